Source: an optimization exercise on an open RTL-to-GDS flow (aim: small area). Production flows keep margins and buffers that such runs may drop.
Function was checked by simulation only, so behaviour that the tests miss may differ from the original.
Runs are listed by start time; runs that overlapped did not see each other's results, and the first one shown may already differ from the original design.
Not every run is shown, and edits may drop behaviour that the tests do not exercise.
No activity file was given, so power comes from the tool's default toggle rates.

`flow/config.mk`:
```
export PLATFORM = sky130hd
export DESIGN_NAME = regfile
export DESIGN_NICKNAME = regfile
export VERILOG_FILES = /design/flow/design.v
export SDC_FILE = /design/flow/constraint.sdc
export NUM_CORES = 4
export LEC_CHECK = 0
export CAP_MARGIN = 20
export CORE_MARGIN = 2
export CORE_UTILIZATION = 35
export SLEW_MARGIN = 20
export SYNTH_HIERARCHICAL = 1
export SYNTH_MINIMUM_KEEP_SIZE = 0
```
`flow/run.sh`:
```
#!/bin/bash
# synth_recipe.tcl (not shown) runs the flow's synth.tcl, then flattens the netlist and writes it again
# the make line also repeats each setting of config.mk as NAME=value (left out here)
make -C /OpenROAD-flow-scripts/flow DESIGN_CONFIG=/design/flow/config.mk WORK_HOME=/design/flow/orfs CLKGATE_MAP_FILE= SYNTH_SCRIPT=/design/flow/synth_recipe.tcl finish
```
`flow/constraint.sdc`:
```
create_clock -name core_clock -period 7.0 [get_ports {clk}]
set_input_delay 1.4000 -clock core_clock [delete_from_list [all_inputs] [get_ports {clk}]]
set_output_delay 1.4000 -clock core_clock [all_outputs]
set_load 0.01 [all_outputs]
```
`flow/design.v`:
```
module rf_hold (
    input  logic en,
    input  logic en_n,
    input  logic d,
    input  logic q,
    output logic nq
);
    assign nq = (d & en) | (q & en_n);
endmodule
module rf_aoi222 (
    input  logic [2:0] s,
    input  logic [2:0] d,
    output logic       y_n
);
    assign y_n = ~|(s & d);
endmodule
module rf_rdmux (
    input  logic [30:0] sel,
    input  logic [30:0] d,
    output logic        o
);
    logic [10:0] t_n;
    for (genvar k = 0; k < 10; k++) begin : g_aoi
        rf_aoi222 u_aoi (.s(sel[3*k+2:3*k]), .d(d[3*k+2:3*k]), .y_n(t_n[k]));
    end
    assign t_n[10] = ~(sel[30] & d[30]);
    assign o = ~&t_n;
endmodule
module regfile (
    input  logic        clk,
    input  logic        rst,
    input  logic        we,
    input  logic [4:0]  waddr,
    input  logic [31:0] wdata,
    input  logic        re1,
    input  logic [4:0]  raddr1,
    output logic [31:0] rdata1,
    input  logic        re2,
    input  logic [4:0]  raddr2,
    output logic [31:0] rdata2
);
    logic [31:0] mem_q [1:31];
    logic [31:0] mem_d [1:31];
    logic [31:0] wd;
    logic [31:1] wen, sel1, sel2;
    assign wd = wdata & {32{~rst}};
    always_comb begin
        for (int i = 1; i < 32; i++) begin
            wen[i]  = rst | (we && (waddr == 5'(i)));
            sel1[i] = !rst && re1 && (raddr1 == 5'(i));
            sel2[i] = !rst && re2 && (raddr2 == 5'(i));
        end
    end
    for (genvar i = 1; i < 32; i++) begin : g_reg
        for (genvar b = 0; b < 32; b++) begin : g_bit
            rf_hold u_hold (.en(wen[i]), .en_n(~wen[i]), .d(wd[b]), .q(mem_q[i][b]),
                            .nq(mem_d[i][b]));
        end
    end
    always_ff @(posedge clk) begin
        for (int i = 1; i < 32; i++) begin
            mem_q[i] <= mem_d[i];
        end
    end
    for (genvar b = 0; b < 32; b++) begin : g_rd
        logic [30:0] col;
        for (genvar i = 1; i < 32; i++) begin : g_col
            assign col[i-1] = mem_q[i][b];
        end
        rf_rdmux u_rd1 (.sel(sel1), .d(col), .o(rdata1[b]));
        rf_rdmux u_rd2 (.sel(sel2), .d(col), .o(rdata2[b]));
    end
endmodule
```
==> results of run 1 <==
==> final cells by class <==
cell class | count | share of cell area, %
flip-flops and latches | 992 | 42.0
multi-input cells | 2074 | 40.1
repair buffers | 374 | 6.93
clock buffers | 143 | 6.17
well taps | 1414 | 3.74
clock inverters | 38 | 1.04
diodes | 3 | 0.0159
==> Yosys stat by module, one instance, submodules excluded <==
module / copies in the design / cell area (µm²)
regfile: 1 / 21300
rf_aoi222: 640 / 10.0
rf_hold: 992 / 8.76
rf_rdmux: 64 / 27.5
==> where the power goes <==
part           internal, mW  switching (mW)
registers              6.13           0.391
logic                 0.539           0.756
clock network          3.26            2.37
==> metal layers <==
layer / part of all wire, % / wire length (µm) / up-vias
li1: - / - / 15477
met1: 38 / 70400 / 18554
met2: 40 / 73300 / 3401
met3: 16 / 30100 / 525
met4: 6.1 / 11300 / 14
met5: 0.049 / 90 / -
==> cells in the mapped netlist (all sizes together) <==
| library cell | count | area, µm² |
|---|---|---|
| or3b | 2 | 17.5 |
| nor2 | 1 | 3.75 |
| or2 | 2 | 12.5 |
| nand2 | 68 | 255 |
| nor4 | 14 | 87.6 |
| clkbuf | 26 | 97.6 |
| buf | 18 | 95.1 |
| a22o | 992 | 8690 |
| a21oi | 31 | 155 |
| nor2b | 34 | 213 |
| a222oi | 640 | 6410 |
| nor4bb | 3 | 30.0 |
| nand2b | 8 | 50.1 |
| and4b | 3 | 30.0 |
| a21o | 31 | 233 |
| a2111o | 64 | 721 |
| nor4b | 1 | 15.0 |
| nand4 | 128 | 801 |
| dfxtp | 992 | 19900 |
| and4 | 1 | 8.76 |
| and2 | 1 | 6.26 |
| nand3b | 2 | 15.0 |
| nor3 | 48 | 340 |
==> metrics by stage <==
stage                     total power, mW  instance area, µm²
after floorplan                      7.24               38100
final                                13.5               47300
after global placement               7.83               43700
after detailed placement             7.85               43700
after CTS                            13.4               47100
after global routing                 13.8               47300
==> logic make-up after synthesis <==
kind of cell	after synthesis
buffers and inverters	44
AOI/OAI and AO/OA	1758
DFF	992
and+or+nand+nor	316
==> cells in the final DEF (no fill, tap or decap), drive strengths merged <==
cell type / netlist / layout
clkbuf: 26 / 143
a21o: 31 / 31
buf: 18 / 260
clkinv: 0 / 21
nor2: 1 / 1
nand4: 128 / 128
nor4: 14 / 14
and4b: 3 / 3
a21oi: 31 / 31
nand2: 68 / 68
nand3b: 2 / 2
and2: 1 / 1
clkdlybuf4s50: 0 / 114
bufinv: 0 / 10
nor2b: 34 / 34
inv: 0 / 4
nor4b: 1 / 1
nor4bb: 3 / 3
dfxtp: 992 / 992
and4: 1 / 1
nor3: 48 / 48
nand2b: 8 / 8
a22o: 992 / 992
or2: 2 / 2
clkinvlp: 0 / 3
or3b: 2 / 2
a2111o: 64 / 64
diode: 0 / 3
a222oi: 640 / 640
==> final timing paths <==
path / to / start / cells past startpoint / slack, ns
setup / recovery: rdata2[14] / raddr2[4] / 10 / 0.17
hold / removal: mem_q[11][22] / mem_q[11][22] / 1 / 0.50
setup reg to reg: mem_q[31][31] / mem_q[31][31] / 1 / 6.31
hold reg to reg: mem_q[11][22] / mem_q[11][22] / 1 / 0.50
==> results.json, run 1 <==
{
  "status": "complete, no violations",
  "vias": 37971,
  "cp_slowest_stage_delay_ns": 0.62,
  "syn2layout_area_growth_pct": 23.9,
  "cp_data_arrival_time_ns": 5.43,
  "drt_iter0_markers": 9353,
  "synth_cell_types": 26,
  "synth_comb_area_leader": "compound AO/OA/AOI/OAI gates",
  "vias_per_cell": 7.54,
  "final_util_pct": 43.6,
  "grt_pass1_vias": 34714,
  "max_cap_violations": 0,
  "yosys-mux-area-fraction_pct": 0,
  "cp_common_cell": "buf_4",
  "synth_compound_area_share_pct": 42.5,
  "grt.total_usage_pct": 31.6,
  "synthAdderAreaFrac_pct": 0,
  "ys_warn_count": 10,
  "clkTransAtPathRegs_ns": 0.06,
  "regMostFlops": "mem_q",
  "p_leak_nw": 18.5,
  "ys_ff_latch": 992,
  "finalHoldViolCount": 0,
  "final_nets": 3594,
  "overflow": 0,
  "slowest_stage": "a222oi_1",
  "grt_busiest_layer": "met2",
  "endpoint_kind": "output port",
  "holdWs_ns": 0.497,
  "drv_slew": 0,
  "synth_cells": 3110,
  "cts.sinks": 992,
  "grt_max_degree": 40,
  "die_h_um": 334,
  "initial_core_util_pct": 35.2,
  "grtUsageMet1_pct": 42.9,
  "fin_skew_ns": 0,
  "rows": 121,
  "gp_congestion": 0.980,
  "timing.fmax_ghz": 0.147,
  "place_ws_ns": 0.426,
  "cts_tree": "built",
  "syn_area_um2": 38100,
  "setup_viol_count_final": 0,
  "use_met3_pct": 12.0,
  "grt_pass1_wl_um": 261000,
  "numCtsBuffers": 100,
  "root_buffer": "clkbuf_16",
  "avgSynthCellArea_um2": 12.3,
  "top_regs": "mem_q (992)",
  "startpoint_type": "input pin",
  "required_ns": 5.60,
  "slew_headroom_pct": 14.4,
  "p_per_area_nw_per_um2": 285,
  "yosys.area_share.simple_pct": 4.94,
  "ant_nets": 0,
  "regArea_um2": 19900,
  "grt_util_met2_pct": 43.1,
  "instances_no_fill": 5038,
  "synth-seq-area-share_pct": 52.1,
  "hold_class": "reg2reg",
  "path_cells": "clkdlybuf4s50_1 > or3b_1 > buf_4 > buf_4 > nor3_4 > buf_4 > a222oi_1 > nand4_1 > a2111o_1 > clkdlybuf4s50_1",
  "drt_pass1_iterations": 15,
  "rsz0062_at_grt": "false",
  "wl_per_cell_um": 36.8,
  "grt_antenna_before_repair": 9,
  "drive_above_1_share_pct": 15.4,
  "hold_buffers": 0,
  "largest_reg_flops": 992,
  "place_inst": 4849,
  "path_max_fanout": 19,
  "port_buffers": 115,
  "worstSkewPairLatency_ns": 0.68,
  "hpwlAfterDp_um": 112000,
  "dieWidth_um": 334,
  "critPathKind": "in2out",
  "post_cts_buffers": 0,
  "nFillCells": 9985,
  "cp_num_buf_inv": 5,
  "core_area_um2": 108000,
  "worstMarginPinSlew_ns": 1.28,
  "clk_path_buf_depth": 3,
  "num_io_pins": 116,
  "finalCritPeriodShare_pct": 97.5,
  "ir_worst_vdd_mv": 0.177,
  "synth-xor-area-share_pct": 0,
  "tns_ns": 0,
  "cts_resized": 0,
  "crit_family": "buffers and inverters",
  "htreeDepth": 3,
  "synth_nets": 3162,
  "die_area_um2": 112000,
  "route.detailed.drc": 0,
  "drt-total-wl_um": 185000,
  "multi_input_area_um2": 19000,
  "fin_ws_ns": 0.174,
  "min_period_ns": 6.83
}
==> run 2: changes to the inputs <==
--- a/flow/design.v
+++ b/flow/design.v
@@ -27,4 +27,39 @@
     assign o = ~&t_n;
 endmodule
+module rf_dec4_n (
+    input  logic [1:0] a,
+    input  logic       en,
+    output logic [3:0] y_n
+);
+    for (genvar k = 0; k < 4; k++) begin : g_y
+        assign y_n[k] = !(en && (a == 2'(k)));
+    end
+endmodule
+module rf_dec4 (
+    input  logic [1:0] a,
+    input  logic       en,
+    output logic [3:0] y
+);
+    for (genvar k = 0; k < 4; k++) begin : g_y
+        assign y[k] = en && (a == 2'(k));
+    end
+endmodule
+module rf_dec8_n (
+    input  logic [2:0] a,
+    input  logic       en,
+    output logic [7:0] y_n
+);
+    for (genvar k = 0; k < 8; k++) begin : g_y
+        assign y_n[k] = !(en && (a == 3'(k)));
+    end
+endmodule
+module rf_dec8 (
+    input  logic [2:0] a,
+    output logic [7:0] y
+);
+    for (genvar k = 0; k < 8; k++) begin : g_y
+        assign y[k] = (a == 3'(k));
+    end
+endmodule
 module regfile (
     input  logic        clk,
@@ -42,17 +77,26 @@
     logic [31:0] mem_q [1:31];
     logic [31:0] mem_d [1:31];
-    logic [31:0] wd;
-    logic [31:1] wen, sel1, sel2;
-    assign wd = wdata & {32{~rst}};
+    logic [31:1] wen, hold, sel1, sel2;
+    logic [3:0]  wlo, wlo_n, r1lo_n, r2lo_n;
+    logic [7:0]  whi, whi_r_n, r1hi_n, r2hi_n;
+    rf_dec4_n u_wlo_n (.a(waddr[1:0]),  .en(we),   .y_n(wlo_n));
+    rf_dec4   u_wlo   (.a(waddr[1:0]),  .en(we),   .y(wlo));
+    rf_dec8   u_whi   (.a(waddr[4:2]),             .y(whi));
+    rf_dec8_n u_whi_n (.a(waddr[4:2]),  .en(!rst), .y_n(whi_r_n));
+    rf_dec4_n u_r1lo  (.a(raddr1[1:0]), .en(re1),  .y_n(r1lo_n));
+    rf_dec8_n u_r1hi  (.a(raddr1[4:2]), .en(!rst), .y_n(r1hi_n));
+    rf_dec4_n u_r2lo  (.a(raddr2[1:0]), .en(re2),  .y_n(r2lo_n));
+    rf_dec8_n u_r2hi  (.a(raddr2[4:2]), .en(!rst), .y_n(r2hi_n));
     always_comb begin
         for (int i = 1; i < 32; i++) begin
-            wen[i]  = rst | (we && (waddr == 5'(i)));
-            sel1[i] = !rst && re1 && (raddr1 == 5'(i));
-            sel2[i] = !rst && re2 && (raddr2 == 5'(i));
+            wen[i]  = !(wlo_n[i % 4] || whi_r_n[i / 4]);
+            hold[i] = !((wlo[i % 4] && whi[i / 4]) || rst);
+            sel1[i] = !(r1lo_n[i % 4] || r1hi_n[i / 4]);
+            sel2[i] = !(r2lo_n[i % 4] || r2hi_n[i / 4]);
         end
     end
     for (genvar i = 1; i < 32; i++) begin : g_reg
         for (genvar b = 0; b < 32; b++) begin : g_bit
-            rf_hold u_hold (.en(wen[i]), .en_n(~wen[i]), .d(wd[b]), .q(mem_q[i][b]),
+            rf_hold u_hold (.en(wen[i]), .en_n(hold[i]), .d(wdata[b]), .q(mem_q[i][b]),
                             .nq(mem_d[i][b]));
         end
==> flow/flow/run.sh (new file) <==
#!/bin/bash
# The standard layout with two changes: clock tree synthesis without dummy loads and with larger
# sink clusters, and the smallest buffer for the port buffers. Everything else, synthesis
# included, is standard.sh's.
set -euo pipefail
export CTS_ARGS="-sink_clustering_enable -repair_clock_nets -dont_use_dummy_load -sink_clustering_size 24 -sink_clustering_max_diameter 60 -buf_list {sky130_fd_sc_hd__clkbuf_8 sky130_fd_sc_hd__clkbuf_16}"
export BUFFER_PORTS_ARGS="-buffer_cell sky130_fd_sc_hd__buf_1"
bash standard.sh > standard.log 2>&1
==> flow/standard.sh (new file) <==
#!/bin/bash
# synth_recipe.tcl (not shown) runs the flow's synth.tcl, then flattens the netlist and writes it again
# the make line also repeats each setting of config.mk as NAME=value (left out here)
make -C /OpenROAD-flow-scripts/flow DESIGN_CONFIG=/design/flow/config.mk WORK_HOME=/design/flow/orfs CLKGATE_MAP_FILE= SYNTH_SCRIPT=/design/flow/synth_recipe.tcl "${@:-finish}"
--- a/flow/config.mk
+++ b/flow/config.mk
@@ -8,5 +8,5 @@
 export CAP_MARGIN = 20
 export CORE_MARGIN = 2
-export CORE_UTILIZATION = 35
+export CORE_UTILIZATION = 55
 export SLEW_MARGIN = 20
 export SYNTH_HIERARCHICAL = 1
removed: flow/run.sh
==> run 2 against run 1 <==
Effect of this change: critical path depth unchanged; clock-buffer cell count down 83; synthesized cell count down 1.4%; worst setup slack better by 0.70 ns; core utilization up 20 points; still clean; sequential share of layout area up 3.9 points; largest cell class unchanged; critical endpoint is now rdata1[30]; register-to-register slack worse by 0.02 ns.
==> results.json, run 2 <==
{
  "cts.sinks": 992,
  "p_leak_nw": 15.5,
  "synth-seq-area-share_pct": 52.6,
  "synth_nets": 3120,
  "hold_path_depth": 1,
  "root_buffer": "clkbuf_16",
  "vias": 39556,
  "drt_iter0_markers": 11136,
  "max_cap_violations": 0,
  "required_ns": 5.60,
  "post_cts_buffers": 0,
  "synth_top_flop_cell": "dfxtp_1",
  "setup_viol_count_final": 0,
  "ant_nets": 0,
  "dieWidth_um": 266,
  "ys_warn_count": 10,
  "clk_path_buf_depth": 3,
  "ys_ff_latch": 992,
  "path_max_fanout": 27,
  "synth_cells": 3068,
  "endpoint_kind": "output port",
  "overflow": 0,
  "num_io_pins": 116,
  "critPathKind": "in2out",
  "port_buffers": 115,
  "drt_pass1_iterations": 13,
  "p_per_area_nw_per_um2": 224,
  "drt-total-wl_um": 182000,
  "ir_worst_vdd_mv": 0.212,
  "finalHoldViolCount": 0,
  "finish.instance_area_um2": 43300,
  "grt_antenna_before_repair": 11,
  "synth.top_cell.area_share_pct": 52.6,
  "numCtsBuffers": 60,
  "clkTransAtPathRegs_ns": 0.07,
  "worstMarginPinSlew_ns": 1.29,
  "place_inst": 4211,
  "core_area_um2": 68200,
  "async_flop_share_pct": 0,
  "cp_data_arrival_time_ns": 4.72,
  "reg2regPathDepth": 1,
  "finalCritPeriodShare_pct": 87.5,
  "grt.total_usage_pct": 49.0,
  "grt_util_met2_pct": 68.2,
  "final_cell_mix": "a22o_1, dfxtp_1, a222oi_1, buf_4, nand4_1",
  "drive_above_1_share_pct": 10.6,
  "grt_busiest_layer": "met2",
  "slew_headroom_pct": 14.1,
  "fin_skew_ns": 0,
  "startpoint_type": "input pin",
  "grtUsageMet1_pct": 61.5,
  "synthTopCellsByCount": "a22o_1, dfxtp_1, a222oi_1",
  "grt_pass1_vias": 37555,
  "syn2layout_area_growth_pct": 14.7,
  "grt_max_degree": 33,
  "cts_tree": "built",
  "die_h_um": 266,
  "use_met3_pct": 23.9,
  "gp_congestion": 0.968,
  "top_regs": "mem_q (992)",
  "synth_top_area_cell": "dfxtp_1",
  "worstSkewPairLatency_ns": 0.68,
  "hpwlAfterDp_um": 105000,
  "drv_slew": 0,
  "avgSynthCellArea_um2": 12.3,
  "instances_no_fill": 4289,
  "place_area_um2": 41600,
  "timing.fmax_ghz": 0.163,
  "min_period_ns": 6.12,
  "power_mw": 9.68,
  "initial_core_util_pct": 55.3,
  "vias_per_cell": 9.22,
  "htreeDepth": 2,
  "rsz0062_at_grt": "false",
  "die_area_um2": 70700,
  "tns_ns": 0,
  "grt_pass1_wl_um": 257000,
  "rows": 96,
  "fin_ws_ns": 0.877,
  "place_ws_ns": 1.19,
  "status": "complete, no violations",
  "hold_class": "reg2reg",
  "synth_cell_types": 25,
  "largest_reg_flops": 992,
  "final_nets": 3450,
  "wl_per_cell_um": 42.5,
  "hold_buffers": 0,
  "route.detailed.drc": 0,
  "synth.area.top_cells": "dfxtp_1, a22o_1, a222oi_1",
  "cts_resized": 0,
  "regMostFlops": "mem_q",
  "synth_edf_count": 0,
  "syn_area_um2": 37700
}
## run 2: final cells by class
type / count / area [µm²]
Fill cell: 5251 / 24900
Sequential cell: 992 / 19900
Multi-Input combinational cell: 2060 / 18800
Timing Repair Buffer: 283 / 1970
Clock buffer: 60 / 1500
Tap cell: 882 / 1100
Antenna cell: 11 / 27.5
Inverter: 1 / 3.75
## run 2: metal layers
layer / part of all wire (%) / vias up / routed length (µm)
met5: 0.18 / - / 323
met4: 7.0 / 14 / 12700
met3: 19 / 1030 / 35400
met2: 40 / 4390 / 72300
met1: 34 / 19066 / 61400
li1: - / 15056 / -
## run 2: logic make-up after synthesis
kind of cell | count (synthesis) | share of synthesized area [%]
AO/OA/AOI/OAI | 1727 | 42.3
buffers and inverters | 16 | 0.255
AND/OR/NAND/NOR | 333 | 4.79
flip-flops | 992 | 52.6
## run 2: worst paths after layout
path	start	to	slack, ns
setup / recovery	rst	rdata1[30]	0.88
hold / removal	mem_q[29][19]	mem_q[29][19]	0.50
setup reg to reg	mem_q[31][8]	mem_q[31][8]	6.29
hold reg to reg	mem_q[29][19]	mem_q[29][19]	0.50
## run 2: per-stage QoR
step                      hold slack, ns  utilization (%)
after detailed placement           0.477             61.0
after global routing               0.512             63.4
after global placement             0.476             60.7
after floorplan                    0.462                -
after CTS                          0.500             63.2
final                              0.503             63.5
## run 2: critical path: stages
cell and delay (ns):
buf_2 0.13, inv_1 0.34, buf_4 0.25, nand4b_1 0.41
nor2_4 1.03, buf_4 0.30, a222oi_1 0.09, nand4_1 0.41
a2111o_1 0.17, buf_1 0.16
## run 2: power by group
part	internal (mW)	switching, mW	leakage (nW)
Sequential	5.68	0.0355	8.00
Clock	1.51	1.92	0.739
Combinational	0.0997	0.440	6.78
## run 2: per-module statistics from Yosys (local to each module, per instance)
module,flip-flops and latches,area [µm²],cells inside,copies in the design
rf_dec4_n,0,28.8,4,3
rf_dec8,0,65.1,8,1
rf_hold,0,8.76,1,992
rf_dec4,0,37.5,4,1
rf_aoi222,0,10.0,1,640
rf_rdmux,0,27.5,4,64
rf_dec8_n,0,76.3,8,3
regfile,992,20500,1132,1
==> run 3: changes to the inputs <==
--- a/flow/config.mk
+++ b/flow/config.mk
@@ -6,8 +6,8 @@
 export NUM_CORES = 4
 export LEC_CHECK = 0
-export CAP_MARGIN = 20
+export CAP_MARGIN = 12
 export CORE_MARGIN = 2
 export CORE_UTILIZATION = 55
-export SLEW_MARGIN = 20
+export SLEW_MARGIN = 12
 export SYNTH_HIERARCHICAL = 1
 export SYNTH_MINIMUM_KEEP_SIZE = 0
==> run 3 against run 2 <==
Effect of this change: still clean; sequential cell count unchanged; sequential share of layout area increased by 0.36 points; via count down 0.86%; clock skew unchanged; die area is the same; critical endpoint is now rdata1[26]; largest cell class unchanged; largest power group unchanged.
==> results.json, run 3 <==
{
  "grt_pass1_vias": 37776,
  "place_ws_ns": 1.19,
  "drt_pass1_iterations": 14,
  "vias": 39214,
  "syn2layout_area_growth_pct": 13.8,
  "htreeDepth": 2,
  "synthTopCellsByCount": "a22o_1, dfxtp_1, a222oi_1",
  "regMostFlops": "mem_q",
  "synth.area.top_cells": "dfxtp_1, a22o_1, a222oi_1",
  "syn_area_um2": 37700,
  "die_h_um": 266,
  "setup_viol_count_final": 0,
  "cts.sinks": 992,
  "finalHoldViolCount": 0,
  "fin_skew_ns": 0,
  "hold_class": "reg2reg",
  "clk_path_buf_depth": 3,
  "wl_per_cell_um": 42.4,
  "path_max_fanout": 32,
  "ir_worst_vdd_mv": 0.224,
  "worstSkewPairLatency_ns": 0.69,
  "ant_nets": 0,
  "port_buffers": 115,
  "rsz0062_at_grt": "false",
  "overflow": 0,
  "final_cell_mix": "a22o_1, dfxtp_1, a222oi_1, buf_4, nand4_1",
  "dieWidth_um": 266,
  "required_ns": 5.60,
  "status": "complete, no violations",
  "synth_top_area_cell": "dfxtp_1",
  "power_mw": 9.66,
  "cp_num_buf_inv": 4,
  "synth.top_cell.area_share_pct": 52.6,
  "gp_congestion": 0.968,
  "p_per_area_nw_per_um2": 225,
  "synth_top_flop_cell": "dfxtp_1",
  "initial_core_util_pct": 55.3,
  "synth_cells": 3068,
  "numCtsBuffers": 60,
  "timing.fmax_ghz": 0.163,
  "rows": 96,
  "top_regs": "mem_q (992)",
  "ys_warn_count": 10,
  "grt_antenna_before_repair": 18,
  "core_area_um2": 68200,
  "drt_iter0_markers": 10972,
  "async_flop_share_pct": 0,
  "ys_ff_latch": 992,
  "cp_slowest_stage_delay_ns": 1.09,
  "holdWs_ns": 0.501,
  "avgSynthCellArea_um2": 12.3,
  "num_io_pins": 116,
  "route.detailed.drc": 0,
  "worstMarginPinSlew_ns": 1.44,
  "fin_ws_ns": 0.856,
  "clkTransAtPathRegs_ns": 0.07,
  "tns_ns": 0,
  "synth-seq-area-share_pct": 52.6,
  "drv_slew": 0,
  "slowest_stage": "nor2_4",
  "nFillCells": 5394,
  "min_period_ns": 6.14,
  "startpoint_type": "input pin",
  "p_leak_nw": 15.4,
  "finalCritPeriodShare_pct": 87.8,
  "max_cap_violations": 0,
  "hold_buffers": 0,
  "synth_edf_count": 0,
  "largest_reg_flops": 992,
  "path_cells": "buf_2 > inv_1 > buf_4 > nand4b_1 > nor2_4 > a222oi_1 > nand4_1 > a2111o_1 > buf_1",
  "grt_pass1_wl_um": 257000,
  "cp_data_arrival_time_ns": 4.74,
  "hpwlAfterDp_um": 104000,
  "endpoint_kind": "output port",
  "critPathKind": "in2out",
  "cts_resized": 0,
  "regToRegSetupSlack_ns": 6.29,
  "cts_tree": "built",
  "drt-total-wl_um": 181000,
  "grt.total_usage_pct": 49.0,
  "final_nets": 3438,
  "crit_family": "simple AND/OR/NAND/NOR gates",
  "synth_nets": 3120,
  "vias_per_cell": 9.18,
  "post_cts_buffers": 0,
  "grt_max_degree": 33,
  "drive_above_1_share_pct": 10.3,
  "synth_cell_types": 25,
  "root_buffer": "clkbuf_16",
  "slew_headroom_pct": 3.96,
  "die_area_um2": 70700
}
==> run 3: cell counts after synthesis <==
No cell type changed its count.
==> run 3: through the flow <==
stage	std cells	util [%]	instance area, µm²
floorplan	3068	-	37700
global placement	4205	60.7	41400
detailed placement	4205	60.7	41400
CTS	4265	62.9	42900
global route	4268	62.9	42900
finish	4274	63.0	43000
==> run 3: layout make-up <==
cell class                      count  area [µm²]  share of cell area (%)
Sequential cell                   992       19900                    46.2
Multi-Input combinational cell   2060       18800                    43.8
Timing Repair Buffer              271        1640                    3.83
Clock buffer                       60        1500                    3.50
Tap cell                          882        1100                    2.57
Antenna cell                        8        20.0                  0.0466
Inverter                            1        3.75                 0.00874
==> run 3: modules after synthesis, one instance, submodules excluded, excerpt <==
module / cells inside / times used / flip-flops and latches
regfile: 1132 / 1 / 992
rf_aoi222: 1 / 640 / 0
rf_dec4_n: 4 / 3 / 0
rf_dec8: 8 / 1 / 0
rf_dec8_n: 8 / 3 / 0
rf_hold: 1 / 992 / 0
rf_rdmux: 4 / 64 / 0
==> run 3: path summary, 6_finish.rpt <==
kind / startpoint / to / cells past startpoint
worst max-delay path: rst / rdata1[26] / 9
worst max register to register: mem_q[31][8] / mem_q[31][8] / 1
worst min register to register: mem_q[8][10] / mem_q[8][10] / 1
worst min-delay path: mem_q[8][10] / mem_q[8][10] / 1
==> run 3: per-layer routing <==
metal	GRT usage, %	wire length [µm]	vias to the layer above
met3	24.3	34400	1044
li1	-	-	15019
met5	1.32	292	-
met2	67.7	71800	4145
met1	60.9	61500	18978
met4	29.1	13200	28
==> run 3: logic make-up (layout without fill, tap and decap cells) <==
family          count (synthesis)  in the layout  share of synthesized area (%)
compound gates               1727           1727                           42.3
flops                         992            992                           52.6
buf+inv                        16            332                          0.255
simple gates                  333            333                           4.79
other cells                     0              8                              0
==> run 3: power by group <==
| part | internal (mW) | switching [mW] | total (mW) |
|---|---|---|---|
| clock network | 1.51 | 1.91 | 3.41 |
| registers | 5.68 | 0.0354 | 5.72 |
| logic | 0.0946 | 0.437 | 0.531 |
==> run 4: changes to the inputs <==
--- a/flow/design.v
+++ b/flow/design.v
@@ -62,4 +62,19 @@
     end
 endmodule
+module rf_nor2 (
+    input  logic a,
+    input  logic b,
+    output logic y
+);
+    assign y = !(a || b);
+endmodule
+module rf_aoi21 (
+    input  logic a1,
+    input  logic a2,
+    input  logic b,
+    output logic y
+);
+    assign y = !((a1 && a2) || b);
+endmodule
 module regfile (
     input  logic        clk,
@@ -77,5 +92,5 @@
     logic [31:0] mem_q [1:31];
     logic [31:0] mem_d [1:31];
-    logic [31:1] wen, hold, sel1, sel2;
+    logic [31:1] wen [2], hold [2], sel1 [2], sel2 [2];
     logic [3:0]  wlo, wlo_n, r1lo_n, r2lo_n;
     logic [7:0]  whi, whi_r_n, r1hi_n, r2hi_n;
@@ -88,15 +103,15 @@
     rf_dec4_n u_r2lo  (.a(raddr2[1:0]), .en(re2),  .y_n(r2lo_n));
     rf_dec8_n u_r2hi  (.a(raddr2[4:2]), .en(!rst), .y_n(r2hi_n));
-    always_comb begin
-        for (int i = 1; i < 32; i++) begin
-            wen[i]  = !(wlo_n[i % 4] || whi_r_n[i / 4]);
-            hold[i] = !((wlo[i % 4] && whi[i / 4]) || rst);
-            sel1[i] = !(r1lo_n[i % 4] || r1hi_n[i / 4]);
-            sel2[i] = !(r2lo_n[i % 4] || r2hi_n[i / 4]);
+    for (genvar i = 1; i < 32; i++) begin : g_dec
+        for (genvar h = 0; h < 2; h++) begin : g_half
+            rf_nor2  u_wen  (.a(wlo_n[i % 4]), .b(whi_r_n[i / 4]), .y(wen[h][i]));
+            rf_aoi21 u_hold (.a1(wlo[i % 4]), .a2(whi[i / 4]), .b(rst), .y(hold[h][i]));
+            rf_nor2  u_sel1 (.a(r1lo_n[i % 4]), .b(r1hi_n[i / 4]), .y(sel1[h][i]));
+            rf_nor2  u_sel2 (.a(r2lo_n[i % 4]), .b(r2hi_n[i / 4]), .y(sel2[h][i]));
         end
     end
     for (genvar i = 1; i < 32; i++) begin : g_reg
         for (genvar b = 0; b < 32; b++) begin : g_bit
-            rf_hold u_hold (.en(wen[i]), .en_n(hold[i]), .d(wdata[b]), .q(mem_q[i][b]),
+            rf_hold u_hold (.en(wen[b / 16][i]), .en_n(hold[b / 16][i]), .d(wdata[b]), .q(mem_q[i][b]),
                             .nq(mem_d[i][b]));
         end
@@ -112,6 +127,6 @@
             assign col[i-1] = mem_q[i][b];
         end
-        rf_rdmux u_rd1 (.sel(sel1), .d(col), .o(rdata1[b]));
-        rf_rdmux u_rd2 (.sel(sel2), .d(col), .o(rdata2[b]));
+        rf_rdmux u_rd1 (.sel(sel1[b / 16]), .d(col), .o(rdata1[b]));
+        rf_rdmux u_rd2 (.sel(sel2[b / 16]), .d(col), .o(rdata2[b]));
     end
 endmodule
==> flow/flow/run.sh (replaced) <==
#!/bin/bash
# The standard layout with two changes: clock tree synthesis without dummy loads and with larger
# sink clusters, and the smallest buffer for the port buffers. Everything else, synthesis
# included, is standard.sh's.
set -euo pipefail
export CTS_ARGS="-sink_clustering_enable -repair_clock_nets -dont_use_dummy_load -sink_clustering_size 28 -sink_clustering_max_diameter 75 -buf_list {sky130_fd_sc_hd__clkbuf_8 sky130_fd_sc_hd__clkbuf_16}"
export BUFFER_PORTS_ARGS="-buffer_cell sky130_fd_sc_hd__buf_1"
bash standard.sh > standard.log 2>&1
==> run 4 against run 3 <==
Effect of this change: highest routed layer unchanged; fmax decreased by 7.9%; clock-buffer cell count decreased by 11; largest power group unchanged; cell area decreased by 0.93%; synthesized cell count increased by 3.6%; sequential cell count unchanged; global-route usage decreased by 1.2 points; wire length decreased by 1.1%; clock skew unchanged.
==> results.json, run 4 <==
{
  "synth-xor-area-share_pct": 0,
  "max_cap_violations": 0,
  "power.switching_mw": 2.31,
  "largest_reg_flops": 992,
  "ys_warn_count": 14,
  "critPathKind": "in2out",
  "top_regs": "mem_q (992)",
  "dieWidth_um": 268,
  "die_h_um": 268,
  "synth.area.top_cells": "dfxtp_1, a22o_1, a222oi_1",
  "path_max_fanout": 24,
  "worstSkewPairLatency_ns": 0.67,
  "drt_iter0_markers": 10833,
  "synthTopCellsByCount": "a22o_1, dfxtp_1, a222oi_1",
  "status": "complete, no violations",
  "intPower_mw": 7.01,
  "vias": 39420,
  "avgSynthCellArea_um2": 12.1,
  "yosys.area_share.simple_pct": 5.62,
  "final_nets": 3559,
  "hpwlAfterDp_um": 113000,
  "ir_worst_vdd_mv": 0.225,
  "clk_path_buf_depth": 3,
  "cts_tree": "built",
  "gp_congestion": 1.09,
  "drv_slew": 0,
  "synth-seq-area-share_pct": 51.7,
  "wl_per_cell_um": 40.4,
  "tns_ns": 0,
  "synth_edf_count": 0,
  "hold_buffers": 0,
  "drive_above_1_share_pct": 9.59,
  "synth_compound_area_share_pct": 42.6,
  "port_buffers": 115,
  "grt.total_usage_pct": 47.8,
  "pwr-share-clk_pct": 33.2,
  "timing.fmax_ghz": 0.150,
  "post_cts_buffers": 0,
  "clkTransAtPathRegs_ns": 0.03,
  "syn2layout_area_growth_pct": 10.9,
  "share_comb_of_total_power_pct": 5.4,
  "synth_top_flop_cell": "dfxtp_1",
  "synthAdderAreaFrac_pct": 0,
  "p_leak_nw": 15.5,
  "die_area_um2": 71900,
  "synth.top_cell.area_share_pct": 51.7,
  "grt_pass1_vias": 36247,
  "fin_skew_ns": 0,
  "synth_cell_types": 21,
  "worstMarginPinSlew_ns": 1.39,
  "synth_comb_area_leader": "compound AO/OA/AOI/OAI gates",
  "vias_per_cell": 8.88,
  "fin_ws_ns": 0.330,
  "async_flop_share_pct": 0,
  "cp_data_arrival_time_ns": 5.27,
  "hold_class": "reg2reg",
  "startpoint_type": "input pin",
  "synth_top_area_cell": "dfxtp_1",
  "grt_antenna_before_repair": 8,
  "htreeDepth": 2,
  "rows": 96,
  "regMostFlops": "mem_q",
  "finalHoldViolCount": 0,
  "final_cell_mix": "a22o_1, dfxtp_1, a222oi_1, nor2_1, buf_4",
  "slew_headroom_pct": 6.83,
  "required_ns": 5.60,
  "pwr-share-seq_pct": 61.4,
  "place_inst": 4384,
  "min_period_ns": 6.67,
  "cts.sinks": 992,
  "ant_nets": 0,
  "grt_max_degree": 40,
  "core_area_um2": 68800,
  "cts_resized": 0,
  "rsz0062_at_grt": "false",
  "drt-total-wl_um": 179000,
  "initial_core_util_pct": 55.8,
  "p_sw_share_pct": 24.8,
  "overflow": 0,
  "synth_nets": 3229,
  "power_mw": 9.32,
  "synth_cells": 3177,
  "instances_no_fill": 4441,
  "drt_pass1_iterations": 20,
  "yosys-mux-area-fraction_pct": 0,
  "numCtsBuffers": 49,
  "p_per_area_nw_per_um2": 219,
  "route.detailed.drc": 0,
  "num_io_pins": 116,
  "root_buffer": "clkbuf_16",
  "endpoint_kind": "output port",
  "place_ws_ns": 0.828,
  "syn_area_um2": 38400,
  "grt_pass1_wl_um": 256000,
  "ys_ff_latch": 992,
  "finalCritPeriodShare_pct": 95.3,
  "setup_viol_count_final": 0
}
## run 4: cell families (layout without fill, tap and decap cells)
group                  count (synthesis)  count (layout)
other                                  0               5
flip-flops                           992             992
buffers and inverters                  1             329
AO/OA/AOI/OAI                       1758            1758
AND/OR/NAND/NOR                      426             426
## run 4: power by group through the flow
stage	Combinational, mW	Sequential, mW	Clock, mW
global placement	0.455	5.85	0
detailed placement	0.465	5.85	0
floorplan	0.170	5.84	0
global route	0.499	5.73	3.26
finish	0.504	5.72	3.09
CTS	0.465	5.72	3.07
## run 4: critical path, cell delays in order
cell	delay, ns
clkbuf_4	0.12
inv_1	0.59
nand4b_1	0.85
nor2_1	1.18
a222oi_1	0.33
nand4_1	0.31
a2111o_1	0.28
buf_1	0.20
## run 4: area by class of cell
type	count	area, µm²
Antenna cell	5	12.5
Clock buffer	49	1230
Fill cell	5512	26300
Inverter	1	3.75
Multi-Input combinational cell	2184	18600
Sequential cell	992	19900
Tap cell	931	1160
Timing Repair Buffer	279	1710
## run 4: path summary, 6_finish.rpt
| check | start | slack, ns | cells past startpoint | endpoint |
|---|---|---|---|---|
| hold reg to reg | mem_q[15][1] | 0.50 | 1 | mem_q[15][1] |
| setup reg to reg | mem_q[11][13] | 6.18 | 1 | mem_q[11][13] |
| hold / removal | mem_q[15][1] | 0.50 | 1 | mem_q[15][1] |
| setup / recovery | rst | 0.33 | 8 | rdata1[18] |
## run 4: layer usage
layer  wire, µm  vias up  global-route usage [%]  part of all wire [%]
met2      71600     4119                    67.7                    40
li1           -    15400                       -                     -
met5         84        -                   0.405                 0.047
met1      62900    19045                    62.1                    35
met4      12700       10                    25.2                   7.1
met3      32000      846                    19.3                    18
## run 4: Yosys stat by module, one instance, submodules excluded, a selection
module	area (µm²)	flip-flops and latches	cells
regfile	19900	992	993
rf_dec8	65.1	0	8
rf_dec4	37.5	0	4
rf_aoi222	10.0	0	1
rf_aoi21	8.76	0	1
rf_hold	8.76	0	1
rf_nor2	3.75	0	1
## run 4: stage by stage
step | hold WS (ns) | util [%] | cell area (µm²)
floorplan | 0.462 | - | 38400
global placement | 0.475 | 59.9 | 41300
finish | 0.502 | 61.8 | 42600
global route | 0.520 | 61.8 | 42600
detailed placement | 0.477 | 59.9 | 41300
CTS | 0.502 | 61.7 | 42500
==> run 5: changes to the inputs <==
--- a/flow/config.mk
+++ b/flow/config.mk
@@ -9,4 +9,5 @@
 export CORE_MARGIN = 2
 export CORE_UTILIZATION = 55
+export GPL_TIMING_DRIVEN = 0
 export SLEW_MARGIN = 12
 export SYNTH_HIERARCHICAL = 1
==> run 5 against run 4 <==
Effect of this change: the layout now fails its checks (negative setup slack); synthesized cell count unchanged; critical path depth up 1; clock power down 3%; fmax down 6.4%; sequential share of layout area up 0.74 points; clock skew unchanged; non-clock buffer count down 139; power down 1.5%; cell count down 3.2%; sequential cell count unchanged; sequential power about the same; critical path type unchanged; largest cell class unchanged.
==> results.json, run 5 <==
{
  "grt_pass1_vias": 34167,
  "fin_ws_ns": -0.127,
  "final_util_pct": 60.9,
  "slew_headroom_pct": 9.46,
  "clk_path_buf_depth": 3,
  "finalHoldViolCount": 0,
  "max_cap_violations": 0,
  "cp_data_arrival_time_ns": 5.73,
  "finalCritPeriodShare_pct": 102,
  "avgSynthCellArea_um2": 12.1,
  "gp_congestion": 0.973,
  "synth_edf_count": 0,
  "worstSkewPairLatency_ns": 0.65,
  "worstMarginPinSlew_ns": 1.35,
  "place_area_um2": 40400,
  "r2r-start": "mem_q[25][19]",
  "top_regs": "mem_q (992)",
  "num_io_pins": 116,
  "ys_warn_count": 14,
  "hold_class": "reg2reg",
  "synth_cells": 3177,
  "min_period_ns": 7.13,
  "setup_viol_count_final": 10,
  "initial_core_util_pct": 55.8,
  "grt_antenna_before_repair": 10,
  "vias_per_cell": 8.68,
  "die_area_um2": 71900,
  "endpoint_kind": "output port",
  "hold_buffers": 0,
  "regMostFlops": "mem_q",
  "finish.instance_area_um2": 41900,
  "ys_ff_latch": 992,
  "synth_cell_types": 21,
  "cts.sinks": 992,
  "grt_max_degree": 32,
  "instances_no_fill": 4301,
  "ant_nets": 0,
  "fin_skew_ns": 0,
  "synthTopCellsByCount": "a22o_1, dfxtp_1, a222oi_1",
  "synth-seq-area-share_pct": 51.7,
  "min_from": "mem_q[13][2]",
  "drive_above_1_share_pct": 9.63,
  "die_h_um": 268,
  "clkTransAtPathRegs_ns": 0.05,
  "holdWs_ns": 0.504,
  "synth_top_flop_cell": "dfxtp_1",
  "overflow": 0,
  "port_buffers": 115,
  "syn_area_um2": 38400,
  "cts_tree": "built",
  "drt_iter0_markers": 9597,
  "p_leak_nw": 14.7,
  "synth_nets": 3229,
  "syn2layout_area_growth_pct": 9.17,
  "final_cell_mix": "a22o_1, dfxtp_1, a222oi_1, nor2_2, nand4_1",
  "synth.area.top_cells": "dfxtp_1, a22o_1, a222oi_1",
  "status": "finished with violations",
  "p_per_area_nw_per_um2": 219,
  "ir_worst_vdd_mv": 0.220,
  "final_nets": 3418,
  "drt-total-wl_um": 154000,
  "hpwlAfterDp_um": 101000,
  "route.detailed.drc": 0,
  "synth_top_area_cell": "dfxtp_1",
  "startpoint_type": "input pin",
  "required_ns": 5.60,
  "place_ws_ns": 0.268,
  "violatedChecks": "negative setup slack",
  "dieWidth_um": 268,
  "root_buffer": "clkbuf_16",
  "numCtsBuffers": 47,
  "path_max_fanout": 31,
  "critPathKind": "in2out",
  "cp-startpoint": "rst",
  "drv_slew": 0,
  "nFillCells": 5581,
  "place_inst": 4236,
  "wl_per_cell_um": 35.8,
  "vias": 37339,
  "timing.fmax_ghz": 0.140,
  "grt.total_usage_pct": 40.3,
  "core_area_um2": 68800,
  "drt_pass1_iterations": 13,
  "synth.top_cell.area_share_pct": 51.7,
  "htreeDepth": 2,
  "rows": 96,
  "largest_reg_flops": 992,
  "rsz0062_at_grt": "true",
  "async_flop_share_pct": 0,
  "grt_pass1_wl_um": 224000
}
==> run 5: Yosys stat by module (local to each module, per instance), excerpt <==
module	cells inside	cell area (µm²)
rf_aoi21	1	8.76
rf_dec4	4	37.5
regfile	993	19900
rf_hold	1	8.76
rf_dec8	8	65.1
rf_rdmux	4	27.5
rf_dec8_n	8	76.3
rf_aoi222	1	10.0
rf_dec4_n	4	28.8
==> run 5: cell families (layout without fill, tap and decap cells) <==
logic type      Yosys count  after routing  synth area share [%]
compound gates         1758           1758                  42.6
flops                   992            992                  51.7
simple gates            426            426                  5.62
buf+inv                   1            188               0.00977
other cells               0              6                     0
==> run 5: per-layer routing <==
layer | global-route usage, % | wire length [µm] | vias to the layer above
met1 | 55.8 | 59200 | 18407
met4 | 9.98 | 4020 | 16
met5 | 1.55 | 231 | -
li1 | - | - | 15140
met2 | 57.8 | 64200 | 3435
met3 | 16.8 | 26500 | 341
==> run 5: what timing repair did <==
item / CTS / global route
setup buffers: 0 / 0
resized for setup: 0 / 2
setup endpoints to repair: 0 / 8
==> run 5: final timing paths <==
check                  endpoint  slack, ns  cells after the start
setup / recovery     rdata2[28]      -0.13                      9
hold / removal     mem_q[13][2]       0.50                      1
setup reg to reg  mem_q[25][19]       6.33                      1
hold reg to reg    mem_q[13][2]       0.50                      1
==> run 5: cell type report <==
class,count,area [µm²],share of cell area (%)
Tap cell,931,1160,2.78
Antenna cell,6,15.0,0.0358
Inverter,1,3.75,0.00896
Clock buffer,47,1180,2.81
Timing Repair Buffer,140,768,1.83
Multi-Input combinational cell,2184,18900,45.1
Sequential cell,992,19900,47.4
==> run 5: report_power, final <==
group	total (mW)	switching (mW)	internal, mW	leakage, nW
registers	5.72	0.0345	5.68	8.00
logic	0.467	0.389	0.0775	6.13
clock network	3.00	1.79	1.20	0.579
==> run 5: metrics by stage <==
stage	setup TNS, ns	total power [mW]
floorplan	0	6.01
global route	-0.0377	9.40
CTS	0	9.15
global placement	-616.52	6.24
detailed placement	0	6.27
finish	-0.426	9.18
==> run 5: worst max-delay path: stages <==
cell	delay (ns)
buf_2	0.14
buf_12	0.18
inv_1	0.58
nand4_1	0.89
nor2_1	1.33
a222oi_1	0.34
nand4_1	0.37
a2111o_1	0.27
buf_1	0.18
==> run 6: changes to the inputs <==
--- a/flow/design.v
+++ b/flow/design.v
@@ -47,9 +47,9 @@
 module rf_dec8_n (
     input  logic [2:0] a,
-    input  logic       en,
+    input  logic       dis,
     output logic [7:0] y_n
 );
     for (genvar k = 0; k < 8; k++) begin : g_y
-        assign y_n[k] = !(en && (a == 3'(k)));
+        assign y_n[k] = !(!dis && (a == 3'(k)));
     end
 endmodule
@@ -98,9 +98,9 @@
     rf_dec4   u_wlo   (.a(waddr[1:0]),  .en(we),   .y(wlo));
     rf_dec8   u_whi   (.a(waddr[4:2]),             .y(whi));
-    rf_dec8_n u_whi_n (.a(waddr[4:2]),  .en(!rst), .y_n(whi_r_n));
+    rf_dec8_n u_whi_n (.a(waddr[4:2]),  .dis(rst), .y_n(whi_r_n));
     rf_dec4_n u_r1lo  (.a(raddr1[1:0]), .en(re1),  .y_n(r1lo_n));
-    rf_dec8_n u_r1hi  (.a(raddr1[4:2]), .en(!rst), .y_n(r1hi_n));
+    rf_dec8_n u_r1hi  (.a(raddr1[4:2]), .dis(rst), .y_n(r1hi_n));
     rf_dec4_n u_r2lo  (.a(raddr2[1:0]), .en(re2),  .y_n(r2lo_n));
-    rf_dec8_n u_r2hi  (.a(raddr2[4:2]), .en(!rst), .y_n(r2hi_n));
+    rf_dec8_n u_r2hi  (.a(raddr2[4:2]), .dis(rst), .y_n(r2hi_n));
     for (genvar i = 1; i < 32; i++) begin : g_dec
         for (genvar h = 0; h < 2; h++) begin : g_half
--- a/flow/config.mk
+++ b/flow/config.mk
@@ -10,4 +10,5 @@
 export CORE_UTILIZATION = 55
 export GPL_TIMING_DRIVEN = 0
+export SETUP_SLACK_MARGIN = 0.4
 export SLEW_MARGIN = 12
 export SYNTH_HIERARCHICAL = 1
==> run 6 against run 5 <==
Effect of this change: the run now finishes clean; cell area up 0.61%; worst hold slack about the same; power up 1.4%; largest cell class unchanged.
==> results.json, run 6 <==
{
  "synth-seq-area-share_pct": 51.7,
  "synth.area.top_cells": "dfxtp_1, a22o_1, a222oi_1",
  "top_regs": "mem_q (992)",
  "ant_nets": 0,
  "clkTransAtPathRegs_ns": 0.08,
  "intPower_mw": 7.01,
  "yosys-mux-area-fraction_pct": 0,
  "cp_slowest_stage_delay_ns": 1.02,
  "synth_edf_count": 0,
  "final_nets": 3434,
  "die_area_um2": 71900,
  "final_util_pct": 61.2,
  "htreeDepth": 2,
  "slowest_stage": "or3b_1",
  "place_ws_ns": 0.366,
  "grt_antenna_before_repair": 15,
  "fin_ws_ns": 0.288,
  "fin_skew_ns": 0,
  "finalHoldViolCount": 0,
  "endpoint_kind": "output port",
  "synth-xor-area-share_pct": 0,
  "crit_family": "simple AND/OR/NAND/NOR gates",
  "synth_top_flop_cell": "dfxtp_1",
  "highest_layer": "met5",
  "cp_data_arrival_time_ns": 5.31,
  "critPathKind": "in2out",
  "min_period_ns": 6.71,
  "drive_above_1_share_pct": 9.85,
  "pwr-share-seq_pct": 61.4,
  "root_buffer": "clkbuf_16",
  "power_mw": 9.31,
  "synth_cell_types": 21,
  "vias_per_cell": 8.91,
  "ys_warn_count": 14,
  "slew_headroom_pct": 8.28,
  "rsz0062_at_grt": "false",
  "synth_cells": 3176,
  "hpwlAfterDp_um": 109000,
  "worstMarginPinSlew_ns": 1.38,
  "synth.top_cell.area_share_pct": 51.7,
  "p_leak_nw": 14.8,
  "initial_core_util_pct": 55.8,
  "p_sw_share_pct": 24.6,
  "post_cts_buffers": 0,
  "pwr-share-clk_pct": 33.2,
  "overflow": 0,
  "core_area_um2": 68800,
  "required_ns": 5.60,
  "ys_ff_latch": 992,
  "wl_met1_um": 61200,
  "timing.fmax_ghz": 0.149,
  "synth_compound_area_share_pct": 42.6,
  "async_flop_share_pct": 0,
  "place_area_um2": 40700,
  "synthTopCellsByCount": "a22o_1, dfxtp_1, a222oi_1",
  "path_max_fanout": 16,
  "numCtsBuffers": 49,
  "largest_reg_flops": 992,
  "syn_area_um2": 38400,
  "wl_met3_um": 27500,
  "synthAdderAreaFrac_pct": 0,
  "drt-total-wl_um": 169000,
  "instances_no_fill": 4316,
  "num_io_pins": 116,
  "grt_max_degree": 40,
  "max_cap_violations": 0,
  "startpoint_type": "input pin",
  "finalCritPeriodShare_pct": 95.9,
  "port_buffers": 115,
  "place_inst": 4255,
  "cp_num_buf_inv": 2,
  "setup_viol_count_final": 0,
  "regMostFlops": "mem_q",
  "yosys.area_share.simple_pct": 5.65,
  "share_comb_of_total_power_pct": 5.4,
  "power.switching_mw": 2.29,
  "wl_per_cell_um": 39.2,
  "grt_pass1_wl_um": 241000,
  "synth_top_area_cell": "dfxtp_1",
  "rows": 96,
  "p_per_area_nw_per_um2": 221,
  "syn2layout_area_growth_pct": 9.81,
  "avgSynthCellArea_um2": 12.1,
  "status": "complete, no violations",
  "finish.instance_area_um2": 42200,
  "tns_ns": 0,
  "drt_iter0_markers": 10834,
  "gp_congestion": 1.01,
  "cts_tree": "built",
  "path_cells": "buf_1 > or3b_1 > nor2_1 > a222oi_1 > nand4_1 > a2111o_1 > buf_1",
  "cts.sinks": 992,
  "cp_common_cell": "buf_1",
  "dieWidth_um": 268,
  "drt_pass1_iterations": 14,
  "ir_worst_vdd_mv": 0.211,
  "wl_met2_um": 69400,
  "synth_comb_area_leader": "compound AO/OA/AOI/OAI gates",
  "die_h_um": 268,
  "hold_class": "reg2reg",
  "clk_path_buf_depth": 3,
  "holdWs_ns": 0.504,
  "worstSkewPairLatency_ns": 0.64,
  "final_cell_mix": "a22o_1, dfxtp_1, a222oi_1, nor2_2, nand4_1",
  "drv_slew": 0,
  "route.detailed.drc": 0,
  "grt.total_usage_pct": 44.5,
  "vias": 38450,
  "synth_nets": 3228,
  "grt_pass1_vias": 35353
}
-- run 6: cell count changes after synthesis --
cell	change
nand4b_1	-6
or4b_1	+6
nand4_1	-3
or4_1	+3
inv_1	-1
-- run 6: layout make-up --
type / count / area, µm²
Fill cell: 5484 / 26700
Timing Repair Buffer: 155 / 977
Clock buffer: 49 / 1230
Antenna cell: 5 / 12.5
Tap cell: 931 / 1160
Multi-Input combinational cell: 2184 / 18900
Sequential cell: 992 / 19900
-- run 6: power groups by stage --
stage	logic (mW)	clock network, mW	registers (mW)
after floorplan	0.169	0	5.84
after global placement	0.428	0	5.84
after detailed placement	0.461	0	5.84
after CTS	0.462	3.07	5.71
after global routing	0.496	3.27	5.72
final	0.498	3.09	5.72
-- run 6: cells by family after synthesis --
group | Yosys count
flops | 992
simple gates | 426
compound gates | 1758
-- run 6: timing repair --
item | in CTS | in global routing
gates resized for setup | 1 | 4
setup endpoints to repair | 1 | 11
pin swaps | 0 | 1
hold buffers | 0 | 0
-- run 6: layer usage --
layer  global-route usage, %  up-vias
met5                    1.15        -
met4                    21.6       22
met3                    16.5      695
met2                    63.8     3746
met1                    59.0    18817
li1                        -    15170
-- run 6: final timing paths --
check                  endpoint  slack (ns)     startpoint  cells past startpoint
hold / removal     mem_q[17][6]        0.50   mem_q[17][6]                      1
hold reg to reg    mem_q[17][6]        0.50   mem_q[17][6]                      1
setup / recovery     rdata1[13]        0.29      raddr1[1]                      7
setup reg to reg  mem_q[31][30]        6.30  mem_q[31][30]                      1
-- run 6: per-module statistics from Yosys, one instance, submodules excluded, excerpt --
module	cells inside	cell area [µm²]
regfile	992	19900
rf_dec8	8	65.1
rf_dec4	4	37.5
rf_dec4_n	4	28.8
rf_hold	1	8.76
rf_nor2	1	3.75
==> run 7: changes to the inputs <==
==> flow/flow/run.sh (replaced) <==
#!/bin/bash
# The standard layout with three changes: downsizing of gates off the critical paths after
# global routing (RECOVER_POWER), clock tree synthesis without dummy loads and with larger
# sink clusters, and the smallest buffer for the port buffers. Everything else, synthesis
# included, is standard.sh's.
set -euo pipefail
export CTS_ARGS="-sink_clustering_enable -repair_clock_nets -dont_use_dummy_load -sink_clustering_size 28 -sink_clustering_max_diameter 75 -buf_list {sky130_fd_sc_hd__clkbuf_8 sky130_fd_sc_hd__clkbuf_16}"
export RECOVER_POWER=100
export BUFFER_PORTS_ARGS="-buffer_cell sky130_fd_sc_hd__buf_1"
bash standard.sh > standard.log 2>&1
==> run 7 against run 6 <==
Effect of this change: clock skew unchanged; power decreased by 0.13%; register-to-register slack about the same; cell count about the same; synthesized cell count unchanged; core utilization decreased by 0.27 points; the layout now fails its checks (max-capacitance violations, max-slew violations); clock-buffer cell count unchanged; sequential cell count unchanged; cell area decreased by 0.43%; highest routed layer unchanged; sequential share of layout area increased by 0.20 points.
==> results.json, run 7 <==
{
  "top_regs": "mem_q (992)",
  "cp_data_arrival_time_ns": 5.43,
  "synth.top_cell.area_share_pct": 51.7,
  "avgSynthCellArea_um2": 12.1,
  "core_area_um2": 68800,
  "async_flop_share_pct": 0,
  "clkTransAtPathRegs_ns": 0.08,
  "synth.area.top_cells": "dfxtp_1, a22o_1, a222oi_1",
  "synth_top_flop_cell": "dfxtp_1",
  "tns_ns": 0,
  "numCtsBuffers": 49,
  "wl_per_cell_um": 39.1,
  "slowest_stage": "a222oi_1",
  "reg2regPathDepth": 1,
  "cts_tree": "built",
  "die_area_um2": 71900,
  "grt.total_usage_pct": 44.5,
  "drt_pass1_iterations": 14,
  "drt-total-wl_um": 169000,
  "path_max_fanout": 39,
  "regMostFlops": "mem_q",
  "rows": 96,
  "grt_pass1_wl_um": 241000,
  "worstSkewPairLatency_ns": 0.64,
  "crit_family": "simple AND/OR/NAND/NOR gates",
  "ys_ff_latch": 992,
  "route.detailed.drc": 0,
  "fin_ws_ns": 0.172,
  "vias": 38448,
  "min_period_ns": 6.83,
  "critPathKind": "in2out",
  "grt_antenna_before_repair": 15,
  "hold_class": "reg2reg",
  "path_cells": "clkbuf_1 > buf_12 > buf_12 > or4b_1 > nor2_1 > a222oi_1 > nand4_1 > a2111o_1 > buf_1",
  "holdWs_ns": 0.505,
  "required_ns": 5.60,
  "p_leak_nw": 14.8,
  "final_nets": 3434,
  "hold_buffers": 0,
  "clk_path_buf_depth": 3,
  "drive_above_1_share_pct": 8.20,
  "vias_per_cell": 8.91,
  "cp_num_cells": 9,
  "synth_cells": 3176,
  "endpoint_kind": "output port",
  "initial_core_util_pct": 55.8,
  "max_cap_violations": 18,
  "hpwlAfterDp_um": 109000,
  "overflow": 0,
  "cts.sinks": 992,
  "slew_headroom_pct": -22.8,
  "num_io_pins": 116,
  "grt_max_degree": 40,
  "drv_slew": 255,
  "cp_common_cell": "buf_12",
  "largest_reg_flops": 992,
  "synth_top_area_cell": "dfxtp_1",
  "status": "finished with violations",
  "die_h_um": 268,
  "synth-seq-area-share_pct": 51.7,
  "synth_cell_types": 21,
  "worstMarginPinSlew_ns": 1.84,
  "final_util_pct": 61.0,
  "cp_num_buf_inv": 4,
  "finalCritPeriodShare_pct": 97.5,
  "gp_congestion": 1.01,
  "ant_nets": 0,
  "finalHoldViolCount": 0,
  "synth_nets": 3228,
  "ys_warn_count": 14,
  "timing.fmax_ghz": 0.146,
  "post_cts_buffers": 0,
  "drt_iter0_markers": 10643,
  "cp_slowest_stage_delay_ns": 0.95,
  "p_per_area_nw_per_um2": 221,
  "ir_worst_vdd_mv": 0.213,
  "fin_skew_ns": 0,
  "startpoint_type": "input pin",
  "synth_edf_count": 0,
  "synthTopCellsByCount": "a22o_1, dfxtp_1, a222oi_1",
  "port_buffers": 115,
  "hold_path_depth": 1,
  "final_cell_mix": "a22o_1, dfxtp_1, a222oi_1, nand4_1, nor2_1",
  "setup_viol_count_final": 0,
  "grt_pass1_vias": 35353,
  "violatedChecks": "max-capacitance violations, max-slew violations",
  "root_buffer": "clkbuf_16",
  "dieWidth_um": 268,
  "syn2layout_area_growth_pct": 9.34,
  "syn_area_um2": 38400,
  "place_ws_ns": 0.366,
  "rsz0062_at_grt": "false",
  "htreeDepth": 2
}
==> run 7: cell counts after synthesis <==
Identical to the previous run, type by type.
==> run 7: worst paths after layout <==
check | slack (ns) | startpoint | end
max | 0.17 | rst | rdata2[18]
min | 0.51 | mem_q[17][6] | mem_q[17][6]
max reg2reg | 6.31 | mem_q[21][19] | mem_q[21][19]
min reg2reg | 0.51 | mem_q[17][6] | mem_q[17][6]
==> run 7: area by class of cell <==
| type | count | area [µm²] |
|---|---|---|
| sequential | 992 | 19900 |
| tap | 931 | 1160 |
| clock buffer | 49 | 1230 |
| timing repair buffer | 155 | 908 |
| multi-input combinational | 2184 | 18800 |
| antenna | 6 | 15.0 |
| fill | 5529 | 26900 |
==> run 7: cells by family after synthesis <==
logic type | count (synthesis) | share of synthesized area (%)
AO/OA/AOI/OAI | 1758 | 42.6
flip-flops | 992 | 51.7
AND/OR/NAND/NOR | 426 | 5.65
==> run 7: Yosys stat by module, one instance, submodules excluded, a selection <==
module     flip-flops and latches  cells inside
rf_dec8_n                       0             8
rf_rdmux                        0             4
regfile                       992           992
rf_dec8                         0             8
rf_dec4                         0             4
rf_nor2                         0             1
==> run 7: timing repair <==
item	CTS	global route
resized for setup	1	4
setup endpoints to repair	1	11
pin swaps	0	1
endpoints found under the hold margin	0	0
==> run 7: metrics by stage <==
stage	power, mW	cell area, µm²	instances
after floorplan	6.00	38400	3176
after global placement	6.27	40000	4222
after detailed placement	6.31	40700	4255
after CTS	9.25	41900	4304
after global routing	9.48	42000	4311
final	9.29	42000	4317
==> run 7: where the power goes <==
group	total (mW)	leakage, nW	switching [mW]	internal, mW
logic	0.494	6.19	0.413	0.0809
registers	5.72	8.00	0.0353	5.68
clock network	3.08	0.604	1.83	1.25
==> run 7: layer usage <==
metal,vias to the layer above,global-route usage [%],wire length [µm]
met4,20,21.6,10500
met2,3844,63.8,69300
met3,675,16.5,28200
met1,18731,59.0,60500
li1,15178,-,-
met5,-,1.15,226
==> run 8: changes to the inputs <==
==> flow/flow/run.sh (replaced) <==
#!/bin/bash
# The standard layout with two changes: clock tree synthesis without dummy loads and with larger
# sink clusters, and the smallest buffer for the port buffers. Everything else, synthesis
# included, is standard.sh's.
set -euo pipefail
export CTS_ARGS="-sink_clustering_enable -repair_clock_nets -dont_use_dummy_load -sink_clustering_size 30 -sink_clustering_max_diameter 80 -buf_list {sky130_fd_sc_hd__clkbuf_8 sky130_fd_sc_hd__clkbuf_16}"
export BUFFER_PORTS_ARGS="-buffer_cell sky130_fd_sc_hd__buf_1"
bash standard.sh > standard.log 2>&1
==> run 8 against run 7 <==
Effect of this change: the run now finishes clean; core utilization grew 0.12 points; sequential power about the same; via count decreased by 0.17%; worst setup slack improved by 0.086 ns; sequential cell count unchanged; non-clock buffer count is 2 higher; cell area up 0.19%; critical path type unchanged; critical endpoint unchanged; largest cell class unchanged.
==> results.json, run 8 <==
{
  "regMostFlops": "mem_q",
  "finalCritPeriodShare_pct": 96.3,
  "port_buffers": 115,
  "place_area_um2": 40700,
  "drive_above_1_share_pct": 9.83,
  "drv_slew": 0,
  "status": "complete, no violations",
  "share_comb_of_total_power_pct": 5.4,
  "clkTransAtPathRegs_ns": 0.08,
  "required_ns": 5.60,
  "path_max_fanout": 16,
  "clk_path_buf_depth": 3,
  "cts.sinks": 992,
  "core_area_um2": 68800,
  "finalHoldViolCount": 0,
  "tns_ns": 0,
  "gp_congestion": 1.01,
  "grt_antenna_before_repair": 16,
  "reg2regPathDepth": 1,
  "ys_warn_count": 14,
  "htreeDepth": 2,
  "drt_pass1_iterations": 14,
  "wl_per_cell_um": 39.1,
  "place_inst": 4255,
  "ant_nets": 0,
  "cts_tree": "built",
  "intPower_mw": 6.90,
  "max_cap_violations": 0,
  "grt_max_degree": 40,
  "syn_area_um2": 38400,
  "synth_top_flop_cell": "dfxtp_1",
  "grt.total_usage_pct": 44.7,
  "hold_path_depth": 1,
  "numCtsBuffers": 44,
  "dieWidth_um": 268,
  "finish.instance_area_um2": 42100,
  "rsz0062_at_grt": "false",
  "synth_cell_types": 21,
  "setup_viol_count_final": 0,
  "initial_core_util_pct": 55.8,
  "worstSkewPairLatency_ns": 0.63,
  "synthTopCellsByCount": "a22o_1, dfxtp_1, a222oi_1",
  "drt_iter0_markers": 10995,
  "vias_per_cell": 8.90,
  "instances_no_fill": 4314,
  "largest_reg_flops": 992,
  "wl_met3_um": 27600,
  "synth-seq-area-share_pct": 51.7,
  "ir_worst_vdd_mv": 0.220,
  "post_cts_buffers": 0,
  "critPathKind": "in2out",
  "synth.area.top_cells": "dfxtp_1, a22o_1, a222oi_1",
  "synth.top_cell.area_share_pct": 51.7,
  "syn2layout_area_growth_pct": 9.55,
  "min_period_ns": 6.74,
  "p_sw_share_pct": 24.6,
  "slew_headroom_pct": 6.95,
  "top_regs": "mem_q (992)",
  "overflow": 0,
  "num_io_pins": 116,
  "hold_buffers": 0,
  "async_flop_share_pct": 0,
  "highest_layer": "met5",
  "hold_class": "reg2reg",
  "synth_edf_count": 0,
  "cp_data_arrival_time_ns": 5.34,
  "final_util_pct": 61.1,
  "wl_met2_um": 69500,
  "startpoint_type": "input pin",
  "timing.fmax_ghz": 0.148,
  "synth_nets": 3228,
  "vias": 38383,
  "die_h_um": 268,
  "final_nets": 3431,
  "pwr-share-clk_pct": 32.1,
  "rows": 96,
  "die_area_um2": 71900,
  "ys_ff_latch": 992,
  "p_per_area_nw_per_um2": 218,
  "endpoint_kind": "output port",
  "hpwlAfterDp_um": 109000,
  "power.switching_mw": 2.26,
  "fin_skew_ns": 0,
  "route.detailed.drc": 0,
  "power_mw": 9.15,
  "wl_met1_um": 60500,
  "grt_pass1_wl_um": 242000,
  "final_cell_mix": "a22o_1, dfxtp_1, a222oi_1, nor2_2, nand4_1",
  "synth_top_area_cell": "dfxtp_1",
  "p_leak_nw": 14.8,
  "drt-total-wl_um": 169000,
  "synth_cells": 3176,
  "avgSynthCellArea_um2": 12.1,
  "worstMarginPinSlew_ns": 1.39,
  "root_buffer": "clkbuf_16",
  "grt_pass1_vias": 35410,
  "pwr-share-seq_pct": 62.5
}
[run 8: worst max-delay path: stages]
cell	delay [ns]
buf_1	0.21
or3b_1	1.04
nor2_1	0.64
a222oi_1	0.95
nand4_1	0.50
a2111o_1	0.44
buf_1	0.14
[run 8: timing repair]
| item | CTS | global route |
|---|---|---|
| endpoints found under the setup margin | 1 | 10 |
| pin swaps | 0 | 1 |
| cloned | 0 | 0 |
| gates resized for setup | 1 | 4 |
| endpoints found under the hold margin | 0 | 0 |
[run 8: per-stage QoR]
step                hold WS, ns  setup slack, ns
floorplan                 0.462             2.52
global placement          0.475            -2.55
detailed placement        0.476            0.366
CTS                       0.506            0.479
global route              0.523            0.468
finish                    0.509            0.258
[run 8: worst paths after layout]
path,start,end,slack (ns)
setup / recovery,raddr2[1],rdata2[18],0.26
hold / removal,mem_q[19][16],mem_q[19][16],0.51
setup reg to reg,mem_q[20][19],mem_q[20][19],6.32
hold reg to reg,mem_q[19][16],mem_q[19][16],0.51
[run 8: logic make-up (layout without fill, tap and decap cells)]
logic type      count (synthesis)  in the layout  share of synthesized area [%]
compound gates               1758           1758                           42.6
buf+inv                         0            201                              0
flops                         992            992                           51.7
other cells                     0              6                              0
simple gates                  426            426                           5.65
[run 8: layer usage]
| layer | vias up | global-route usage (%) |
|---|---|---|
| met5 | - | 3.31 |
| met3 | 682 | 16.5 |
| met1 | 18815 | 59.2 |
| met4 | 28 | 21.9 |
| li1 | 15174 | - |
| met2 | 3684 | 63.8 |
[run 8: power groups by stage]
| stage | combinational, mW | sequential [mW] | clock [mW] |
|---|---|---|---|
| CTS | 0.462 | 5.71 | 2.92 |
| global placement | 0.428 | 5.84 | 0 |
| detailed placement | 0.461 | 5.84 | 0 |
| finish | 0.498 | 5.72 | 2.94 |
| global route | 0.498 | 5.72 | 3.11 |
| floorplan | 0.169 | 5.84 | 0 |
[run 8: modules after synthesis (local to each module, per instance)]
module	cells inside	flops+latches	times used	area, µm²
regfile	992	992	1	19900
rf_dec8_n	8	0	3	80.1
rf_dec8	8	0	1	65.1
rf_dec4	4	0	1	37.5
rf_dec4_n	4	0	3	28.8
rf_rdmux	4	0	64	27.5
rf_aoi222	1	0	640	10.0
rf_aoi21	1	0	62	8.76
rf_hold	1	0	992	8.76
rf_nor2	1	0	186	3.75
[run 8: layout make-up]
type | instances | area (µm²)
timing repair buffer | 157 | 992
clock buffer | 44 | 1100
antenna | 6 | 15.0
multi-input combinational | 2184 | 18900
fill | 5495 | 26800
tap | 931 | 1160
sequential | 992 | 19900
==> run 9: changes to the inputs <==
==> flow/flow/run.sh (replaced) <==
#!/bin/bash
# The standard layout with two changes: clock tree synthesis without dummy loads and with larger
# sink clusters, and the smallest buffer for the port buffers. Everything else, synthesis
# included, is standard.sh's.
set -euo pipefail
export CTS_ARGS="-sink_clustering_enable -repair_clock_nets -dont_use_dummy_load -sink_clustering_size 28 -sink_clustering_max_diameter 75 -buf_list {sky130_fd_sc_hd__clkbuf_8 sky130_fd_sc_hd__clkbuf_16}"
export BUFFER_PORTS_ARGS="-buffer_cell sky130_fd_sc_hd__buf_1"
bash standard.sh > standard.log 2>&1
--- a/flow/config.mk
+++ b/flow/config.mk
@@ -8,8 +8,8 @@
 export CAP_MARGIN = 12
 export CORE_MARGIN = 2
-export CORE_UTILIZATION = 55
+export CORE_UTILIZATION = 60
 export GPL_TIMING_DRIVEN = 0
 export SETUP_SLACK_MARGIN = 0.4
-export SLEW_MARGIN = 12
+export SLEW_MARGIN = 15
 export SYNTH_HIERARCHICAL = 1
 export SYNTH_MINIMUM_KEEP_SIZE = 0
==> run 9 against run 8 <==
Effect of this change: still clean on timing, DRC and antenna; core utilization is 5.0 points higher; first-iteration DRC count is 6.2% higher; clock skew stayed put; register-to-register slack worse by 0.02 ns; power hardly changed; worst setup slack worse by 0.12 ns; critical path depth is 1 higher; worst hold slack better by 0.0015 ns; critical path type unchanged; largest power group unchanged.
==> results.json, run 9 <==
{
  "status": "complete, no violations",
  "synth-seq-area-share_pct": 51.7,
  "final_cell_mix": "a22o_1, dfxtp_1, a222oi_1, nor2_2, nand4_1",
  "die_area_um2": 66000,
  "vias_per_cell": 9.08,
  "vias": 38161,
  "cp_data_arrival_time_ns": 5.46,
  "share_comb_of_total_power_pct": 5.3,
  "hpwlAfterDp_um": 103000,
  "cp_slowest_stage_delay_ns": 1.01,
  "cts_tree": "built",
  "path_cells": "buf_2 > buf_12 > nand4bb_1 > nor2_1 > a222oi_1 > nand4_1 > a2111o_1 > buf_1",
  "synth.area.top_cells": "dfxtp_1, a22o_1, a222oi_1",
  "finalCritPeriodShare_pct": 98.0,
  "grt_antenna_before_repair": 13,
  "min_period_ns": 6.86,
  "grt_max_degree": 38,
  "clk_path_buf_depth": 3,
  "synth_nets": 3228,
  "cp_num_buf_inv": 3,
  "synth_top_area_cell": "dfxtp_1",
  "top_regs": "mem_q (992)",
  "core_area_um2": 63200,
  "synthTopCellsByCount": "a22o_1, dfxtp_1, a222oi_1",
  "place_ws_ns": 0.306,
  "port_buffers": 115,
  "grt.total_usage_pct": 45.1,
  "holdWs_ns": 0.510,
  "grt_pass1_wl_um": 231000,
  "ys_ff_latch": 992,
  "pwr-share-clk_pct": 32.2,
  "endpoint_kind": "output port",
  "wl_per_cell_um": 37.6,
  "synth_top_flop_cell": "dfxtp_1",
  "r2r-start": "mem_q[19][13]",
  "numCtsBuffers": 45,
  "worstMarginPinSlew_ns": 1.38,
  "overflow": 0,
  "route.detailed.drc": 0,
  "tns_ns": 0,
  "gp_congestion": 1.01,
  "drv_slew": 0,
  "fin_ws_ns": 0.142,
  "pwr-share-seq_pct": 62.5,
  "min_from": "mem_q[22][9]",
  "final_nets": 3410,
  "htreeDepth": 2,
  "finalHoldViolCount": 0,
  "slew_headroom_pct": 7.34,
  "cp_num_cells": 8,
  "p_sw_share_pct": 24.4,
  "synth_edf_count": 0,
  "startpoint_type": "input pin",
  "hold_buffers": 0,
  "slowest_stage": "a222oi_1",
  "regToRegSetupSlack_ns": 6.30,
  "reg2regPathDepth": 1,
  "regMostFlops": "mem_q",
  "largest_reg_flops": 992,
  "fin_skew_ns": 0,
  "num_io_pins": 116,
  "hold_class": "reg2reg",
  "ir_worst_vdd_mv": 0.223,
  "max_cap_violations": 0,
  "ant_nets": 0,
  "place_inst": 4153,
  "drt_iter0_markers": 11682,
  "rows": 92,
  "async_flop_share_pct": 0,
  "place_area_um2": 40300,
  "synth_cell_types": 21,
  "worstSkewPairLatency_ns": 0.65,
  "path_max_fanout": 37,
  "syn2layout_area_growth_pct": 8.74,
  "timing.fmax_ghz": 0.146,
  "critPathKind": "in2out",
  "cts.sinks": 992,
  "intPower_mw": 6.92,
  "initial_core_util_pct": 60.7,
  "drt-total-wl_um": 158000,
  "required_ns": 5.60,
  "die_h_um": 257,
  "setup_viol_count_final": 0,
  "finish.instance_area_um2": 41700,
  "dieWidth_um": 257,
  "p_leak_nw": 14.7,
  "syn_area_um2": 38400,
  "p_per_area_nw_per_um2": 219,
  "drt_pass1_iterations": 14,
  "ys_warn_count": 14,
  "root_buffer": "clkbuf_16",
  "synth.top_cell.area_share_pct": 51.7,
  "avgSynthCellArea_um2": 12.1,
  "rsz0062_at_grt": "true",
  "hold_path_depth": 1,
  "clkTransAtPathRegs_ns": 0.09,
  "instances_no_fill": 4203,
  "power.switching_mw": 2.23,
  "crit_family": "simple AND/OR/NAND/NOR gates",
  "cp-startpoint": "rst",
  "drive_above_1_share_pct": 9.89,
  "grt_pass1_vias": 34779,
  "synth_cells": 3176
}
[run 9: cell types whose count changed in the layout (fill, tap and decap cells not counted), sizes merged]
cell    previous run  this run
diode              6         1
buf              157       135
clkbuf            44        45
[run 9: cell type report]
type                    count  area (µm²)
clock buffers              45        1130
fillers                  4821       21500
flip-flops and latches    992       19900
well taps                 846        1060
diodes                      1        2.50
multi-input cells        2184       19000
repair buffers            135         726
[run 9: Yosys stat by module, one instance, submodules excluded, excerpt]
module / copies in the design / flip-flops and latches
rf_aoi222: 640 / 0
rf_dec8: 1 / 0
rf_aoi21: 62 / 0
rf_hold: 992 / 0
rf_dec8_n: 3 / 0
rf_dec4: 1 / 0
[run 9: path summary, 6_finish.rpt]
path,to
setup / recovery,rdata2[3]
hold / removal,mem_q[22][9]
setup reg to reg,mem_q[19][13]
hold reg to reg,mem_q[22][9]
[run 9: what timing repair did]
action                                  CTS  global route
resized for setup                         3             5
endpoints found under the setup margin    8            54
gates cloned                              0             0
pin swaps                                 2             2
setup buffers                             0             4
[run 9: stage by stage]
| stage | power [mW] | util [%] |
|---|---|---|
| after floorplan | 6.00 | - |
| after global placement | 6.25 | 63.1 |
| after detailed placement | 6.28 | 63.7 |
| after CTS | 9.08 | 65.5 |
| after global routing | 9.34 | 66.0 |
| final | 9.15 | 66.1 |
[run 9: logic make-up (layout without fill, tap and decap cells)]
logic type / after synthesis / in the layout / share of synthesized area (%)
buf+inv: 0 / 180 / 0
flops: 992 / 992 / 51.7
other cells: 0 / 1 / 0
compound gates: 1758 / 1758 / 42.6
simple gates: 426 / 426 / 5.65
[run 9: power by group through the flow]
stage          sequential, mW  combinational [mW]  clock (mW)
2_1_floorplan            5.84               0.169           0
3_3_place_gp             5.84               0.413           0
3_5_place_dp             5.84               0.439           0
4_1_cts                  5.71               0.441        2.93
5_1_grt                  5.72               0.486        3.13
6_report                 5.72               0.486        2.95
[run 9: metal layers]
metal	GRT usage (%)	share of wire (%)
met1	62.2	36
met2	63.5	41
met3	17.8	17
met4	17.0	4.9
met5	0	0.070
==> run 10: changes to the inputs <==
==> flow/flow/run.sh (replaced) <==
#!/bin/bash
# The standard layout with two changes: clock tree synthesis without dummy loads and with larger
# sink clusters, and the smallest buffer for the port buffers. Everything else, synthesis
# included, is standard.sh's.
set -euo pipefail
export CTS_ARGS="-sink_clustering_enable -repair_clock_nets -dont_use_dummy_load -sink_clustering_size 30 -sink_clustering_max_diameter 80 -buf_list {sky130_fd_sc_hd__clkbuf_8 sky130_fd_sc_hd__clkbuf_16}"
export BUFFER_PORTS_ARGS="-buffer_cell sky130_fd_sc_hd__buf_1"
bash standard.sh > standard.log 2>&1
==> run 10 against run 9 <==
Effect of this change: clock power fell by 3%; power fell by 0.86%; sequential share of layout area barely moved; largest power group unchanged; core utilization fell by 0.055 points; critical path depth did not move; non-clock buffer count rose by 7; critical endpoint is now rdata2[2]; area after synthesis did not move; register-to-register slack improved by 0.02 ns.
==> results.json, run 10 <==
{
  "status": "complete, no violations",
  "power_mw": 9.07,
  "vias_per_cell": 9.08,
  "grt_pass1_wl_um": 231000,
  "rr_endpoint": "mem_q[27][10]",
  "slew_headroom_pct": 9.82,
  "wl_met3_um": 27800,
  "drive_above_1_share_pct": 9.97,
  "path_cells": "buf_2 > buf_12 > nand4bb_1 > nor2_1 > a222oi_1 > nand4_1 > a2111o_1 > buf_1",
  "cp_num_cells": 8,
  "regMostFlops": "mem_q",
  "final_cell_mix": "a22o_1, dfxtp_1, a222oi_1, nor2_2, nand4_1",
  "drt_iter0_markers": 11153,
  "die_area_um2": 66000,
  "startpoint_type": "input pin",
  "grt_pass1_vias": 34722,
  "synth_cell_types": 21,
  "largest_reg_flops": 992,
  "reg2regPathDepth": 1,
  "synth_compound_area_share_pct": 42.6,
  "port_buffers": 115,
  "dieWidth_um": 257,
  "holdPathEnd": "mem_q[30][13]",
  "initial_core_util_pct": 60.7,
  "drv_slew": 0,
  "rsz0062_at_grt": "false",
  "worstMarginPinSlew_ns": 1.35,
  "path_max_fanout": 37,
  "timing.fmax_ghz": 0.149,
  "ys_ff_latch": 992,
  "cts.sinks": 992,
  "finish.instance_area_um2": 41700,
  "synth.area.top_cells": "dfxtp_1, a22o_1, a222oi_1",
  "ys_warn_count": 14,
  "cts_tree": "built",
  "hold_buffers": 0,
  "synth_top_flop_cell": "dfxtp_1",
  "highest_layer": "met5",
  "cp_slowest_stage_delay_ns": 0.73,
  "vias": 38202,
  "slowest_stage": "nand4bb_1",
  "p_leak_nw": 14.6,
  "synth_top_area_cell": "dfxtp_1",
  "final_nets": 3414,
  "endpoint_kind": "output port",
  "worstSkewPairLatency_ns": 0.64,
  "r2r-start": "mem_q[27][10]",
  "synthAdderAreaFrac_pct": 0,
  "wl_met2_um": 65200,
  "fin_skew_ns": 0,
  "critPathKind": "in2out",
  "synth.top_cell.area_share_pct": 51.7,
  "holdWs_ns": 0.507,
  "num_io_pins": 116,
  "cp-startpoint": "rst",
  "root_buffer": "clkbuf_16",
  "synth-xor-area-share_pct": 0,
  "synth_edf_count": 0,
  "avgSynthCellArea_um2": 12.1,
  "grt.total_usage_pct": 45.0,
  "min_from": "mem_q[30][13]",
  "clkTransAtPathRegs_ns": 0.09,
  "synth_nets": 3228,
  "cp_data_arrival_time_ns": 5.31,
  "overflow": 0,
  "ir_worst_vdd_mv": 0.221,
  "drt-total-wl_um": 158000,
  "htreeDepth": 2,
  "finalCritPeriodShare_pct": 95.8,
  "place_area_um2": 40300,
  "drt_pass1_iterations": 17,
  "top_regs": "mem_q (992)",
  "ant_nets": 0,
  "setup_viol_count_final": 0,
  "die_h_um": 257,
  "synth_comb_area_leader": "compound AO/OA/AOI/OAI gates",
  "grt_antenna_before_repair": 12,
  "max_cap_violations": 0,
  "hpwlAfterDp_um": 103000,
  "yosys-mux-area-fraction_pct": 0,
  "yosys.area_share.simple_pct": 5.65,
  "regToRegSetupSlack_ns": 6.32,
  "numCtsBuffers": 42,
  "p_per_area_nw_per_um2": 218,
  "synth-seq-area-share_pct": 51.7,
  "clk_path_buf_depth": 3,
  "syn2layout_area_growth_pct": 8.65,
  "hold_class": "reg2reg",
  "route.detailed.drc": 0,
  "synthTopCellsByCount": "a22o_1, dfxtp_1, a222oi_1",
  "gp_congestion": 1.01,
  "rows": 92,
  "async_flop_share_pct": 0,
  "grt_max_degree": 38,
  "finalHoldViolCount": 0,
  "synth_cells": 3176,
  "min_period_ns": 6.71,
  "hold_path_depth": 1,
  "final_util_pct": 66.0,
  "cp_num_buf_inv": 3,
  "syn_area_um2": 38400,
  "crit_family": "simple AND/OR/NAND/NOR gates",
  "required_ns": 5.60,
  "core_area_um2": 63200,
  "wl_met1_um": 57100,
  "wl_per_cell_um": 37.6
}
-- run 10: layout make-up --
cell class,count,area [µm²]
Fill cell,4840,21500
Sequential cell,992,19900
Multi-Input combinational cell,2184,19000
Tap cell,846,1060
Clock buffer,42,1050
Timing Repair Buffer,142,766
Antenna cell,3,7.51
-- run 10: worst max-delay path by stage --
stage,end,slack (ns)
after floorplan,rdata1[0],2.52
after global placement,rdata1[17],-2.34
after detailed placement,rdata1[15],0.31
after CTS,rdata2[17],0.40
after global routing,rdata2[3],0.40
final,rdata2[2],0.29
-- run 10: modules after synthesis (local to each module, per instance), a selection --
module | cells inside | flip-flops and latches | area [µm²] | times used
regfile | 992 | 992 | 19900 | 1
rf_aoi21 | 1 | 0 | 8.76 | 62
rf_aoi222 | 1 | 0 | 10.0 | 640
rf_dec8 | 8 | 0 | 65.1 | 1
rf_dec8_n | 8 | 0 | 80.1 | 3
rf_hold | 1 | 0 | 8.76 | 992
rf_nor2 | 1 | 0 | 3.75 | 186
rf_rdmux | 4 | 0 | 27.5 | 64
-- run 10: where the power goes --
group | leakage (nW) | total (mW) | internal (mW) | switching, mW
Clock | 0.518 | 2.87 | 1.08 | 1.78
Combinational | 6.13 | 0.487 | 0.0809 | 0.406
Sequential | 8.00 | 5.72 | 5.68 | 0.0355
-- run 10: through the flow --
step           setup WS [ns]  TNS, ns  instances
2_1_floorplan           2.52        0       3176
3_3_place_gp           -2.34  -143.24       4137
3_5_place_dp           0.306        0       4153
4_1_cts                0.401        0       4195
5_1_grt                0.401        0       4206
6_report               0.294        0       4209
-- run 10: metal layers --
layer  up-vias  global-route usage (%)
li1      15148                       -
met1     18672                    61.6
met2      3794                    63.7
met3       570                    17.5
met4        18                    17.4
met5         -                    1.75
-- run 10: repair_timing --
action / 4_1_cts / 5_1_grt
gates resized for setup: 3 / 4
setup buffers: 0 / 10
pin swaps: 2 / 2
setup endpoints to repair: 7 / 57
-- run 10: cell families after synthesis --
| family | after synthesis |
|---|---|
| and+or+nand+nor | 426 |
| DFF | 992 |
| AOI/OAI and AO/OA | 1758 |
==> run 11: changes to the inputs <==
==> flow/flow/run.sh (replaced) <==
#!/bin/bash
# The standard layout with two changes: clock tree synthesis without dummy loads and with larger
# sink clusters, and the smallest buffer for the port buffers. Everything else, synthesis
# included, is standard.sh's.
set -euo pipefail
export CTS_ARGS="-sink_clustering_enable -repair_clock_nets -dont_use_dummy_load -sink_clustering_size 28 -sink_clustering_max_diameter 75 -buf_list {sky130_fd_sc_hd__clkbuf_8 sky130_fd_sc_hd__clkbuf_16}"
export BUFFER_PORTS_ARGS="-buffer_cell sky130_fd_sc_hd__buf_1"
bash standard.sh > standard.log 2>&1
--- a/flow/config.mk
+++ b/flow/config.mk
@@ -8,8 +8,8 @@
 export CAP_MARGIN = 12
 export CORE_MARGIN = 2
-export CORE_UTILIZATION = 60
+export CORE_UTILIZATION = 64
 export GPL_TIMING_DRIVEN = 0
 export SETUP_SLACK_MARGIN = 0.4
-export SLEW_MARGIN = 15
+export SLEW_MARGIN = 18
 export SYNTH_HIERARCHICAL = 1
 export SYNTH_MINIMUM_KEEP_SIZE = 0
==> run 11 against run 10 <==
Effect of this change: non-clock buffer count decreased by 6; via count increased by 1.3%; wire length decreased by 1.6%; combinational power decreased by 2%; cell count decreased by 1.7%; first-iteration DRC count increased by 8.8%; die area decreased by 6.2%; fmax increased by 0.31%; critical path type unchanged; highest routed layer unchanged.
==> results.json, run 11 <==
{
  "htreeDepth": 2,
  "synth_cell_types": 21,
  "drt_pass1_iterations": 15,
  "root_buffer": "clkbuf_16",
  "endpoint_kind": "output port",
  "holdWs_ns": 0.507,
  "startpoint_type": "input pin",
  "async_flop_share_pct": 0,
  "pwr-share-clk_pct": 32.0,
  "nFillCells": 4171,
  "cts.sinks": 992,
  "intPower_mw": 6.92,
  "final_util_pct": 70.6,
  "rr_endpoint": "mem_q[23][31]",
  "hpwlAfterDp_um": 98900,
  "grt_pass1_vias": 34878,
  "finalCritPeriodShare_pct": 95.5,
  "r2r-start": "mem_q[23][31]",
  "regMostFlops": "mem_q",
  "path_max_fanout": 36,
  "slew_headroom_pct": 11.5,
  "multi_input_area_um2": 19000,
  "gp_congestion": 1.01,
  "grt_max_degree": 37,
  "grt.total_usage_pct": 46.6,
  "rows": 89,
  "ir_worst_vdd_mv": 0.226,
  "initial_core_util_pct": 64.9,
  "ys_ff_latch": 992,
  "vias_per_cell": 9.35,
  "cts_tree": "built",
  "synth_edf_count": 0,
  "cp-startpoint": "rst",
  "synth.top_cell.area_share_pct": 51.7,
  "regArea_um2": 19900,
  "max_cap_violations": 0,
  "grt_pass1_wl_um": 224000,
  "instances_no_fill": 4138,
  "share_comb_of_total_power_pct": 5.2,
  "timing.fmax_ghz": 0.150,
  "critPathKind": "in2out",
  "synth_top_flop_cell": "dfxtp_1",
  "required_ns": 5.60,
  "hold_class": "reg2reg",
  "syn_area_um2": 38400,
  "clkTransAtPathRegs_ns": 0.08,
  "drv_slew": 0,
  "power.switching_mw": 2.20,
  "synth-seq-area-share_pct": 51.7,
  "crit_end": "rdata1[16]",
  "cp_data_arrival_time_ns": 5.29,
  "clk_path_buf_depth": 3,
  "synth.area.top_cells": "dfxtp_1, a22o_1, a222oi_1",
  "hold_path_depth": 1,
  "grt_antenna_before_repair": 25,
  "synthTopCellsByCount": "a22o_1, dfxtp_1, a222oi_1",
  "drive_above_1_share_pct": 10.6,
  "rsz0062_at_grt": "false",
  "hold_buffers": 0,
  "synth_nets": 3228,
  "p_leak_nw": 14.7,
  "regToRegSetupSlack_ns": 6.30,
  "final_cell_mix": "a22o_1, dfxtp_1, a222oi_1, nor2_2, nand4_1",
  "numCtsBuffers": 45,
  "fin_ws_ns": 0.314,
  "tns_ns": 0,
  "finalHoldViolCount": 0,
  "setup_viol_count_final": 0,
  "place_ws_ns": 0.468,
  "wl_per_cell_um": 37.6,
  "top_regs": "mem_q (992)",
  "worstSkewPairLatency_ns": 0.64,
  "drt-total-wl_um": 156000,
  "die_h_um": 249,
  "p_sw_share_pct": 24.1,
  "p_per_area_nw_per_um2": 218,
  "status": "complete, no violations",
  "dieWidth_um": 249,
  "avgSynthCellArea_um2": 12.1,
  "ant_nets": 0,
  "reg2regPathDepth": 1,
  "die_area_um2": 62000,
  "synth_cells": 3176,
  "synth_top_area_cell": "dfxtp_1",
  "min_from": "mem_q[4][9]",
  "fin_skew_ns": 0,
  "route.detailed.drc": 0,
  "core_area_um2": 59100,
  "vias": 38685,
  "place_inst": 4079,
  "overflow": 0,
  "worstMarginPinSlew_ns": 1.33,
  "num_io_pins": 116,
  "final_nets": 3411,
  "largest_reg_flops": 992,
  "pwr-share-seq_pct": 62.7,
  "drt_iter0_markers": 12137,
  "port_buffers": 115,
  "min_period_ns": 6.69,
  "syn2layout_area_growth_pct": 8.76,
  "ys_warn_count": 14
}
## run 11: per-module statistics from Yosys, one instance, submodules excluded, excerpt
module / flops+latches / cells / cell area (µm²) / times used
rf_dec8: 0 / 8 / 65.1 / 1
rf_nor2: 0 / 1 / 3.75 / 186
rf_hold: 0 / 1 / 8.76 / 992
rf_dec4: 0 / 4 / 37.5 / 1
rf_dec8_n: 0 / 8 / 80.1 / 3
rf_rdmux: 0 / 4 / 27.5 / 64
rf_aoi222: 0 / 1 / 10.0 / 640
## run 11: power by group through the flow
stage | clock network [mW] | registers, mW | logic [mW]
2_1_floorplan | 0 | 5.84 | 0.169
3_3_place_gp | 0 | 5.84 | 0.399
3_5_place_dp | 0 | 5.84 | 0.429
4_1_cts | 2.90 | 5.71 | 0.430
5_1_grt | 3.09 | 5.72 | 0.471
6_report | 2.92 | 5.72 | 0.475
## run 11: per-stage QoR
stage / power (mW) / cell area, µm²
final: 9.11 / 41800
after global routing: 9.28 / 41700
after CTS: 9.04 / 41500
after detailed placement: 6.27 / 40400
after global placement: 6.24 / 39800
after floorplan: 6.00 / 38400
## run 11: worst min-delay path by stage
stage,slack (ns),to
2_1_floorplan,0.46,mem_q[10][0]
3_3_place_gp,0.48,mem_q[28][22]
6_report,0.51,mem_q[4][9]
5_1_grt,0.51,mem_q[2][11]
3_5_place_dp,0.48,mem_q[14][20]
4_1_cts,0.50,mem_q[2][3]
## run 11: metal layers
| metal | vias to the layer above | global-route usage, % | part of all wire [%] |
|---|---|---|---|
| met5 | - | 0.772 | 0.13 |
| met4 | 30 | 15.0 | 4.5 |
| met3 | 750 | 20.8 | 19 |
| met2 | 4204 | 67.6 | 41 |
| met1 | 18556 | 61.8 | 35 |
| li1 | 15145 | - | - |
## run 11: logic make-up (layout without fill, tap and decap cells)
family	after synthesis	count (layout)	synth area share [%]
buffers and inverters	0	181	0
AOI/OAI and AO/OA	1758	1758	42.6
DFF	992	992	51.7
other	0	8	0
and+or+nand+nor	426	426	5.65
## run 11: final cells by class
class	instances	area share, %
diodes	8	0.0480
clock buffers	45	2.70
flip-flops and latches	992	47.6
well taps	773	2.32
multi-input cells	2184	45.6
repair buffers	136	1.80
## run 11: timing repair
| item | CTS | global route |
|---|---|---|
| setup buffers | 0 | 0 |
| setup endpoints to repair | 0 | 3 |
| gates resized for setup | 0 | 1 |
## run 11: critical path, stage by stage
cell	delay [ns]
buf_2	0.27
buf_12	0.26
buf_12	0.20
nand4bb_1	0.87
nor2_2	1.12
a222oi_1	0.31
nand4_1	0.34
a2111o_1	0.28
buf_1	0.19

## separate check: timing with driven ports
In the flow no input, the clock included, has a driving cell. The finished layouts below were timed again as built, in two steps.
Step 1: set_driving_cell puts a clkbuf_16 on clk and a buf_2 on each other input, an assumption about the parent block.
Step 2 moves the port delays by t, midway between the first and last clock arrival at a register: inputs arrive t later, outputs are due t later. That takes back most of the time a late clock gives input paths.
Three values: ideal ports, drivers, drivers and shift; two values: the first two.
run | t (ns) | slack for setup (ns) | worst hold slack (ns) | slew at the worst register clock pin (ns) | cell pins on the clock port's net
run 1 | 0.760 | 0.174 / 0.148 / 0.148 | 0.497 / 0.497 / 0.497 | 0.07 / 0.07 | 1
run 2 | 0.732 | 0.877 / 0.851 / 0.851 | 0.503 / 0.503 / 0.503 | 0.10 / 0.10 | 1
run 3 | 0.721 | 0.856 / 0.835 / 0.835 | 0.501 / 0.501 / 0.501 | 0.10 / 0.10 | 1
run 4 | 0.700 | 0.330 / 0.298 / 0.298 | 0.502 / 0.502 / 0.502 | 0.11 / 0.11 | 1
run 5 | 0.689 | -0.127 / -0.157 / -0.157 | 0.504 / 0.504 / 0.504 | 0.11 / 0.11 | 1
run 6 | 0.702 | 0.288 / 0.259 / 0.259 | 0.504 / 0.504 / 0.504 | 0.12 / 0.12 | 1
run 7 | 0.704 | 0.172 / 0.110 / 0.110 | 0.505 / 0.505 / 0.505 | 0.11 / 0.11 | 1
run 8 | 0.705 | 0.258 / 0.233 / 0.233 | 0.509 / 0.509 / 0.509 | 0.12 / 0.12 | 1
run 9 | 0.708 | 0.142 / 0.116 / 0.116 | 0.510 / 0.510 / 0.510 | 0.11 / 0.11 | 1
run 10 | 0.701 | 0.294 / 0.269 / 0.269 | 0.507 / 0.507 / 0.507 | 0.12 / 0.12 | 1
run 11 | 0.700 | 0.314 / 0.255 / 0.255 | 0.507 / 0.507 / 0.507 | 0.11 / 0.11 | 1
The setup slack of run 7, which loses most, moves by -0.062 ns with the drivers and by -0.062 ns with both steps.
